Context: an optimization exercise on an open-source flow, tuned for small area. The choices shown serve that exercise and are no tape-out recipe.
The RTL was checked by simulation tests, not by an equivalence proof against the original design.
The runs stand in the order in which they began. Some may have run side by side, so a run need not build on the results above it, and the first need not be the original design.
Not every run is shown, and edits may drop behaviour that the tests do not exercise. The clock port is modelled as an ideal driver; clocking choices that lean on that would not hold on a real chip.

`design.v`:
```
package cpu_pkg;
  localparam int WORD_BITS  = 32;
  localparam int INST_BITS  = 32;
  localparam int REGNO_BITS = 4;
  localparam int IMM_BITS   = 16;
  localparam int OP1_BITS   = 6;
  localparam int OP2_BITS   = 8;
  typedef logic [WORD_BITS-1:0]  word_t;
  typedef logic [INST_BITS-1:0]  inst_t;
  typedef logic [REGNO_BITS-1:0] regno_t;
  typedef logic [IMM_BITS-1:0]   imm_t;
  typedef logic [OP1_BITS-1:0]   op1_t;
  typedef logic [OP2_BITS-1:0]   op2_t;
  localparam op1_t OP1_ALUR = 6'b000000;
  localparam op1_t OP1_LW   = 6'b010010;
  localparam op1_t OP1_SW   = 6'b011010;
  localparam op1_t OP1_ADDI = 6'b100000;
  localparam op1_t OP1_ANDI = 6'b100100;
  localparam op1_t OP1_ORI  = 6'b100101;
  localparam op1_t OP1_XORI = 6'b100110;
  localparam op2_t OP2_EQ   = 8'b00001000;
  localparam op2_t OP2_LT   = 8'b00001001;
  localparam op2_t OP2_LE   = 8'b00001010;
  localparam op2_t OP2_NE   = 8'b00001011;
  localparam op2_t OP2_ADD  = 8'b00100000;
  localparam op2_t OP2_AND  = 8'b00100100;
  localparam op2_t OP2_OR   = 8'b00100101;
  localparam op2_t OP2_XOR  = 8'b00100110;
  localparam op2_t OP2_SUB  = 8'b00101000;
  localparam op2_t OP2_NAND = 8'b00101100;
  localparam op2_t OP2_NOR  = 8'b00101101;
  localparam op2_t OP2_NXOR = 8'b00101110;
  localparam op2_t OP2_RSHF = 8'b00110000;
  localparam op2_t OP2_LSHF = 8'b00110001;
  localparam logic [1:0] RES_LOGIC = 2'd0;
  localparam logic [1:0] RES_ADD   = 2'd1;
  localparam logic [1:0] RES_CMP   = 2'd2;
  localparam logic [1:0] RES_SHIFT = 2'd3;
  localparam logic [1:0] CMP_EQ = 2'd0;
  localparam logic [1:0] CMP_NE = 2'd1;
  localparam logic [1:0] CMP_LT = 2'd2;
  localparam logic [1:0] CMP_LE = 2'd3;
  localparam logic [3:0] TT_ZERO = 4'b0000;
  localparam logic [3:0] TT_AND  = 4'b1000;
  localparam logic [3:0] TT_OR   = 4'b1110;
  localparam logic [3:0] TT_XOR  = 4'b0110;
  localparam logic [3:0] TT_NAND = 4'b0111;
  localparam logic [3:0] TT_NOR  = 4'b0001;
  localparam logic [3:0] TT_NXOR = 4'b1001;
  localparam logic [3:0] TT_B    = 4'b1010;
  localparam int DMEM_WORDS = 256;
  localparam int REG_WORDS  = 16;
endpackage
module aoi3 (
  input  logic a1, a2,
  input  logic b1, b2,
  input  logic c1, c2,
  output logic y
);
  assign y = ~((a1 & a2) | (b1 & b2) | (c1 & c2));
endmodule
module bit_next (
  input  logic s,
  input  logic d,
  input  logic h,
  input  logic q,
  output logic y
);
  assign y = (s & d) | (h & q);
endmodule
module aor_sel #(
  parameter int N = 16
) (
  input  logic [N-1:0] sel,
  input  logic [N-1:0] din,
  output logic         dout
);
  localparam int NG = N / 3;
  localparam int NR = N - 3 * NG;
  logic [NG-1:0] y;
  aoi3 u_aoi [NG-1:0] (
    .a1 (sel[0 +: NG]),    .a2 (din[0 +: NG]),
    .b1 (sel[NG +: NG]),   .b2 (din[NG +: NG]),
    .c1 (sel[2*NG +: NG]), .c2 (din[2*NG +: NG]),
    .y  (y)
  );
  if (NR == 0) begin : g_r0
    assign dout = ~(&y);
  end else begin : g_r
    assign dout = ~(&y) | (|(sel[N-1 -: NR] & din[N-1 -: NR]));
  end
endmodule
module reg_file (
  input  logic            clk,
  input  logic            reset,
  input  cpu_pkg::regno_t rs_regno,
  input  cpu_pkg::regno_t rt_regno,
  input  logic            use_rt,      
  input  logic            use_imm,     
  input  cpu_pkg::imm_t   imm,
  output cpu_pkg::word_t  a_val,
  output cpu_pkg::word_t  b_val,
  input  logic            wr_en,
  input  cpu_pkg::regno_t wr_regno,
  input  cpu_pkg::word_t  wr_data
);
  localparam int N = cpu_pkg::REG_WORDS;
  logic [N-1:0]    valid;
  logic [N-1:0]    we;
  logic [N-1:0]    keep;
  logic [N-1:0]    sel_a;
  logic [N:0]      sel_b;
  logic [N*32-1:0] q;         
  logic [N*32-1:0] q_next;
  cpu_pkg::word_t  sxt_imm;
  assign sxt_imm = {{(cpu_pkg::WORD_BITS-cpu_pkg::IMM_BITS){imm[cpu_pkg::IMM_BITS-1]}}, imm};
  for (genvar r = 0; r < N; r++) begin : g_sel
    assign we[r]    = wr_en && (wr_regno == r);
    assign keep[r]  = !we[r];
    assign sel_a[r] = valid[r] && (rs_regno == r);
    assign sel_b[r] = valid[r] && use_rt && (rt_regno == r);
  end
  assign sel_b[N] = use_imm;
  always_ff @(posedge clk or posedge reset) begin
    if (reset) valid <= '0;
    else       valid <= valid | we;
  end
  for (genvar i = 0; i < cpu_pkg::WORD_BITS; i++) begin : g_bit
    bit_next u_next [N-1:0] (
      .s (we),
      .d (wr_data[i]),
      .h (keep),
      .q (q[N*i +: N]),
      .y (q_next[N*i +: N])
    );
    aor_sel #(.N(N))   u_a (.sel(sel_a), .din(q[N*i +: N]), .dout(a_val[i]));
    aor_sel #(.N(N+1)) u_b (.sel(sel_b), .din({sxt_imm[i], q[N*i +: N]}), .dout(b_val[i]));
  end
  always_ff @(posedge clk) q <= q_next;
endmodule
module decode_stage (
  input  logic            clk,
  input  logic            reset,
  input  logic            inst_valid,
  input  cpu_pkg::inst_t  inst,
  output cpu_pkg::regno_t rs_regno,
  output cpu_pkg::regno_t rt_regno,
  output logic            use_rt,
  output logic            use_imm,
  output cpu_pkg::imm_t   imm,
  input  cpu_pkg::word_t  a_val,
  input  cpu_pkg::word_t  b_val,
  output cpu_pkg::word_t  d_a,         
  output cpu_pkg::word_t  d_b,         
  output logic            d_wb,        
  output logic            d_ld,
  output logic            d_st,
  output cpu_pkg::regno_t d_dst,
  output logic [1:0]      d_rsel,
  output logic [1:0]      d_cmp,
  output logic [3:0]      d_tt,
  output logic            d_sub,
  output logic            d_shl
);
  cpu_pkg::op1_t op1;
  cpu_pkg::op2_t op2;
  logic          is_mem;
  logic          wb, ld, st;
  logic [1:0]    rsel;
  logic [1:0]    cmp;
  logic [3:0]    tt;
  logic          sub;
  logic          shl;
  logic          dst_rd;
  logic [9:0]    addr;
  assign op1      = inst[31:26];
  assign op2      = inst[25:18];
  assign imm      = inst[23:8];
  assign rs_regno = inst[7:4];
  assign rt_regno = inst[3:0];
  always_comb begin
    wb      = 1'b0;
    ld      = 1'b0;
    st      = 1'b0;
    use_rt  = 1'b0;
    use_imm = 1'b0;
    dst_rd  = 1'b0;
    rsel    = cpu_pkg::RES_LOGIC;
    cmp     = cpu_pkg::CMP_EQ;
    tt      = cpu_pkg::TT_ZERO;
    sub     = 1'b0;
    shl     = 1'b0;
    case (op1)
      cpu_pkg::OP1_ALUR: begin
        wb     = 1'b1;
        dst_rd = 1'b1;
        use_rt = 1'b1;
        case (op2)
          cpu_pkg::OP2_EQ:   begin rsel = cpu_pkg::RES_CMP; cmp = cpu_pkg::CMP_EQ; sub = 1'b1; end
          cpu_pkg::OP2_LT:   begin rsel = cpu_pkg::RES_CMP; cmp = cpu_pkg::CMP_LT; sub = 1'b1; end
          cpu_pkg::OP2_LE:   begin rsel = cpu_pkg::RES_CMP; cmp = cpu_pkg::CMP_LE; sub = 1'b1; end
          cpu_pkg::OP2_NE:   begin rsel = cpu_pkg::RES_CMP; cmp = cpu_pkg::CMP_NE; sub = 1'b1; end
          cpu_pkg::OP2_ADD:  rsel = cpu_pkg::RES_ADD;
          cpu_pkg::OP2_SUB:  begin rsel = cpu_pkg::RES_ADD; sub = 1'b1; end
          cpu_pkg::OP2_AND:  tt = cpu_pkg::TT_AND;
          cpu_pkg::OP2_OR:   tt = cpu_pkg::TT_OR;
          cpu_pkg::OP2_XOR:  tt = cpu_pkg::TT_XOR;
          cpu_pkg::OP2_NAND: tt = cpu_pkg::TT_NAND;
          cpu_pkg::OP2_NOR:  tt = cpu_pkg::TT_NOR;
          cpu_pkg::OP2_NXOR: tt = cpu_pkg::TT_NXOR;
          cpu_pkg::OP2_RSHF: rsel = cpu_pkg::RES_SHIFT;
          cpu_pkg::OP2_LSHF: begin rsel = cpu_pkg::RES_SHIFT; shl = 1'b1; end
          default:           tt = cpu_pkg::TT_ZERO;
        endcase
      end
      cpu_pkg::OP1_LW: begin
        wb = 1'b1;
        ld = 1'b1;
      end
      cpu_pkg::OP1_SW: begin
        st     = 1'b1;
        use_rt = 1'b1;
        tt     = cpu_pkg::TT_B;    
      end
      cpu_pkg::OP1_ADDI: begin
        wb = 1'b1; use_imm = 1'b1; rsel = cpu_pkg::RES_ADD;
      end
      cpu_pkg::OP1_ANDI: begin
        wb = 1'b1; use_imm = 1'b1; tt = cpu_pkg::TT_AND;
      end
      cpu_pkg::OP1_ORI: begin
        wb = 1'b1; use_imm = 1'b1; tt = cpu_pkg::TT_OR;
      end
      cpu_pkg::OP1_XORI: begin
        wb = 1'b1; use_imm = 1'b1; tt = cpu_pkg::TT_XOR;
      end
      default: ;
    endcase
  end
  assign is_mem = ld || st;
  assign addr   = a_val[9:0] + imm[9:0];
  always_ff @(posedge clk or posedge reset) begin
    if (reset) begin
      d_wb <= 1'b0;
      d_st <= 1'b0;
    end else begin
      d_wb <= inst_valid && wb;
      d_st <= inst_valid && st;
    end
  end
  always_ff @(posedge clk) begin
    d_ld   <= ld;
    d_a    <= is_mem ? {a_val[31:10], addr[9:2], a_val[1:0]} : a_val;
    d_b    <= b_val;
    d_dst  <= dst_rd ? inst[11:8] : inst[3:0];
    d_rsel <= rsel;
    d_cmp  <= cmp;
    d_tt   <= tt;
    d_sub  <= sub;
    d_shl  <= shl;
  end
endmodule
module execute_stage (
  input  logic            clk,
  input  logic            reset,
  input  cpu_pkg::word_t  d_a,
  input  cpu_pkg::word_t  d_b,
  input  logic            d_wb,
  input  logic            d_ld,
  input  logic            d_st,
  input  cpu_pkg::regno_t d_dst,
  input  logic [1:0]      d_rsel,
  input  logic [1:0]      d_cmp,
  input  logic [3:0]      d_tt,
  input  logic            d_sub,
  input  logic            d_shl,
  output cpu_pkg::word_t  e_res,
  output logic [7:0]      e_addr,
  output logic            e_wb,
  output logic            e_ld,
  output logic            e_st,
  output cpu_pkg::regno_t e_dst
);
  cpu_pkg::word_t a;
  cpu_pkg::word_t b;
  cpu_pkg::word_t sum;
  cpu_pkg::word_t lres;
  cpu_pkg::word_t sres;
  cpu_pkg::word_t res;
  logic           zero;
  logic           lt;
  logic           cres;
  assign a = d_a;
  assign b = d_b;
  assign sum = a + (b ^ {32{d_sub}}) + {31'b0, d_sub};
  assign zero = (sum == '0);
  assign lt   = (a[31] != b[31]) ? a[31] : sum[31];
  always_comb begin
    case (d_cmp)
      cpu_pkg::CMP_EQ: cres = zero;
      cpu_pkg::CMP_NE: cres = !zero;
      cpu_pkg::CMP_LT: cres = lt;
      default:         cres = lt || zero;
    endcase
  end
  for (genvar i = 0; i < 32; i++) begin : g_lu
    assign lres[i] = d_tt[{a[i], b[i]}];
  end
  cpu_pkg::word_t sh_in;
  cpu_pkg::word_t sh_out;
  logic           fill;
  logic           big;
  for (genvar i = 0; i < 32; i++) begin : g_rev
    assign sh_in[i] = d_shl ? a[31-i] : a[i];
    assign sres[i]  = d_shl ? sh_out[31-i] : sh_out[i];
  end
  assign fill   = !d_shl && a[31];
  assign big    = |b[31:5];
  assign sh_out = big ? {32{fill}} : 32'(({{32{fill}}, sh_in}) >> b[4:0]);
  always_comb begin
    case (d_rsel)
      cpu_pkg::RES_LOGIC: res = lres;
      cpu_pkg::RES_ADD:   res = sum;
      cpu_pkg::RES_CMP:   res = {31'b0, cres};
      default:            res = sres;
    endcase
  end
  always_ff @(posedge clk or posedge reset) begin
    if (reset) begin
      e_wb <= 1'b0;
      e_st <= 1'b0;
    end else begin
      e_wb <= d_wb;
      e_st <= d_st;
    end
  end
  always_ff @(posedge clk) begin
    e_res  <= res;
    e_addr <= d_a[9:2];
    e_ld   <= d_ld;
    e_dst  <= d_dst;
  end
endmodule
module result_stage (
  input  logic            clk,
  input  logic            reset,
  input  cpu_pkg::word_t  e_res,
  input  logic [7:0]      e_addr,
  input  logic            e_wb,
  input  logic            e_ld,
  input  logic            e_st,
  input  cpu_pkg::regno_t e_dst,
  output cpu_pkg::word_t  wbd,       
  output logic            wb_valid,
  output cpu_pkg::regno_t wb_regno,
  output cpu_pkg::word_t  wb_data
);
  localparam int N = cpu_pkg::DMEM_WORDS;
  logic [15:0]     row;
  logic [15:0]     col;
  logic [N-1:0]    wl;        
  logic [N-1:0]    keep;      
  cpu_pkg::word_t  wdata;     
  cpu_pkg::word_t  rdata;
  logic [N*32-1:0] q;         
  logic [N*32-1:0] q_next;
  for (genvar i = 0; i < 16; i++) begin : g_pre
    assign row[i] = (e_addr[7:4] == i);
    assign col[i] = (e_addr[3:0] == i);
  end
  for (genvar w = 0; w < N; w++) begin : g_wl
    assign wl[w]   = row[w / 16] && col[w % 16];
    assign keep[w] = !(wl[w] && e_st);
  end
  assign wdata = e_st ? e_res : '0;
  for (genvar i = 0; i < cpu_pkg::WORD_BITS; i++) begin : g_bit
    bit_next u_next [N-1:0] (
      .s (wl),
      .d (wdata[i]),
      .h (keep),
      .q (q[N*i +: N]),
      .y (q_next[N*i +: N])
    );
    aor_sel #(.N(N)) u_rd (
      .sel  (wl),
      .din  (q[N*i +: N]),
      .dout (rdata[i])
    );
  end
  always_ff @(posedge clk) q <= q_next;
  assign wbd = e_ld ? rdata : e_res;
  always_ff @(posedge clk or posedge reset) begin
    if (reset) wb_valid <= 1'b0;
    else       wb_valid <= e_wb;
  end
  always_ff @(posedge clk) begin
    wb_regno <= e_dst;
    wb_data  <= wbd;
  end
endmodule
module cpu_core (
  input  logic            clk,
  input  logic            reset,
  input  logic            inst_valid,
  input  cpu_pkg::inst_t  inst,
  output logic            wb_valid,
  output cpu_pkg::regno_t wb_regno,
  output cpu_pkg::word_t  wb_data
);
  cpu_pkg::regno_t rs_regno;
  cpu_pkg::regno_t rt_regno;
  logic            use_rt;
  logic            use_imm;
  cpu_pkg::imm_t   imm;
  cpu_pkg::word_t  a_val;
  cpu_pkg::word_t  b_val;
  cpu_pkg::word_t  d_a;
  cpu_pkg::word_t  d_b;
  logic            d_wb;
  logic            d_ld;
  logic            d_st;
  cpu_pkg::regno_t d_dst;
  logic [1:0]      d_rsel;
  logic [1:0]      d_cmp;
  logic [3:0]      d_tt;
  logic            d_sub;
  logic            d_shl;
  cpu_pkg::word_t  e_res;
  logic [7:0]      e_addr;
  logic            e_wb;
  logic            e_ld;
  logic            e_st;
  cpu_pkg::regno_t e_dst;
  cpu_pkg::word_t  wbd;
  reg_file u_reg_file (
    .clk      (clk),
    .reset    (reset),
    .rs_regno (rs_regno),
    .rt_regno (rt_regno),
    .use_rt   (use_rt),
    .use_imm  (use_imm),
    .imm      (imm),
    .a_val    (a_val),
    .b_val    (b_val),
    .wr_en    (e_wb),
    .wr_regno (e_dst),
    .wr_data  (wbd)
  );
  decode_stage u_decode (
    .clk        (clk),
    .reset      (reset),
    .inst_valid (inst_valid),
    .inst       (inst),
    .rs_regno   (rs_regno),
    .rt_regno   (rt_regno),
    .use_rt     (use_rt),
    .use_imm    (use_imm),
    .imm        (imm),
    .a_val      (a_val),
    .b_val      (b_val),
    .d_a        (d_a),
    .d_b        (d_b),
    .d_wb       (d_wb),
    .d_ld       (d_ld),
    .d_st       (d_st),
    .d_dst      (d_dst),
    .d_rsel     (d_rsel),
    .d_cmp      (d_cmp),
    .d_tt       (d_tt),
    .d_sub      (d_sub),
    .d_shl      (d_shl)
  );
  execute_stage u_execute (
    .clk    (clk),
    .reset  (reset),
    .d_a    (d_a),
    .d_b    (d_b),
    .d_wb   (d_wb),
    .d_ld   (d_ld),
    .d_st   (d_st),
    .d_dst  (d_dst),
    .d_rsel (d_rsel),
    .d_cmp  (d_cmp),
    .d_tt   (d_tt),
    .d_sub  (d_sub),
    .d_shl  (d_shl),
    .e_res  (e_res),
    .e_addr (e_addr),
    .e_wb   (e_wb),
    .e_ld   (e_ld),
    .e_st   (e_st),
    .e_dst  (e_dst)
  );
  result_stage u_result (
    .clk      (clk),
    .reset    (reset),
    .e_res    (e_res),
    .e_addr   (e_addr),
    .e_wb     (e_wb),
    .e_ld     (e_ld),
    .e_st     (e_st),
    .e_dst    (e_dst),
    .wbd      (wbd),
    .wb_valid (wb_valid),
    .wb_regno (wb_regno),
    .wb_data  (wb_data)
  );
endmodule
```
`run.sh`:
```
#!/bin/bash
# synth_recipe.tcl (not shown) runs the flow's synth.tcl, then flattens the netlist and writes it again
# the make line also repeats each setting of config.mk as NAME=value (left out here)
make -C /OpenROAD-flow-scripts/flow DESIGN_CONFIG=/design/flow/config.mk WORK_HOME=/design/flow/orfs CLKGATE_MAP_FILE= SYNTH_SCRIPT=/design/flow/synth_recipe.tcl finish
```
`config.mk`:
```
export PLATFORM = sky130hd
export DESIGN_NAME = cpu_core
export DESIGN_NICKNAME = cpu_core
export VERILOG_FILES = /design/flow/design.v
export SDC_FILE = /design/flow/constraint.sdc
export NUM_CORES = 8
export LEC_CHECK = 0
export CAP_MARGIN = 20
export CORE_MARGIN = 2
export CORE_UTILIZATION = 40
export SLEW_MARGIN = 20
export SYNTH_HIERARCHICAL = 1
export SYNTH_MEMORY_MAX_BITS = 16384
```
`constraint.sdc`:
```
create_clock -name core_clock -period 7.0 [get_ports {clk}]
set_input_delay 1.4000 -clock core_clock [delete_from_list [all_inputs] [get_ports {clk}]]
set_output_delay 1.4000 -clock core_clock [all_outputs]
set_load 0.01 [all_outputs]
```
==> impl_results.md, run 1 <==
- Final GP Congestion: 0.925
- Post-route ant nets: 0
- SO Viols: setup timing
- Area growth syn-to-layout: 18.9%
- Crit start category: flop
- Pre-CTS setup slack: 213 ps
- Area share of the leading cell type in the synthesized netlist: between 50% and 60%
- Pre-antenna DRT Iters: 13
- Synth Flop Type: dfxtp_1
- Endpoints failing setup: 16
- Core footprint: 759000 sq um
- Net Count, Synth: 23725
- Clock Skew: 96.0 ps
- Global-route wire length before repair: 1810 mm
- Largest net degree at the start of global routing: 154
- Clk Latency, worst-skew pair: 1240 ps
- Htree depth: 6
- Outcome: failed layout checks
- Port bufs: a little over 70
- Syn Area/Cell: ~13 sq um
- Final Hold Fails: 0
- All-Layer GR Usage: between 30% and 40%
- Synth Cell Area: a little over 300000 sq um
- Num ports: 72
- Vias: 263393
- CTS Hold Bufs: 0
- # fillers: 66714
- Die Y: 876 microns
- Synth Register Bits: about 8900
- Clock period minus worst slack: about 7200 ps
- Share of layout cells above drive strength 1: 13.1%
- Largest area contributor in the netlist: dfxtp_1
- Max Cap Viol: 0
- Synth warn: 10
- TritonCTS clock tree: done
- Clock slew at reported path FFs: 60 ps
- Setup ws final: -207 ps
- Most common cell after layout, fill and taps aside: dfxtp_1
- Tcrit/Tclk final: 103%
- Critical path required time: slightly above 8000 ps
- Async SR Flop Fraction: less than 1%
- CTS resizes: 0
- Crit-path max FO: 32
- GRT overflow: 0
- DR WL/cell: 35.6 microns
- Setup bufs post-CTS: 0
- CTS root buf: clkbuf_16
- Row cnt: between 300 and 400
- Worst Path Arrival: between 8000 and 9000 ps
- Die X: 876 microns
- Mapped Cells: about 24000
- Clk buf depth: 4
- Crit path capture type: flop
- Number of DRC markers in iteration 0: 53484
- Commonest non-fill, non-tap cells in the layout: 8855 x dfxtp_1, 8736 x a22o_1, 3040 x a222oi_1
- DRC violations left: 0
- Max Slew Vio Count: 0
- Clock tree sinks: 8885
- Seq/Total Area, Yosys: 58.5%
- Ranking of synthesized cells by area: dfxtp_1 58%, a22o_1 25%, a222oi_1 10%, nand4_1 1.5%, nand3_1 0.51%
- Vias in the first global route: approximately 240k
- Initial antenna violation count: 83
- HPWL Detailed: ~770 mm
- Num CTS Buffers: about 900
- Starting Density: around 40%
- Hold crit path type: reg2reg
- Unrepaired setup endpoints after global routing: false
- Post-Route WL: 1290 mm
- Max frequency: 0.139 GHz
- Nets: ~26000
- Crit path kind: reg2reg
- Count of different cell masters after synthesis: 89
- Die Area: 768000 sq um
- Number of vias per cell: 7.24
- Worst-margin pin slew: 1360 ps
- Worst slew margin: 9.40%
- Number of synthesized flops with an enable pin: 0
[routing by layer]
metal	up-vias	global-route usage (%)	routed length, microns
met1	133522	43.0	523000
met5	-	0.0434	230
met3	2922	8.92	162000
li1	108792	-	-
met2	18129	44.6	529000
met4	28	17.2	80500
[worst paths after layout]
kind,startpoint,endpoint,slack (ps),depth (start not counted)
hold reg to reg,u_decode.d_dst[2],u_execute.e_dst[2],320,0
max in group asynchronous,reset,u_reg_file.valid[5],5890,2
setup / recovery,u_execute.e_addr[2],u_reg_file.q[168],-210,12
hold / removal,u_decode.d_dst[2],u_execute.e_dst[2],320,0
setup reg to reg,u_execute.e_addr[2],u_reg_file.q[168],-210,12
min in group asynchronous,reset,u_result.wb_valid,440,2
[Yosys stat by module, one instance, submodules excluded, excerpt]
module | flip-flops and latches | cells | times used | area [sq um]
aoi3 | 0 | 1 | 3040 | 10.0
reg_file | 528 | 646 | 1 | 11300
execute_stage | 47 | 848 | 1 | 7050
result_stage | 8229 | 9025 | 1 | 169000
decode_stage | 81 | 228 | 1 | 2670
bit_next | 0 | 1 | 8704 | 8.76
[final cells by class]
| type | count | area (sq um) | share of cell area, % |
|---|---|---|---|
| Sequential cell | 8885 | 178000 | 49.2 |
| Clock inverter | 344 | 4660 | 1.29 |
| Multi-Input combinational cell | 14470 | 129000 | 35.7 |
| Tap cell | 10143 | 12700 | 3.51 |
| Antenna cell | 36 | 90.1 | 0.0249 |
| Clock buffer | 1283 | 25900 | 7.16 |
| Timing Repair Buffer | 1209 | 11400 | 3.15 |
| Inverter | 16 | 60.1 | 0.0166 |
[per-stage QoR]
stage,TNS [ps],util [%],area [sq um],hold slack [ps],std cells
3_5_place_dp,0,43.5,330000,313,34688
6_report,-2970,47.7,362000,325,36386
3_3_place_gp,-1870,43.5,330000,311,34667
2_1_floorplan,0,-,304000,310,23643
5_1_grt,0,47.7,362000,332,36353
4_1_cts,0,47.6,361000,327,36315
[registers in the layout, indices dropped and copies added (netlist names), 2 cells and up]
register           count
u_decode.d_b          32
u_result.q          8192
u_reg_file.valid      16
u_execute.e_dst        4
u_execute.e_res       32
u_decode.d_rsel        2
u_result.wb_data      32
u_reg_file.q         512
u_decode.d_a          32
u_decode.d_tt          4
u_decode.d_dst         4
u_decode.d_cmp         2
u_execute.e_addr       8
u_result.wb_regno      4
[cells by family after synthesis]
kind of cell	count (synthesis)	share of synthesized area, %
buffers and inverters	288	0.473
muxes	171	0.844
xor gates and xnor gates	65	0.187
DFF	8885	58.5
adders and majority gates	47	0.196
AOI/OAI and AO/OA	12120	35.9
and+or+nand+nor	2067	3.88
[Yosys cell counts, drive strengths merged, types with 41 or more instances]
| cell | number |
|---|---|
| and3 | 79 |
| nand4 | 718 |
| o21ai | 59 |
| mux2i | 53 |
| mux4 | 63 |
| a22o | 8736 |
| clkbuf | 141 |
| nand3 | 311 |
| a21oi | 99 |
| nor4 | 111 |
| xor2 | 48 |
| buf | 131 |
| ha | 46 |
| and2 | 41 |
| a222oi | 3040 |
| nand2 | 198 |
| nor2 | 349 |
| mux2 | 55 |
| dfxtp | 8864 |
| or4 | 69 |
[critical path, cell delays in order (launching register included)]
cell       delay (ps)
dfxtp_2           900
nand4bb_4         740
buf_4             650
nor2_4            300
buf_4             300
a222oi_1          470
and4_1            410
nand4_1           470
nor4_2           1050
nand4_1           700
buf_4             350
mux2_2            400
a22o_1            270
Power of run 1 is not shown: the default activity estimate is doubtful for this run.
==> run 2, diff against run 1 <==
--- a/design.v
+++ b/design.v
@@ -95,7 +95,6 @@
   input  logic            reset,
   input  cpu_pkg::regno_t rs_regno,
   input  cpu_pkg::regno_t rt_regno,
-  input  logic            use_rt,      
   input  logic            use_imm,     
   input  cpu_pkg::imm_t   imm,
   output cpu_pkg::word_t  a_val,
@@ -118,7 +117,7 @@
     assign we[r]    = wr_en && (wr_regno == r);
     assign keep[r]  = !we[r];
     assign sel_a[r] = valid[r] && (rs_regno == r);
-    assign sel_b[r] = valid[r] && use_rt && (rt_regno == r);
+    assign sel_b[r] = valid[r] && !use_imm && (rt_regno == r);
   end
   assign sel_b[N] = use_imm;
   always_ff @(posedge clk or posedge reset) begin
@@ -143,19 +142,14 @@
   input  logic            reset,
   input  logic            inst_valid,
   input  cpu_pkg::inst_t  inst,
-  output cpu_pkg::regno_t rs_regno,
-  output cpu_pkg::regno_t rt_regno,
-  output logic            use_rt,
-  output logic            use_imm,
-  output cpu_pkg::imm_t   imm,
-  input  cpu_pkg::word_t  a_val,
-  input  cpu_pkg::word_t  b_val,
-  output cpu_pkg::word_t  d_a,         
-  output cpu_pkg::word_t  d_b,         
   output logic            d_wb,        
   output logic            d_ld,
   output logic            d_st,
-  output cpu_pkg::regno_t d_dst,
+  output cpu_pkg::regno_t d_rs,
+  output cpu_pkg::regno_t d_rt,
+  output cpu_pkg::imm_t   d_imm,       
+  output logic            d_use_imm,   
+  output logic            d_dst_rd,    
   output logic [1:0]      d_rsel,
   output logic [1:0]      d_cmp,
   output logic [3:0]      d_tt,
@@ -164,25 +158,20 @@
 );
   cpu_pkg::op1_t op1;
   cpu_pkg::op2_t op2;
-  logic          is_mem;
   logic          wb, ld, st;
+  logic          use_imm;
+  logic          dst_rd;
   logic [1:0]    rsel;
   logic [1:0]    cmp;
   logic [3:0]    tt;
   logic          sub;
   logic          shl;
-  logic          dst_rd;
-  logic [9:0]    addr;
-  assign op1      = inst[31:26];
-  assign op2      = inst[25:18];
-  assign imm      = inst[23:8];
-  assign rs_regno = inst[7:4];
-  assign rt_regno = inst[3:0];
+  assign op1 = inst[31:26];
+  assign op2 = inst[25:18];
   always_comb begin
     wb      = 1'b0;
     ld      = 1'b0;
     st      = 1'b0;
-    use_rt  = 1'b0;
     use_imm = 1'b0;
     dst_rd  = 1'b0;
     rsel    = cpu_pkg::RES_LOGIC;
@@ -194,7 +183,6 @@
       cpu_pkg::OP1_ALUR: begin
         wb     = 1'b1;
         dst_rd = 1'b1;
-        use_rt = 1'b1;
         case (op2)
           cpu_pkg::OP2_EQ:   begin rsel = cpu_pkg::RES_CMP; cmp = cpu_pkg::CMP_EQ; sub = 1'b1; end
           cpu_pkg::OP2_LT:   begin rsel = cpu_pkg::RES_CMP; cmp = cpu_pkg::CMP_LT; sub = 1'b1; end
@@ -214,13 +202,13 @@
         endcase
       end
       cpu_pkg::OP1_LW: begin
-        wb = 1'b1;
-        ld = 1'b1;
+        wb      = 1'b1;
+        ld      = 1'b1;
+        use_imm = 1'b1;
       end
       cpu_pkg::OP1_SW: begin
-        st     = 1'b1;
-        use_rt = 1'b1;
-        tt     = cpu_pkg::TT_B;    
+        st = 1'b1;
+        tt = cpu_pkg::TT_B;    
       end
       cpu_pkg::OP1_ADDI: begin
         wb = 1'b1; use_imm = 1'b1; rsel = cpu_pkg::RES_ADD;
@@ -237,8 +225,6 @@
       default: ;
     endcase
   end
-  assign is_mem = ld || st;
-  assign addr   = a_val[9:0] + imm[9:0];
   always_ff @(posedge clk or posedge reset) begin
     if (reset) begin
       d_wb <= 1'b0;
@@ -249,26 +235,30 @@
     end
   end
   always_ff @(posedge clk) begin
-    d_ld   <= ld;
-    d_a    <= is_mem ? {a_val[31:10], addr[9:2], a_val[1:0]} : a_val;
-    d_b    <= b_val;
-    d_dst  <= dst_rd ? inst[11:8] : inst[3:0];
-    d_rsel <= rsel;
-    d_cmp  <= cmp;
-    d_tt   <= tt;
-    d_sub  <= sub;
-    d_shl  <= shl;
+    d_ld      <= ld;
+    d_rs      <= inst[7:4];
+    d_rt      <= inst[3:0];
+    d_imm     <= inst[23:8];
+    d_use_imm <= use_imm;
+    d_dst_rd  <= dst_rd;
+    d_rsel    <= rsel;
+    d_cmp     <= cmp;
+    d_tt      <= tt;
+    d_sub     <= sub;
+    d_shl     <= shl;
   end
 endmodule
 module execute_stage (
   input  logic            clk,
   input  logic            reset,
-  input  cpu_pkg::word_t  d_a,
-  input  cpu_pkg::word_t  d_b,
+  input  cpu_pkg::word_t  a_val,
+  input  cpu_pkg::word_t  b_val,       
   input  logic            d_wb,
   input  logic            d_ld,
   input  logic            d_st,
-  input  cpu_pkg::regno_t d_dst,
+  input  cpu_pkg::regno_t d_rt,
+  input  cpu_pkg::imm_t   d_imm,
+  input  logic            d_dst_rd,
   input  logic [1:0]      d_rsel,
   input  logic [1:0]      d_cmp,
   input  logic [3:0]      d_tt,
@@ -290,8 +280,9 @@
   logic           zero;
   logic           lt;
   logic           cres;
-  assign a = d_a;
-  assign b = d_b;
+  logic [9:0]     addr;
+  assign a = a_val;
+  assign b = b_val;
   assign sum = a + (b ^ {32{d_sub}}) + {31'b0, d_sub};
   assign zero = (sum == '0);
   assign lt   = (a[31] != b[31]) ? a[31] : sum[31];
@@ -306,17 +297,54 @@
   for (genvar i = 0; i < 32; i++) begin : g_lu
     assign lres[i] = d_tt[{a[i], b[i]}];
   end
-  cpu_pkg::word_t sh_in;
-  cpu_pkg::word_t sh_out;
-  logic           fill;
   logic           big;
-  for (genvar i = 0; i < 32; i++) begin : g_rev
-    assign sh_in[i] = d_shl ? a[31-i] : a[i];
-    assign sres[i]  = d_shl ? sh_out[31-i] : sh_out[i];
-  end
-  assign fill   = !d_shl && a[31];
-  assign big    = |b[31:5];
-  assign sh_out = big ? {32{fill}} : 32'(({{32{fill}}, sh_in}) >> b[4:0]);
+  logic [4:0]     s_n;             
+  logic [4:0]     s_l;             
+  logic [4:0]     s_r;             
+  logic [31:0]    lv [0:5];        
+  assign big = |b[31:5];
+  for (genvar k = 0; k < 5; k++) begin : g_ssel
+    if (k == 4) begin : g_last
+      assign s_n[k] = !b[k] && !big;
+      assign s_l[k] = b[k] && d_shl && !big;
+      assign s_r[k] = b[k] && !d_shl && !big;
+    end else begin : g_mid
+      assign s_n[k] = !b[k];
+      assign s_l[k] = b[k] && d_shl;
+      assign s_r[k] = b[k] && !d_shl;
+    end
+  end
+  assign lv[0] = a;
+  for (genvar k = 0; k < 5; k++) begin : g_lvl
+    localparam int S = 1 << k;
+    for (genvar i = 0; i < 32; i++) begin : g_b
+      logic from_l;
+      logic from_r;
+      if (i >= S) begin : g_l
+        assign from_l = lv[k][i-S];
+      end else begin : g_l0
+        assign from_l = (k % 2 == 1);
+      end
+      if (i + S <= 31) begin : g_r
+        assign from_r = lv[k][i+S];
+      end else begin : g_r0
+        assign from_r = lv[k][31];
+      end
+      if (i >= S) begin : g_aoi
+        aoi3 u_aoi (
+          .a1 (s_n[k]), .a2 (lv[k][i]),
+          .b1 (s_l[k]), .b2 (from_l),
+          .c1 (s_r[k]), .c2 (from_r),
+          .y  (lv[k+1][i])
+        );
+      end else begin : g_edge
+        assign lv[k+1][i] = !((s_n[k] && lv[k][i]) || (s_l[k] && from_l) || (s_r[k] && from_r));
+      end
+    end
+  end
+  logic sfill;
+  assign sfill = big && !d_shl && a[31];
+  assign sres  = ~lv[5] | {32{sfill}};
   always_comb begin
     case (d_rsel)
       cpu_pkg::RES_LOGIC: res = lres;
@@ -325,6 +353,7 @@
       default:            res = sres;
     endcase
   end
+  assign addr = a[9:0] + d_imm[9:0];
   always_ff @(posedge clk or posedge reset) begin
     if (reset) begin
       e_wb <= 1'b0;
@@ -336,9 +365,9 @@
   end
   always_ff @(posedge clk) begin
     e_res  <= res;
-    e_addr <= d_a[9:2];
+    e_addr <= addr[9:2];
     e_ld   <= d_ld;
-    e_dst  <= d_dst;
+    e_dst  <= d_dst_rd ? d_imm[3:0] : d_rt;
   end
 endmodule
 module result_stage (
@@ -407,89 +436,81 @@
   output cpu_pkg::regno_t wb_regno,
   output cpu_pkg::word_t  wb_data
 );
-  cpu_pkg::regno_t rs_regno;
-  cpu_pkg::regno_t rt_regno;
-  logic            use_rt;
-  logic            use_imm;
-  cpu_pkg::imm_t   imm;
-  cpu_pkg::word_t  a_val;
-  cpu_pkg::word_t  b_val;
-  cpu_pkg::word_t  d_a;
-  cpu_pkg::word_t  d_b;
   logic            d_wb;
   logic            d_ld;
   logic            d_st;
-  cpu_pkg::regno_t d_dst;
+  cpu_pkg::regno_t d_rs;
+  cpu_pkg::regno_t d_rt;
+  cpu_pkg::imm_t   d_imm;
+  logic            d_use_imm;
+  logic            d_dst_rd;
   logic [1:0]      d_rsel;
   logic [1:0]      d_cmp;
   logic [3:0]      d_tt;
   logic            d_sub;
   logic            d_shl;
+  cpu_pkg::word_t  a_val;
+  cpu_pkg::word_t  b_val;
   cpu_pkg::word_t  e_res;
   logic [7:0]      e_addr;
   logic            e_wb;
   logic            e_ld;
   logic            e_st;
   cpu_pkg::regno_t e_dst;
-  cpu_pkg::word_t  wbd;
-  reg_file u_reg_file (
-    .clk      (clk),
-    .reset    (reset),
-    .rs_regno (rs_regno),
-    .rt_regno (rt_regno),
-    .use_rt   (use_rt),
-    .use_imm  (use_imm),
-    .imm      (imm),
-    .a_val    (a_val),
-    .b_val    (b_val),
-    .wr_en    (e_wb),
-    .wr_regno (e_dst),
-    .wr_data  (wbd)
-  );
   decode_stage u_decode (
     .clk        (clk),
     .reset      (reset),
     .inst_valid (inst_valid),
     .inst       (inst),
-    .rs_regno   (rs_regno),
-    .rt_regno   (rt_regno),
-    .use_rt     (use_rt),
-    .use_imm    (use_imm),
-    .imm        (imm),
-    .a_val      (a_val),
-    .b_val      (b_val),
-    .d_a        (d_a),
-    .d_b        (d_b),
     .d_wb       (d_wb),
     .d_ld       (d_ld),
     .d_st       (d_st),
-    .d_dst      (d_dst),
+    .d_rs       (d_rs),
+    .d_rt       (d_rt),
+    .d_imm      (d_imm),
+    .d_use_imm  (d_use_imm),
+    .d_dst_rd   (d_dst_rd),
     .d_rsel     (d_rsel),
     .d_cmp      (d_cmp),
     .d_tt       (d_tt),
     .d_sub      (d_sub),
     .d_shl      (d_shl)
   );
+  reg_file u_reg_file (
+    .clk      (clk),
+    .reset    (reset),
+    .rs_regno (d_rs),
+    .rt_regno (d_rt),
+    .use_imm  (d_use_imm),
+    .imm      (d_imm),
+    .a_val    (a_val),
+    .b_val    (b_val),
+    .wr_en    (wb_valid),
+    .wr_regno (wb_regno),
+    .wr_data  (wb_data)
+  );
   execute_stage u_execute (
-    .clk    (clk),
-    .reset  (reset),
-    .d_a    (d_a),
-    .d_b    (d_b),
-    .d_wb   (d_wb),
-    .d_ld   (d_ld),
-    .d_st   (d_st),
-    .d_dst  (d_dst),
-    .d_rsel (d_rsel),
-    .d_cmp  (d_cmp),
-    .d_tt   (d_tt),
-    .d_sub  (d_sub),
-    .d_shl  (d_shl),
-    .e_res  (e_res),
-    .e_addr (e_addr),
-    .e_wb   (e_wb),
-    .e_ld   (e_ld),
-    .e_st   (e_st),
-    .e_dst  (e_dst)
+    .clk      (clk),
+    .reset    (reset),
+    .a_val    (a_val),
+    .b_val    (b_val),
+    .d_wb     (d_wb),
+    .d_ld     (d_ld),
+    .d_st     (d_st),
+    .d_rt     (d_rt),
+    .d_imm    (d_imm),
+    .d_dst_rd (d_dst_rd),
+    .d_rsel   (d_rsel),
+    .d_cmp    (d_cmp),
+    .d_tt     (d_tt),
+    .d_sub    (d_sub),
+    .d_shl    (d_shl),
+    .e_res    (e_res),
+    .e_addr   (e_addr),
+    .e_wb     (e_wb),
+    .e_ld     (e_ld),
+    .e_st     (e_st),
+    .e_dst    (e_dst)
   );
   result_stage u_result (
     .clk      (clk),
@@ -500,7 +521,7 @@
     .e_ld     (e_ld),
     .e_st     (e_st),
     .e_dst    (e_dst),
-    .wbd      (wbd),
+    .wbd      (),
     .wb_valid (wb_valid),
     .wb_regno (wb_regno),
     .wb_data  (wb_data)
--- a/config.mk
+++ b/config.mk
@@ -7,7 +7,9 @@
 export LEC_CHECK = 0
 export CAP_MARGIN = 20
 export CORE_MARGIN = 2
-export CORE_UTILIZATION = 40
+export CORE_UTILIZATION = 65
+export CTS_CLUSTER_DIAMETER = 150
+export CTS_CLUSTER_SIZE = 25
 export SLEW_MARGIN = 20
 export SYNTH_HIERARCHICAL = 1
 export SYNTH_MEMORY_MAX_BITS = 16384
==> impl_results.md, run 2 <==
- HPWL Detailed: 712 mm (-7.3%)
- Synth Cell Area: 303000 sq um (-0.43%)
- Max frequency: 0.146 GHz (+5.2%)
- Ranking of synthesized cells by area: dfxtp_1 58%, a22o_1 25%, a222oi_1 10%, nand4_1 1.5%, nand3_1 0.51%
- WHS Endpoint: u_execute.e_ld
- Htree depth: 5 (-1)
- Port bufs: 71 (unchanged)
- TritonCTS clock tree: done
- Count of different cell masters after synthesis: 104 (+17%)
- Unrepaired setup endpoints after global routing: false
- Crit start category: flop
- Seq/Total Area, Yosys: 58.5% (about the same)
- CP max-delay cell: a2111oi_4
- Crit-path max FO: 21 (-34%)
- Largest net degree at the start of global routing: 161 (+4.5%)
- GRT overflow: 0 (unchanged)
- CTS root buf: clkbuf_16
- Number of vias per cell: 8.48 (+17%)
- Biggest regs: u_result.q: 8192 flops, u_reg_file.q: 512 flops
- Mapped Cells: 23514 (-0.55%)
- Most frequent cell after synthesis: dfxtp_1
- Critical-path cell list: or4_2 -> buf_4 -> nor2_4 -> buf_4 -> buf_4 -> a222oi_1 -> nand4_1 -> or4_1 -> a2111oi_4 -> nand4_1 -> mux2_2
- Hold-critical path depth: 0 (unchanged)
- Synth warn: 12 (+2)
- Placed insts: 30640 (-12%)
- Crit path capture type: flop
- Critical path required time: 7960 ps (-140 ps)
- Pre-CTS setup slack: 597 ps (+384 ps)
- Non-Filler Instances: 31118 (-14%)
- Clock period minus worst slack: 6850 ps (-354 ps)
- CTS Hold Bufs: 0 (unchanged)
- Starting Density: 65.3% (+25 points)
- Die Area: 472000 sq um (-39%)
- Clk buf depth: 4 (unchanged)
- Worst slew margin: 7.62% (-1.8 points)
- Outcome: timing/DRC/antenna clean
- Setup ws final: 147 ps (+354 ps)
- Pre-antenna DRT Iters: 17 (+4)
- Number of synthesized flops with an enable pin: 0 (unchanged)
- Max reg flops: 8192 (unchanged)
- Max Cap Viol: 0 (unchanged)
- Syn Area/Cell: 12.9 sq um (+0.12%)
- Synth Register Bits: 8843 (-0.47%)
- Slowest Stage Delay on Critical Path: 1030 ps (-20 ps)
- Clock slew at reported path FFs: 100 ps (+40 ps)
- Worst r2r src: u_execute.e_addr[4]
- Met2 Use GR: 66.7% (+22 points)
- Cell repeated most along the worst path: buf_4
- Final TNS setup: 0 ps (+2970 ps)
- Final GP Congestion: 0.969 (+4.8%)
- All-Layer GR Usage: 47.5% (+16 points)
- Worst Path Arrival: 7820 ps (-480 ps)
- Number of DRC markers in iteration 0: 62635 (+17%)
- Setup bufs post-CTS: 0 (unchanged)
- Share of layout cells above drive strength 1: 9.11% (-4.0 points)
- Crit path kind: reg2reg
- Nets: 24955 (-2.3%)
- Busiest layer in global routing: met2
- Area growth syn-to-layout: 10.2%
- Async SR Flop Fraction: 0.237% (+0.0011 points)
- Max Slew Vio Count: 0 (unchanged)
- Area after DPL: 323000 sq um (-2.1%)
- Vias: 263773 (+0.14%)
- Synth top cells by count: 8822 x dfxtp_1, 8736 x a22o_1, 3169 x a222oi_1, 723 x nand4_1, 306 x nand3_1
- Endpoints failing setup: 0 (-16)
- Area share of the leading cell type in the synthesized netlist: 58.3% (about the same)
- Num ports: 72 (unchanged)
- Global-route wire length before repair: 1690 mm (-6.4%)
- Finished Cell Area: 334000 sq um (-7.7%)
- DRC violations left: 0 (unchanged)
- Reg2Reg Depth: 11 (-1)
- Most common cell after layout, fill and taps aside: dfxtp_1
- Post-route ant nets: 0 (unchanged)
- Die Y: 687 microns (-22%)
- Row cnt: 250 (-22%)
- Net Count, Synth: 23597 (-0.54%)
- Worst-margin pin slew: 1370 ps (+15.3 ps)
- DR WL/cell: 38.3 microns (+7.9%)
- Synth Flop Type: dfxtp_1
- Post-Route WL: 1190 mm (-7.8%)
- Clock Skew: 96.3 ps (+0.245 ps)
- CTS resizes: 0 (unchanged)
- Core footprint: 464000 sq um (-39%)
- HP Start: u_decode.d_ld
- Initial antenna violation count: 79 (-4.8%)
- R2R Path End: u_result.wb_data[24]
- Top reg by flops: u_result.q
- R2r setup slk: 150 ps (+350 ps)
- Met1 usage: 61.7% (+19 points)
- Tcrit/Tclk final: 97.9% (-5.1 points)
- M3 GR Usage: 15.7% (+6.8 points)
- Hold crit path type: reg2reg
- Vias in the first global route: 242066 (-0.71%)
- Num CTS Buffers: 391 (-55%)
- Commonest non-fill, non-tap cells in the layout: 8819 x dfxtp_1, 8736 x a22o_1, 3169 x a222oi_1
- Final Hold Fails: 0 (unchanged)
- Clk Latency, worst-skew pair: 1120 ps (-120 ps)
- Clock tree sinks: 8843 (-0.47%)
- Die X: 687 microns (-22%)
- Largest area contributor in the netlist: dfxtp_1
## run 2: changes by cell type after synthesis, moves of 10 or more
cell,before,now
nand2_1,198,161
a221oi_1,2,16
a211oi_1,22,10
mux2_2,55,37
clkbuf_1,140,117
mux4_2,63,32
buf_4,33,9
mux2i_1,53,20
xor2_1,48,38
o21ai_0,59,35
dfxtp_1,8864,8822
a21oi_1,99,62
a222oi_1,3040,3169
## run 2: per-layer routing
layer / share of wire (%) / routed length, microns
met3: 15 / 175000
met4: 8.0 / 96000
met5: 0.043 / 517
met1: 36 / 435000
met2: 41 / 487000
## run 2: layout make-up
class                   count  area (sq um)
fillers                 32123        130000
diodes                     44           110
multi-input cells       14421        128000
well taps                6174          7720
repair buffers           1190         10300
clock inverters            20           362
inverters                  25          93.8
flip-flops and latches   8843        177000
clock buffers             401          9950
## run 2: how the worst max path moves through the flow
| stage | from | endpoint | slack, ps | cells past startpoint |
|---|---|---|---|---|
| 3_5_place_dp | u_decode.d_use_imm | u_execute.e_res[28] | 600 | 18 |
| 4_1_cts | u_decode.d_use_imm | u_execute.e_res[28] | 500 | 18 |
| 2_1_floorplan | u_decode.d_use_imm | u_execute.e_res[26] | 290 | 15 |
| 6_report | u_execute.e_addr[4] | u_result.wb_data[24] | 150 | 11 |
| 3_3_place_gp | u_decode.d_use_imm | u_execute.e_res[28] | 380 | 19 |
| 5_1_grt | u_decode.d_use_imm | u_execute.e_res[0] | 360 | 18 |
## run 2: through the flow
| stage | util, % | hold slack (ps) |
|---|---|---|
| after floorplan | - | 310 |
| after global placement | 69.6 | 312 |
| after detailed placement | 69.7 | 315 |
| after CTS | 71.9 | 332 |
| after global routing | 72.0 | 332 |
| final | 72.0 | 329 |
## run 2: critical path, delay by kind of cell (launching register included)
kind | cells | cell delay (ps)
flops | 1 | 1020
compound gates | 2 | 1370
mux | 1 | 510
simple gates | 5 | 3000
buf+inv | 3 | 770
## run 2: kinds of logic (layout without fill, tap and decap cells)
logic type / count (synthesis) / after routing / share of synthesized area (%)
AO/OA/AOI/OAI: 12199 / 12199 / 36.5
flip-flops: 8843 / 8843 / 58.5
AND/OR/NAND/NOR: 2027 / 2027 / 3.85
buffers and inverters: 250 / 1636 / 0.404
multiplexers: 91 / 91 / 0.451
XOR/XNOR: 56 / 56 / 0.164
adder cells (fa/ha/maj): 48 / 48 / 0.201
other: 0 / 44 / 0
## run 2: Yosys stat by module (local to each module, per instance), a selection
module | cells | times used | flops+latches | area (sq um)
execute_stage | 712 | 1 | 47 | 5880
decode_stage | 106 | 1 | 39 | 1240
reg_file | 646 | 1 | 528 | 11300
result_stage | 9025 | 1 | 8229 | 169000
bit_next | 1 | 8704 | 0 | 8.76
aoi3 | 1 | 3169 | 0 | 10.0
Power of run 2 is not shown: the default activity estimate is doubtful for this run.
==> run 3, diff against run 2 <==
--- a/design.v
+++ b/design.v
@@ -59,6 +59,13 @@
 );
   assign y = ~((a1 & a2) | (b1 & b2) | (c1 & c2));
 endmodule
+module line_drv (
+  input  logic a,
+  input  logic b,
+  output logic y
+);
+  assign y = a & b;
+endmodule
 module bit_next (
   input  logic s,
   input  logic d,
@@ -265,7 +272,8 @@
   input  logic            d_sub,
   input  logic            d_shl,
   output cpu_pkg::word_t  e_res,
-  output logic [7:0]      e_addr,
+  output logic [15:0]     e_row,       
+  output logic [15:0]     e_col,       
   output logic            e_wb,
   output logic            e_ld,
   output logic            e_st,
@@ -345,13 +353,24 @@
   logic sfill;
   assign sfill = big && !d_shl && a[31];
   assign sres  = ~lv[5] | {32{sfill}};
-  always_comb begin
-    case (d_rsel)
-      cpu_pkg::RES_LOGIC: res = lres;
-      cpu_pkg::RES_ADD:   res = sum;
-      cpu_pkg::RES_CMP:   res = {31'b0, cres};
-      default:            res = sres;
-    endcase
+  logic sel_l, sel_a, sel_c, sel_s;
+  assign sel_l = (d_rsel == cpu_pkg::RES_LOGIC);
+  assign sel_a = (d_rsel == cpu_pkg::RES_ADD);
+  assign sel_c = (d_rsel == cpu_pkg::RES_CMP);
+  assign sel_s = (d_rsel == cpu_pkg::RES_SHIFT);
+  for (genvar i = 0; i < 32; i++) begin : g_res
+    if (i == 0) begin : g_b0
+      assign res[i] = (sel_l && lres[i]) || (sel_a && sum[i]) || (sel_s && sres[i]) || (sel_c && cres);
+    end else begin : g_bn
+      logic y;
+      aoi3 u_aoi (
+        .a1 (sel_l), .a2 (lres[i]),
+        .b1 (sel_a), .b2 (sum[i]),
+        .c1 (sel_s), .c2 (sres[i]),
+        .y  (y)
+      );
+      assign res[i] = !y;
+    end
   end
   assign addr = a[9:0] + d_imm[9:0];
   always_ff @(posedge clk or posedge reset) begin
@@ -365,7 +384,10 @@
   end
   always_ff @(posedge clk) begin
     e_res  <= res;
-    e_addr <= addr[9:2];
+    for (int i = 0; i < 16; i++) begin
+      e_row[i] <= (addr[9:6] == i);
+      e_col[i] <= (addr[5:2] == i);
+    end
     e_ld   <= d_ld;
     e_dst  <= d_dst_rd ? d_imm[3:0] : d_rt;
   end
@@ -374,7 +396,8 @@
   input  logic            clk,
   input  logic            reset,
   input  cpu_pkg::word_t  e_res,
-  input  logic [7:0]      e_addr,
+  input  logic [15:0]     e_row,     
+  input  logic [15:0]     e_col,     
   input  logic            e_wb,
   input  logic            e_ld,
   input  logic            e_st,
@@ -385,33 +408,29 @@
   output cpu_pkg::word_t  wb_data
 );
   localparam int N = cpu_pkg::DMEM_WORDS;
-  logic [15:0]     row;
-  logic [15:0]     col;
-  logic [N-1:0]    wl;        
-  logic [N-1:0]    keep;      
+  logic [N-1:0]    wl   [0:1];    
+  logic [N-1:0]    keep [0:1];    
   cpu_pkg::word_t  wdata;     
   cpu_pkg::word_t  rdata;
   logic [N*32-1:0] q;         
   logic [N*32-1:0] q_next;
-  for (genvar i = 0; i < 16; i++) begin : g_pre
-    assign row[i] = (e_addr[7:4] == i);
-    assign col[i] = (e_addr[3:0] == i);
-  end
-  for (genvar w = 0; w < N; w++) begin : g_wl
-    assign wl[w]   = row[w / 16] && col[w % 16];
-    assign keep[w] = !(wl[w] && e_st);
+  for (genvar h = 0; h < 2; h++) begin : g_half
+    for (genvar w = 0; w < N; w++) begin : g_wl
+      line_drv u_wl (.a(e_row[w / 16]), .b(e_col[w % 16]), .y(wl[h][w]));
+      assign keep[h][w] = !(wl[h][w] && e_st);
+    end
   end
   assign wdata = e_st ? e_res : '0;
   for (genvar i = 0; i < cpu_pkg::WORD_BITS; i++) begin : g_bit
     bit_next u_next [N-1:0] (
-      .s (wl),
+      .s (wl[i / 16]),
       .d (wdata[i]),
-      .h (keep),
+      .h (keep[i / 16]),
       .q (q[N*i +: N]),
       .y (q_next[N*i +: N])
     );
     aor_sel #(.N(N)) u_rd (
-      .sel  (wl),
+      .sel  (wl[i / 16]),
       .din  (q[N*i +: N]),
       .dout (rdata[i])
     );
@@ -452,7 +471,8 @@
   cpu_pkg::word_t  a_val;
   cpu_pkg::word_t  b_val;
   cpu_pkg::word_t  e_res;
-  logic [7:0]      e_addr;
+  logic [15:0]     e_row;
+  logic [15:0]     e_col;
   logic            e_wb;
   logic            e_ld;
   logic            e_st;
@@ -506,7 +526,8 @@
     .d_sub    (d_sub),
     .d_shl    (d_shl),
     .e_res    (e_res),
-    .e_addr   (e_addr),
+    .e_row    (e_row),
+    .e_col    (e_col),
     .e_wb     (e_wb),
     .e_ld     (e_ld),
     .e_st     (e_st),
@@ -516,7 +537,8 @@
     .clk      (clk),
     .reset    (reset),
     .e_res    (e_res),
-    .e_addr   (e_addr),
+    .e_row    (e_row),
+    .e_col    (e_col),
     .e_wb     (e_wb),
     .e_ld     (e_ld),
     .e_st     (e_st),
==> flow/run.sh (new file) <==
#!/bin/bash
# Layout: the standard flow (standard.sh) with its synthesis unchanged,
# and these changes to how the layout is made:
#  - after global placement, a buffer driven by a simple gate is folded into
#    that gate, which is sized up instead, where the merged net stays short
#    (fold_bufs.tcl);
#  - up to 10 rounds of antenna repair after detailed routing (ORFS: 5);
#  - timing repair may size a cell to one of another footprint, and aims at
#    0.4 ns of setup slack (SETUP_SLACK_MARGIN in config.mk);
#  - clock tree synthesis inserts no dummy loads;
#  - the port buffers are buf_2 cells.
# Each step's full output goes to a log file in this folder; ORFS's own logs
# are under orfs/logs/.
set -euo pipefail
here=$(pwd)

bash standard.sh synth > log_synth.log 2>&1

CTS="-sink_clustering_enable -repair_clock_nets"
CTS="$CTS -sink_clustering_size 30 -sink_clustering_max_diameter 80"
CTS="$CTS -dont_use_dummy_load"

bash standard.sh \
  MATCH_CELL_FOOTPRINT=0 \
  MAX_REPAIR_ANTENNAS_ITER_DRT=10 \
  "POST_GLOBAL_PLACE_TCL=$here/flow/fold_bufs.tcl" \
  "CTS_ARGS=$CTS" \
  "BUFFER_PORTS_ARGS=-buffer_cell sky130_fd_sc_hd__buf_2" \
  finish > log_layout.log 2>&1
==> flow/fold_bufs.tcl (new file) <==
# Used by flow/run.sh after global placement (POST_GLOBAL_PLACE_TCL).
# Fold a buffer into the simple gate that drives it: the buffer goes, and the
# gate, sized up, drives the buffer's loads itself. The size is the smallest
# of x2 and x4 whose maximum load (from the library) keeps 30% headroom over
# an estimate of the merged net's load. Nets over 40 pins, or spanning more
# than 200 um (half-perimeter), keep their buffers.
set fold_block [ord::get_db_block]
set fold_db [ord::get_db]
set fold_max_pins 40
# max_capacitance (pF) of the x2 and x4 sizes, from the sky130hd library
array set fold_maxcap {
  and2_2 0.303 and2_4 0.539 and3_2 0.309 and3_4 0.533
  nand2_2 0.296 nand2_4 0.530 nand3_2 0.260 nand3_4 0.470
  nor2_2 0.142 nor2_4 0.252 nor3_2 0.092 nor3_4 0.154
  or2_2 0.299 or2_4 0.515 or3_2 0.310 or3_4 0.532
  inv_2 0.331 inv_4 0.563
}
set fold_n 0
set fold_names {}
foreach inst [$fold_block getInsts] {
  if {[regexp {^sky130_fd_sc_hd__buf_[0-9]+$} [[$inst getMaster] getName]]} {
    lappend fold_names [$inst getName]
  }
}
foreach bname $fold_names {
  set inst [$fold_block findInst $bname]
  if {$inst eq "NULL"} continue
  set in [[$inst findITerm A] getNet]
  set out [[$inst findITerm X] getNet]
  if {$in eq "NULL" || $out eq "NULL"} continue
  if {[llength [$in getBTerms]] != 0 || [llength [$out getBTerms]] != 0} continue
  set drv ""
  foreach it [$in getITerms] { if {[$it isOutputSignal]} { set drv [$it getInst] } }
  if {$drv eq ""} continue
  if {![regexp {^sky130_fd_sc_hd__((and2|and3|nand2|nand3|nor2|nor3|or2|or3|inv)_[0-9]+)$} \
          [[$drv getMaster] getName] -> dcell]} continue
  set base [regsub {_[0-9]+$} $dcell ""]
  # merged net: every pin but the buffer's two
  set xs {}; set ys {}; set pins 0
  foreach it [concat [$in getITerms] [$out getITerms]] {
    set i [$it getInst]
    if {[$i getName] eq $bname} continue
    incr pins
    set bb [$i getBBox]
    lappend xs [$bb xMin]; lappend ys [$bb yMin]
  }
  if {$pins - 1 > $fold_max_pins} continue
  set hpwl [expr {([tcl::mathfunc::max {*}$xs] - [tcl::mathfunc::min {*}$xs] + \
                   [tcl::mathfunc::max {*}$ys] - [tcl::mathfunc::min {*}$ys]) / 1000.0}]
  if {$hpwl > 200.0} continue
  # pF: 2.5 fF per load pin, 0.25 fF per um of half-perimeter
  set load [expr {($pins - 1) * 0.0025 + $hpwl * 0.00025}]
  set big ""
  foreach s {2 4} {
    set c "${base}_$s"
    if {[info exists fold_maxcap($c)] && $load <= 0.7 * $fold_maxcap($c)} { set big $c; break }
  }
  if {$big eq ""} continue
  remove_buffers [get_cells $bname]
  replace_cell [get_cells [$drv getName]] "sky130_fd_sc_hd__$big"
  incr fold_n
}
puts "fold_bufs: folded $fold_n buffers"
==> standard.sh (new file) <==
#!/bin/bash
# synth_recipe.tcl (not shown) runs the flow's synth.tcl, then flattens the netlist and writes it again
# the make line also repeats each setting of config.mk as NAME=value (left out here)
make -C /OpenROAD-flow-scripts/flow DESIGN_CONFIG=/design/flow/config.mk WORK_HOME=/design/flow/orfs CLKGATE_MAP_FILE= SYNTH_SCRIPT=/design/flow/synth_recipe.tcl "${@:-finish}"
--- a/config.mk
+++ b/config.mk
@@ -8,8 +8,9 @@
 export CAP_MARGIN = 20
 export CORE_MARGIN = 2
 export CORE_UTILIZATION = 65
-export CTS_CLUSTER_DIAMETER = 150
-export CTS_CLUSTER_SIZE = 25
+export CTS_CLUSTER_DIAMETER = 80
+export CTS_CLUSTER_SIZE = 30
+export SETUP_SLACK_MARGIN = 0.4
 export SLEW_MARGIN = 20
 export SYNTH_HIERARCHICAL = 1
 export SYNTH_MEMORY_MAX_BITS = 16384
removed: run.sh
==> impl_results.md, run 3 <==
- Outcome: timing/DRC/antenna clean
- TritonCTS clock tree: done
- Htree depth: 5 (unchanged)
- Worst-margin pin slew: 1330 ps (-40.5 ps)
- Endpoints failing setup: 0 (unchanged)
- Synth Cell Area: 305000 sq um (+0.71%)
- Critical path required time: 7880 ps (-80 ps)
- Clock Skew: 115 ps (+18.8 ps)
- Number of synthesized flops with an enable pin: 0 (unchanged)
- Initial antenna violation count: 94 (+19%)
- Hold crit path type: in2async
- Ranking of synthesized cells by area: dfxtp_1 58%, a22o_1 25%, a222oi_1 10%, nand4_1 1.5%, and2_1 1.1%
- CTS Hold Bufs: 0 (unchanged)
- Global-route wire length before repair: 1510 mm (-11%)
- Tcrit/Tclk final: 90.0% (-7.9 points)
- Adder-Cell Fraction of Synth Area: 0.198% (-0.0022 points)
- Largest net degree at the start of global routing: 167 (+3.7%)
- Port bufs: 71 (unchanged)
- Simple-Gate Fraction of Synth Area: 4.58% (+0.72 points)
- Crit path kind: reg2reg
- Worst slew margin: 10.3% (+2.6 points)
- Max Slew Vio Count: 0 (unchanged)
- GRT overflow: 0 (unchanged)
- Seq/Total Area, Yosys: 58.2% (-0.25 points)
- Area growth syn-to-layout: 6.81%
- Most frequent cell after synthesis: dfxtp_1
- Synth Register Bits: 8867 (+0.27%)
- Crit-path max FO: 23 (+9.5%)
- Net Count, Synth: 23992 (+1.7%)
- Share of layout cells above drive strength 1: 6.16% (-2.9 points)
- Crit path to: u_execute.e_res[0]
- R2r setup slk: 700 ps (+550 ps)
- Unrepaired setup endpoints after global routing: false
- Clock tree sinks: 8867 (+0.27%)
- Clock period minus worst slack: 6300 ps (-554 ps)
- Max reg flops: 8192 (unchanged)
- Reg2Reg Depth: 17 (+6)
- Vias: 252533 (-4.3%)
- Number of vias per cell: 8.17 (-3.6%)
- Xor and xnor fraction of the mapped netlist area: 0.177% (+0.012 points)
- Crit start category: flop
- Worst r2r src: u_decode.d_rt[1]
- Vias in the first global route: 223501 (-7.7%)
- Num ports: 72 (unchanged)
- DR WL/cell: 34.0 microns (-11%)
- Count of different cell masters after synthesis: 90 (-13%)
- Async SR Flop Fraction: 0.237% (-0.00064 points)
- Mapped Cells: 23910 (+1.7%)
- Crit path capture type: flop
- CTS root buf: clkbuf_16
- Largest area contributor in the netlist: dfxtp_1
- Critical path depth: 17 (+6)
- R2R Path End: u_execute.e_res[0]
- Starting Density: 65.3% (about the same)
- Top reg by flops: u_result.q
- Max Cap Viol: 0 (unchanged)
- Core Util, Final: 69.7% (-2.3 points)
- Synth top cells by count: 8846 x dfxtp_1, 8736 x a22o_1, 3200 x a222oi_1, 715 x nand4_1, 696 x nand2_1
- Commonest non-fill, non-tap cells in the layout: 8812 x dfxtp_1, 8736 x a22o_1, 3200 x a222oi_1
- Pre-antenna DRT Iters: 16 (-1)
- Syn Area/Cell: 12.8 sq um (-0.96%)
- Core footprint: 467000 sq um (+0.74%)
- Synth warn: 15 (+3)
- Max frequency: 0.159 GHz (+8.8%)
- Final TNS setup: 0 ps (unchanged)
- Synth Flop Type: dfxtp_1
- Most common cell after layout, fill and taps aside: dfxtp_1
- Number of DRC markers in iteration 0: 55423 (-12%)
- Die X: 689 microns (+0.35%)
- Worst Path Arrival: 7180 ps (-640 ps)
- Die Y: 689 microns (+0.35%)
- Slowest Stage Delay on Critical Path: 650 ps (-380 ps)
- CP delay by family, top: simple AND/OR/NAND/NOR gates
- Clock slew at reported path FFs: 120 ps (+20 ps)
- Non-Filler Instances: 30901 (-0.70%)
- Biggest regs: u_result.q: 8192 flops, u_reg_file.q: 512 flops
- HPWL Detailed: 636 mm (-11%)
- All-Layer GR Usage: 41.2% (-6.3 points)
- Compound-Gate Fraction of Synth Area: 36.2% (-0.28 points)
- Main combinational cell family by area after synthesis: compound AO/OA/AOI/OAI gates
- Worst Setup SP: u_decode.d_rt[1]
- Nets: 24617 (-1.4%)
- Clk buf depth: 4 (unchanged)
- Post-route ant nets: 0 (unchanged)
- Area share of the leading cell type in the synthesized netlist: 58.0% (-0.25 points)
- Critical-path cell list: and2_1 -> and3_2 -> buf_4 -> a222oi_1 -> nand3_1 -> or3_2 -> xor2_1 -> ha_1 -> o21a_1 -> or3_1 -> a2111oi_1 -> or4b_1 -> a2111oi_2 -> nand4b_1 -> nor4_2 -> mux2i_1 -> nand2_1
- Post-Route WL: 1050 mm (-12%)
- Mux cell area share after synthesis: 0.394% (-0.057 points)
- Final Hold Fails: 0 (unchanged)
- Placed insts: 30377 (-0.86%)
- Buffer and inverter count on the worst path: 1 (-2)
- Die Area: 475000 sq um (+0.71%)
- Num CTS Buffers: 349 (-11%)
- Row cnt: 251 (+0.40%)
- CP max-delay cell: or3_2
- Clk Latency, worst-skew pair: 1070 ps (-50 ps)
- DRC violations left: 0 (unchanged)
[run 3: cell count changes after synthesis, sizes merged, moves of 21 or more]
cell / before / now
clkbuf: 118 / 32
nor2: 337 / 102
a21oi: 62 / 41
buf: 107 / 71
nand2: 161 / 696
and2: 40 / 558
inv: 24 / 67
nand3: 308 / 53
a222oi: 3169 / 3200
dfxtp: 8822 / 8846
[run 3: worst min-delay path by stage]
stage	endpoint
finish	u_result.wb_valid
floorplan	u_execute.e_ld
global route	u_result.wb_valid
detailed placement	u_execute.e_ld
CTS	u_result.wb_valid
global placement	u_result.wb_regno[2]
[run 3: area by class of cell]
type	instances	area, sq um
Antenna cell	170	425
Clock buffer	349	8730
Fill cell	33695	141000
Inverter	69	260
Multi-Input combinational cell	14872	128000
Sequential cell	8867	178000
Tap cell	6198	7750
Timing Repair Buffer	376	3130
[run 3: metrics by stage]
| step | instance area (sq um) | worst slack, ps | hold WS, ps |
|---|---|---|---|
| global placement | 320000 | 163 | 311 |
| detailed placement | 317000 | 543 | 312 |
| CTS | 325000 | 432 | 188 |
| finish | 326000 | 701 | 236 |
| floorplan | 305000 | 599 | 310 |
| global route | 326000 | 427 | 216 |
[run 3: per-module statistics from Yosys (local to each module, per instance), a selection]
module / area (sq um) / times used
reg_file: 11300 / 1
aoi3: 10.0 / 3200
bit_next: 8.76 / 8704
line_drv: 6.26 / 512
execute_stage: 6080 / 1
result_stage: 168000 / 1
decode_stage: 1220 / 1
[run 3: routing by layer]
layer	part of all wire, %	up-vias	GRT usage (%)
met5	0.018	-	0
met4	5.8	28	21.0
met3	11	2601	8.58
met2	43	16844	60.0
met1	40	126336	57.9
li1	-	106724	-
[run 3: cell families after synthesis]
kind of cell               after synthesis
DFF                                   8867
buffers and inverters                  172
muxes                                   75
AOI/OAI and AO/OA                    12171
adders and majority gates               48
and+or+nand+nor                       2517
xor gates and xnor gates                60
[run 3: what timing repair did]
item,4_1_cts,5_1_grt
gates resized for setup,0,5
setup buffers,0,1
setup endpoints to repair,0,16
Power of run 3 is not shown: the default activity estimate is doubtful for this run.
==> run 4, diff against run 3 <==
--- a/flow/run.sh
+++ b/flow/run.sh
@@ -4,7 +4,9 @@
 #  - after global placement, a buffer driven by a simple gate is folded into
 #    that gate, which is sized up instead, where the merged net stays short
 #    (fold_bufs.tcl);
-#  - up to 10 rounds of antenna repair after detailed routing (ORFS: 5);
+#  - after global routing, a second antenna repair that also treats nets
+#    within 30% of the limit (ant_margin.tcl), and up to 10 rounds of antenna
+#    repair after detailed routing (ORFS: 5);
 #  - timing repair may size a cell to one of another footprint, and aims at
 #    0.4 ns of setup slack (SETUP_SLACK_MARGIN in config.mk);
 #  - clock tree synthesis inserts no dummy loads;
@@ -24,6 +26,7 @@
   MATCH_CELL_FOOTPRINT=0 \
   MAX_REPAIR_ANTENNAS_ITER_DRT=10 \
   "POST_GLOBAL_PLACE_TCL=$here/flow/fold_bufs.tcl" \
+  "POST_GLOBAL_ROUTE_TCL=$here/flow/ant_margin.tcl" \
   "CTS_ARGS=$CTS" \
   "BUFFER_PORTS_ARGS=-buffer_cell sky130_fd_sc_hd__buf_2" \
   finish > log_layout.log 2>&1
==> flow/ant_margin.tcl (new file) <==
# Used by flow/run.sh after global routing (POST_GLOBAL_ROUTE_TCL): a second
# antenna repair that also treats nets within 30% of the limit, so that
# detailed routing is less likely to leave antenna violations behind.
repair_antennas -iterations 3 -ratio_margin 30
check_placement -verbose
--- a/config.mk
+++ b/config.mk
@@ -5,12 +5,12 @@
 export SDC_FILE = /design/flow/constraint.sdc
 export NUM_CORES = 8
 export LEC_CHECK = 0
-export CAP_MARGIN = 20
+export CAP_MARGIN = 35
 export CORE_MARGIN = 2
 export CORE_UTILIZATION = 65
 export CTS_CLUSTER_DIAMETER = 80
 export CTS_CLUSTER_SIZE = 30
 export SETUP_SLACK_MARGIN = 0.4
-export SLEW_MARGIN = 20
+export SLEW_MARGIN = 30
 export SYNTH_HIERARCHICAL = 1
 export SYNTH_MEMORY_MAX_BITS = 16384
==> impl_results.md, run 4 <==
- Post-route ant nets: 0 (unchanged)
- Starting Density: 65.3% (unchanged)
- Tcrit/Tclk final: 93.8% (+3.8 points)
- Htree depth: 5 (unchanged)
- Port bufs: 71 (unchanged)
- Syn Area/Cell: 12.8 sq um (unchanged)
- Worst-margin pin slew: 1250 ps (-88.7 ps)
- Number of synthesized flops with an enable pin: 0 (unchanged)
- CTS root buf: clkbuf_16
- Nets: 24648 (+0.13%)
- Clock period minus worst slack: 6570 ps (+268 ps)
- Synth Flop Type: dfxtp_1
- Endpoints failing setup: 0 (unchanged)
- DR WL/cell: 33.9 microns (-0.14%)
- Share of layout cells above drive strength 1: 6.33% (+0.17 points)
- Largest net degree at the start of global routing: 167 (unchanged)
- Vias: 252901 (+0.15%)
- Setup bufs post-CTS: 0 (unchanged)
- Synth warn: 15 (unchanged)
- Num CTS Buffers: 348 (-0.29%)
- Worst slew margin: 16.2% (+6.0 points)
- CP delay by family, top: simple AND/OR/NAND/NOR gates
- Max Slew Vio Count: 0 (unchanged)
- Crit start category: flop
- Worst r2r src: u_decode.d_rt[1]
- Post-Route WL: 1050 mm (+0.13%)
- Largest area contributor in the netlist: dfxtp_1
- Crit-path max FO: 17 (-26%)
- Global-route wire length before repair: 1520 mm (+0.22%)
- Die X: 689 microns (unchanged)
- Clock Skew: 124 ps (+8.79 ps)
- Outcome: timing/DRC/antenna clean
- R2r setup slk: 430 ps (-270 ps)
- Critical path required time: 7900 ps (+20 ps)
- Synth Cell Area: 305000 sq um (unchanged)
- Max reg flops: 8192 (unchanged)
- Row cnt: 251 (unchanged)
- Commonest non-fill, non-tap cells in the layout: 8812 x dfxtp_1, 8736 x a22o_1, 3200 x a222oi_1
- Hold crit path type: in2async
- Pre-antenna DRT Iters: 17 (+1)
- Crit path capture type: flop
- Final TNS setup: 0 ps (unchanged)
- CP max-delay cell: a2111oi_0
- Mapped Cells: 23910 (unchanged)
- Net Count, Synth: 23992 (unchanged)
- Die Area: 475000 sq um (unchanged)
- CTS Hold Bufs: 0 (unchanged)
- Most frequent cell after synthesis: dfxtp_1
- DRC violations left: 0 (unchanged)
- Clock tree sinks: 8867 (unchanged)
- Clk buf depth: 4 (unchanged)
- Max frequency: 0.152 GHz (-4.1%)
- R2R Path End: u_execute.e_res[0]
- Max Cap Viol: 0 (unchanged)
- Synth Register Bits: 8867 (unchanged)
- Buffer and inverter count on the worst path: 1 (unchanged)
- Final Hold Fails: 0 (unchanged)
- Synth top cells by count: 8846 x dfxtp_1, 8736 x a22o_1, 3200 x a222oi_1, 715 x nand4_1, 696 x nand2_1
- Biggest regs: u_result.q: 8192 flops, u_reg_file.q: 512 flops
- Most common cell after layout, fill and taps aside: dfxtp_1
- Die Y: 689 microns (unchanged)
- Core footprint: 467000 sq um (unchanged)
- Reg2Reg Depth: 17 (unchanged)
- TritonCTS clock tree: done
- Initial antenna violation count: 90 (-4.3%)
- Vias in the first global route: 223476 (-0.011%)
- Number of DRC markers in iteration 0: 55902 (+0.86%)
- Top reg by flops: u_result.q
- CTS resizes: 0 (unchanged)
- Critical-path cell list: nor2b_1 -> and3_1 -> buf_4 -> a222oi_1 -> nand3_1 -> or3_2 -> xor2_1 -> ha_1 -> o21a_1 -> or3_1 -> a2111oi_0 -> or4b_1 -> a2111oi_2 -> nand4b_1 -> nor4_2 -> mux2i_1 -> nand2_1
- Seq/Total Area, Yosys: 58.2% (unchanged)
- Area share of the leading cell type in the synthesized netlist: 58.0% (unchanged)
- Worst Path Arrival: 7470 ps (+290 ps)
- Ranking of synthesized cells by area: dfxtp_1 58%, a22o_1 25%, a222oi_1 10%, nand4_1 1.5%, and2_1 1.1%
- Area growth syn-to-layout: 7.05%
- Crit path kind: reg2reg
- Count of different cell masters after synthesis: 90 (unchanged)
- Num ports: 72 (unchanged)
- All-Layer GR Usage: 41.3% (+0.057 points)
- Clock slew at reported path FFs: 120 ps (about the same)
- Number of vias per cell: 8.16 (-0.12%)
- HPWL Detailed: 638 mm (+0.23%)
- Async SR Flop Fraction: 0.237% (unchanged)
- Clk Latency, worst-skew pair: 1080 ps (about the same)
- GRT overflow: 0 (unchanged)
- Slowest Stage Delay on Critical Path: 810 ps (+160 ps)
-- run 4: changes by cell type in the layout (fill, tap and decap cells not counted), moves of 3 or more --
cell / previous run / this run
diode_2: 170 / 220
nor4_2: 47 / 55
nor4_4: 1 / 4
buf_6: 0 / 3
buf_16: 0 / 10
clkbuf_2: 1 / 9
buf_12: 39 / 45
nor4_1: 59 / 48
-- run 4: cell type report --
cell class | count | area (sq um)
Sequential cell | 8867 | 178000
Fill cell | 33742 | 141000
Multi-Input combinational cell | 14871 | 128000
Clock buffer | 348 | 8710
Tap cell | 6198 | 7750
Timing Repair Buffer | 409 | 3650
Antenna cell | 220 | 551
Inverter | 69 | 260
-- run 4: kinds of logic (layout without fill, tap and decap cells) --
| logic type | count (synthesis) | after routing | share of synthesized area (%) |
|---|---|---|---|
| AO/OA/AOI/OAI | 12171 | 12171 | 36.2 |
| XOR/XNOR | 60 | 60 | 0.177 |
| adder cells (fa/ha/maj) | 48 | 48 | 0.198 |
| buffers and inverters | 172 | 826 | 0.262 |
| flip-flops | 8867 | 8867 | 58.2 |
| multiplexers | 75 | 75 | 0.394 |
| other | 0 | 220 | 0 |
| AND/OR/NAND/NOR | 2517 | 2517 | 4.58 |
-- run 4: through the flow --
step                      utilization (%)  setup slack, ps  std cells  cell area [sq um]  hold WS (ps)
after floorplan                         -              599      23910             305000           310
after global placement               68.4              163      30893             320000           311
after detailed placement             67.8              738      30395             317000           312
after CTS                            69.7              643      30743             326000           194
final                                69.9              433      30982             327000           240
-- run 4: Yosys stat by module (local to each module, per instance), excerpt --
module / cell area (sq um) / flops+latches / cells inside
decode_stage: 1220 / 39 / 99
bit_next: 8.76 / 0 / 1
aoi3: 10.0 / 0 / 1
execute_stage: 6080 / 71 / 727
reg_file: 11300 / 528 / 646
line_drv: 6.26 / 0 / 1
result_stage: 168000 / 8229 / 8870
-- run 4: how the worst max path moves through the flow --
| stage | startpoint | end | slack (ps) | cells after the start |
|---|---|---|---|---|
| 2_1_floorplan | u_decode.d_use_imm | u_execute.e_res[31] | 600 | 14 |
| 3_3_place_gp | u_decode.d_use_imm | u_execute.e_res[23] | 160 | 16 |
| 3_5_place_dp | u_decode.d_rt[1] | u_execute.e_res[0] | 740 | 18 |
| 4_1_cts | u_decode.d_rt[1] | u_execute.e_res[0] | 640 | 17 |
| 6_report | u_decode.d_rt[1] | u_execute.e_res[0] | 430 | 17 |
-- run 4: worst reg2reg max path, cell delays in order, from the launching register on --
cell and delay, ps:
dfxtp_1 360, nor2b_1 200, and3_1 410, buf_4 310
a222oi_1 490, nand3_1 190, or3_2 650, xor2_1 240
ha_1 400, o21a_1 150, or3_1 320, a2111oi_0 810
or4b_1 590, a2111oi_2 330, nand4b_1 230, nor4_2 420
mux2i_1 250, nand2_1 70
-- run 4: per-layer routing --
metal | part of all wire (%) | track usage, % | vias up
li1 | - | - | 106896
met1 | 40 | 58.5 | 126588
met2 | 43 | 59.9 | 16848
met3 | 11 | 8.14 | 2545
met4 | 5.6 | 21.1 | 24
met5 | 0.015 | 0 | -
Power of run 4 is not shown: the default activity estimate is doubtful for this run.

[re-timing with driven ports]
In the flow no input, the clock included, has a driving cell. The finished layouts below were timed again as built, in two steps.
Step 1: set_driving_cell puts a clkbuf_16 on clk and a buf_2 on each other input, an assumption about the parent block.
Step 2, shift: input delay + t, output delay - t, t = (earliest + latest rising clock arrival at the registers) / 2. This alone moves slack from input paths to output paths.
Three values: ideal, step 1, step 2; two values: the first two.
run | t, ns | setup slack, ns | worst slew at a driven data input, ns
run 1 | 1.337 | -0.207 / -0.207 / -0.207 | 0.06
run 2 | 1.207 | 0.147 / 0.147 / 0.147 | 0.08
run 3 | 1.144 | 0.701 / 0.701 / 0.701 | 0.05
run 4 | 1.149 | 0.433 / 0.433 / 0.433 | 0.05
